This is an optimization exercise on Yosys and OpenROAD, whose aim is small area and a short achievable clock period, not a production implementation.
Where RTL was checked, it was by simulation tests only, not by an equivalence proof against the original.
The runs stand in the order in which they began. Some may have run side by side, so a run need not build on the results above it, and the first need not be the original design.
Not every run is shown, and edits may drop behaviour that the tests do not exercise.
For run 2, only the layout was checked, not whether the RTL still works.
Power is estimated from default activity; no workload was simulated.

$ cat run.sh
#!/bin/bash
# synth_recipe.tcl (not shown) runs the flow's synth.tcl, then flattens the netlist and writes it again
# the make line also repeats each setting of config.mk as NAME=value (left out here)
make -C /OpenROAD-flow-scripts/flow DESIGN_CONFIG=/design/flow/config.mk WORK_HOME=/design/flow/orfs CLKGATE_MAP_FILE= SYNTH_SCRIPT=/design/flow/synth_recipe.tcl finish
$ cat config.mk
export PLATFORM = sky130hd
export DESIGN_NAME = spi_lcd_sequencer
export DESIGN_NICKNAME = spi_lcd_sequencer
export VERILOG_FILES = /design/flow/design.v
export SDC_FILE = /design/flow/constraint.sdc
export NUM_CORES = 4
export LEC_CHECK = 0
export CAP_MARGIN = 20
export CORE_MARGIN = 2
export CORE_UTILIZATION = 40
export SLEW_MARGIN = 20
$ cat constraint.sdc
create_clock -name core_clock -period 4.4 [get_ports {clk}]
set_input_delay 0.8800 -clock core_clock [delete_from_list [all_inputs] [get_ports {clk}]]
set_output_delay 0.8800 -clock core_clock [all_outputs]
set_load 0.01 [all_outputs]
$ cat design.v
module spi_lcd_sequencer #(
  parameter int MEM_BITS   = 10,
  parameter int ADDR_WIDTH = 8,
  parameter int DATA_BITS  = 8
) (
  input  logic                  clk,
  input  logic                  rst_n,
  input  logic                  sclk_pos_edge,
  input  logic                  sclk_neg_edge,
  input  logic                  start,
  input  logic                  wr_en,
  input  logic [ADDR_WIDTH-1:0] wr_addr,
  input  logic [MEM_BITS-1:0]   wr_data,
  output logic                  mosi,
  output logic                  cs,
  output logic                  dc,
  output logic                  busy,
  output logic                  done,
  output logic [ADDR_WIDTH-1:0] pc
);
  localparam int DEPTH  = 2 ** ADDR_WIDTH;
  localparam int BCNT_W = $clog2(DATA_BITS + 1);
  localparam logic [ADDR_WIDTH-1:0] PC_ONE    = ADDR_WIDTH'(1);
  localparam logic [BCNT_W-1:0]     BCNT_ONE  = BCNT_W'(1);
  localparam logic [BCNT_W-1:0]     BCNT_FULL = BCNT_W'(DATA_BITS);
  localparam logic [DATA_BITS-1:0]  DLY_ONE   = DATA_BITS'(1);
  localparam logic [1:0] OP_CMD   = 2'b00;
  localparam logic [1:0] OP_DATA  = 2'b01;
  localparam logic [1:0] OP_DELAY = 2'b10;
  typedef enum logic [2:0] {
    S_IDLE,
    S_FETCH,
    S_DECODE,
    S_SHIFT,
    S_DELAY,
    S_HALT
  } state_t;
  logic [MEM_BITS-1:0] mem_q [DEPTH];
  logic [MEM_BITS-1:0] rd_q;
  state_t                state_q, state_d;
  logic [ADDR_WIDTH-1:0] pc_q, pc_d;
  logic [DATA_BITS-1:0]  shreg_q, shreg_d;
  logic [DATA_BITS-1:0]  dly_q, dly_d;
  logic [BCNT_W-1:0]     bcnt_q, bcnt_d;
  logic                  started_q, started_d;
  logic                  mosi_q, mosi_d;
  logic                  cs_q, cs_d;
  logic                  dc_q, dc_d;
  logic                  busy_q, busy_d;
  logic                  done_q, done_d;
  logic                  pos_ev;
  logic                  neg_ev;
  logic [1:0]            opcode;
  logic [DATA_BITS-1:0]  operand;
  assign pos_ev  = sclk_pos_edge;
  assign neg_ev  = sclk_neg_edge & ~sclk_pos_edge;
  assign opcode  = rd_q[MEM_BITS-1 -: 2];
  assign operand = rd_q[DATA_BITS-1:0];
  always_ff @(posedge clk) begin
    if (wr_en && !busy_q) begin
      mem_q[wr_addr] <= wr_data;
    end
    rd_q <= mem_q[pc_q];
  end
  always_comb begin
    state_d   = state_q;
    pc_d      = pc_q;
    shreg_d   = shreg_q;
    dly_d     = dly_q;
    bcnt_d    = bcnt_q;
    started_d = started_q;
    mosi_d    = mosi_q;
    cs_d      = cs_q;
    dc_d      = dc_q;
    busy_d    = busy_q;
    done_d    = done_q;
    unique case (state_q)
      S_IDLE: begin
        if (start) begin
          state_d = S_FETCH;
          pc_d    = '0;
          busy_d  = 1'b1;
          done_d  = 1'b0;
        end
      end
      S_FETCH: begin
        state_d = S_DECODE;
      end
      S_DECODE: begin
        unique case (opcode)
          OP_CMD, OP_DATA: begin
            shreg_d   = operand;
            dc_d      = (opcode == OP_DATA);
            bcnt_d    = '0;
            started_d = 1'b0;
            state_d   = S_SHIFT;
          end
          OP_DELAY: begin
            dly_d = operand;
            if (operand == '0) begin
              pc_d    = pc_q + PC_ONE;
              state_d = S_FETCH;
            end else begin
              state_d = S_DELAY;
            end
          end
          default: begin
            state_d = S_HALT;
            busy_d  = 1'b0;
            done_d  = 1'b1;
            cs_d    = 1'b1;
          end
        endcase
      end
      S_SHIFT: begin
        if (pos_ev) begin
          if (started_q && (bcnt_q != BCNT_FULL)) begin
            bcnt_d = bcnt_q + BCNT_ONE;
          end
        end else if (neg_ev) begin
          if (!started_q) begin
            started_d = 1'b1;
            cs_d      = 1'b0;
            mosi_d    = shreg_q[DATA_BITS-1];
            shreg_d   = shreg_q << 1;
          end else if (bcnt_q == BCNT_FULL) begin
            cs_d    = 1'b1;
            pc_d    = pc_q + PC_ONE;
            state_d = S_FETCH;
          end else begin
            mosi_d  = shreg_q[DATA_BITS-1];
            shreg_d = shreg_q << 1;
          end
        end
      end
      S_DELAY: begin
        if (pos_ev) begin
          dly_d = dly_q - DLY_ONE;
          if (dly_q == DLY_ONE) begin
            pc_d    = pc_q + PC_ONE;
            state_d = S_FETCH;
          end
        end
      end
      S_HALT: begin
        cs_d = 1'b1;
        if (start) begin
          state_d = S_FETCH;
          pc_d    = '0;
          busy_d  = 1'b1;
          done_d  = 1'b0;
        end
      end
      default: begin
        state_d = S_IDLE;
      end
    endcase
  end
  always_ff @(posedge clk or negedge rst_n) begin
    if (!rst_n) begin
      state_q   <= S_IDLE;
      pc_q      <= '0;
      bcnt_q    <= '0;
      started_q <= 1'b0;
      mosi_q    <= 1'b0;
      cs_q      <= 1'b1;
      dc_q      <= 1'b0;
      busy_q    <= 1'b0;
      done_q    <= 1'b0;
    end else begin
      state_q   <= state_d;
      pc_q      <= pc_d;
      bcnt_q    <= bcnt_d;
      started_q <= started_d;
      mosi_q    <= mosi_d;
      cs_q      <= cs_d;
      dc_q      <= dc_d;
      busy_q    <= busy_d;
      done_q    <= done_d;
    end
  end
  always_ff @(posedge clk) begin
    shreg_q <= shreg_d;
    dly_q   <= dly_d;
  end
  assign mosi = mosi_q;
  assign cs   = cs_q;
  assign dc   = dc_q;
  assign busy = busy_q;
  assign done = done_q;
  assign pc   = pc_q;
endmodule
==> results_dict.tcl, run 1 <==
set metrics [dict create \
    status "timing/DRC/antenna clean" \
    setup_viol 0 \
    dp_hpwl_mm 186 \
    clkSinkCount 2607 \
    synth_mux_area_frac 0.148 \
    rsz0062_at_grt "no" \
    ant_nets 0 \
    wl_met2_mm 139 \
    syn_nets 4967 \
    arrival_ps 4930 \
    min_period_ps 4180 \
    nNetsFinal 5514 \
    synth-edff-count 2576 \
    die-area_um2 258000 \
    fillCellCount 20899 \
    insertion_delay_ps 940 \
    post-route-period-util 0.950 \
    vias 53806 \
    fp-row-count 184 \
    core-area_um2 252000 \
    fin_cells 9044 \
    peakVddDrop_mv 0.529 \
    critPathLaunchType "register" \
    avgRoutedWirePerCell_um 32.7 \
    cp_max_fo 42 \
    synth_seq_area_share 0.769 \
    ys_seq_elements 2607 \
    ctsRootBufferMaster "clkbuf_16" \
    r2r-end "rd_q[0]" \
    maxCapViolCount 0 \
    die_h_um 508 \
    ctsResizeCount 0 \
    synth_compound_area_frac 0.0366 \
    final_cell_mix "edfxtp_1, mux4_2, buf_4, nor2_1, mux2i_1" \
    drive_above_1_share 0.261 \
    crit_path_end_kind "register" \
    critPathRequiredTime_ps 5150 \
    placedCellCount 8542 \
    clk_pin_slew_ps 60 \
    p_leak_nw 37.3 \
    synth_cells 4938 \
    setup_tns_ps 0 \
    swShare 0.296 \
    clkPwrFrac 0.337 \
    grt_pass1_wl_mm 413 \
    area_growth_pct 16.0 \
    tightest_slew_ps 1190 \
    yosys_warnings 1 \
    relSlewSlack 0.206 \
    drt-met1-wl_mm 117 \
    cts_made_buffers 288 \
    path_class "register to register" \
    power_density_nw_per_um2 578 \
    vias_per_cell 5.95 \
    layout_commonest_cell "edfxtp_1" \
    syn-cell-area_um2 102000 \
    clock_path_buffers 4 \
    grt_max_degree 125 \
    grt_usage 0.227 \
    reg2reg_slack_ps 220 \
    io_pins 37 \
    ys_types 74 \
    synth-xor-area-share 0.000690 \
    dr_wl_met3_mm 28.9 \
    p_seq_frac 0.412 \
    cts_tree "done" \
    hold_slack_ps 481 \
    fin_worst_skew_ps 57.4 \
    power_frac_comb 0.251 \
    fmax_mhz 239 \
    grt_pass1_vias 53000 \
    synth_comb_area_leader "multiplexers" \
    cts-htree-levels 5 \
    r2r-start "pc_q[0]" \
    power.switching_w 0.0202 \
    async_reset_ff_frac 0.00806 \
    reg2regPathDepth 8 \
    overflow 0 \
    numPortBuffers 36 \
    gp_congestion 0.883 \
    hold_viol_final 0 \
    antenna_found_initial 16 \
    hold_class "input pin to async pin" \
    final_core_util 0.468 \
    slew_viol_final 0 \
    routed_wl_mm 296 \
    drt_pass1_iterations 6 \
    drc 0 \
    syn_avg_cell_area_um2 20.6 \
    intPower_w 0.0480 \
    start_util 0.403 \
    drt_iter0_drc 7382 \
    ys.flop_type "edfxtp_1" \
    dieWidth_um 508 \
    yosys.area_share.simple 0.0267 \
    top_signal_layer_used "met5" \
    synthAdderAreaFrac 0.000616 \
]
==> final cells by class <==
cell class                      instances  area (µm²)  area share
Multi-Input combinational cell       2014       21700       0.184
Timing Repair Buffer                  558        4900      0.0416
Antenna cell                            9        22.5    0.000191
Sequential cell                      2607       78100       0.663
Clock inverter                        135        1260      0.0107
Inverter                               16        65.1    0.000552
Clock buffer                          357        7560      0.0642
Tap cell                             3348        4190      0.0356
==> critical path, cell delays in order, from the launching register on <==
cell and delay, ps:
dfrtp_4 730, buf_12 390, mux4_2 560, mux2i_1 170, o21ai_0 160, nor3_1 490, a211oi_2 230, o41ai_1 940
o32ai_1 240
==> worst max path at each step <==
| stage | from | end | slack (ps) | cells past startpoint |
|---|---|---|---|---|
| after CTS | pc_q[0] | rd_q[0] | 280 | 8 |
| after detailed placement | pc_q[0] | rd_q[0] | 310 | 8 |
| final | pc_q[0] | rd_q[0] | 220 | 8 |
| after global placement | pc_q[0] | rd_q[0] | 350 | 8 |
| after global routing | pc_q[0] | rd_q[0] | 190 | 8 |
| after floorplan | wr_en | mem_q[112][0] | 1600 | 6 |
==> flip-flops by register name, indices dropped and copies added (netlist names), 3 cells and up <==
register  flops
pc_q          8
mem_q      2560
bcnt_q        4
rd_q         10
state_q       3
dly_q         8
shreg_q       8
==> cells by family after synthesis <==
family | after synthesis
fa+ha+maj | 5
flops | 2607
xor+xnor | 8
mux | 839
buf+inv | 317
compound gates | 534
simple gates | 628
==> metrics by stage <==
step	instance area, µm²	setup WS [ps]	power [W]
global placement	109000	354	0.0456
global route	118000	192	0.0701
finish	118000	220	0.0681
CTS	118000	276	0.0684
detailed placement	109000	311	0.0456
floorplan	102000	1600	0.0388
==> per-layer routing <==
layer | global-route usage | vias to the layer above
met5 | 0.00463 | -
met4 | 0.0799 | 10
met3 | 0.0483 | 526
met2 | 0.355 | 2962
met1 | 0.316 | 28640
li1 | - | 21668
==> Yosys cell counts, types with 37 or more instances <==
library cell / count / share of area
buf_2: 74 / 0.0036
mux4_2: 530 / 0.12
a221oi_1: 53 / 0.0046
clkbuf_1: 130 / 0.0048
mux2i_1: 293 / 0.029
buf_6: 45 / 0.0050
a21oi_1: 108 / 0.0053
a22oi_1: 82 / 0.0061
nand2_1: 141 / 0.0052
o22ai_1: 39 / 0.0024
edfxtp_1: 2576 / 0.76
nand3_1: 60 / 0.0030
o21ai_0: 65 / 0.0032
a211oi_1: 37 / 0.0027
nor2_1: 320 / 0.012
==> power groups by stage <==
stage	clock (W)	combinational (W)	sequential (W)
2_1_floorplan	0	0.0106	0.0282
3_3_place_gp	0	0.0170	0.0285
3_5_place_dp	0	0.0171	0.0285
4_1_cts	0.0232	0.0171	0.0280
5_1_grt	0.0242	0.0178	0.0280
6_report	0.0230	0.0171	0.0280
==> repair_timing <==
item | 4_1_cts | 5_1_grt
hold buffers | 1 | 0
setup buffers | 0 | 0
endpoints found under the hold margin | 20 | 0
==> inputs of run 2 (changes only) <==
==> design.v (replaced) <==
module spi_lcd_sequencer #(
  parameter int MEM_BITS   = 10,
  parameter int ADDR_WIDTH = 8,
  parameter int DATA_BITS  = 8
) (
  input  logic                  clk,
  input  logic                  rst_n,
  input  logic                  sclk_pos_edge,
  input  logic                  sclk_neg_edge,
  input  logic                  start,
  input  logic                  wr_en,
  input  logic [ADDR_WIDTH-1:0] wr_addr,
  input  logic [MEM_BITS-1:0]   wr_data,
  output logic                  mosi,
  output logic                  cs,
  output logic                  dc,
  output logic                  busy,
  output logic                  done,
  output logic [ADDR_WIDTH-1:0] pc
);
  localparam int DEPTH = 2 ** ADDR_WIDTH;
  typedef enum logic [2:0] {
    S_IDLE,
    S_FETCH,
    S_DECODE,
    S_SHIFT,
    S_DELAY,
    S_HALT
  } state_t;
  logic [MEM_BITS-1:0]   mem_q [DEPTH];
  logic [MEM_BITS-1:0]   rd_q, rd_d;
  logic [MEM_BITS-1:0]   grp [16];
  logic [15:0]           wlo, whi;
  logic [15:0]           rlo_q, rhi_q, rlo_d, rhi_d;
  logic                  busy_q;
  logic [ADDR_WIDTH-1:0] pc_q, pc_d;
  always_comb begin
    for (int k = 0; k < 16; k++) begin
      wlo[k] = (wr_addr[3:0] == 4'(k)) & wr_en & ~busy_q;
      whi[k] = (wr_addr[7:4] == 4'(k));
    end
  end
  for (genvar i = 0; i < DEPTH; i++) begin : g_word
    always_ff @(posedge clk) begin
      if (whi[i/16] & wlo[i%16]) mem_q[i] <= wr_data;
    end
  end
  always_comb begin
    rd_d = '0;
    for (int g = 0; g < 16; g++) begin
      grp[g] = '0;
      for (int k = 0; k < 16; k++) begin
        grp[g] = grp[g] | (mem_q[16*g+k] & {MEM_BITS{rlo_q[k]}});
      end
      rd_d = rd_d | (grp[g] & {MEM_BITS{rhi_q[g]}});
    end
  end
  always_ff @(posedge clk) begin
    rd_q <= rd_d;
  end
  state_t                state_q, state_d;
  logic [DATA_BITS-1:0]  shreg_q, shreg_d;
  logic [DATA_BITS-1:0]  dly_q, dly_d;
  logic [3:0]            bcnt_q, bcnt_d;
  logic                  started_q, started_d;
  logic                  mosi_q, mosi_d;
  logic                  cs_q, cs_d;
  logic                  dc_q, dc_d;
  logic                  busy_d;
  logic                  done_q, done_d;
  logic                  pc_zero, pc_step;
  logic                  pos_ev, neg_ev;
  logic [1:0]            opcode;
  logic [DATA_BITS-1:0]  operand;
  assign pos_ev  = sclk_pos_edge;
  assign neg_ev  = sclk_neg_edge & ~sclk_pos_edge;
  assign opcode  = rd_q[MEM_BITS-1 -: 2];
  assign operand = rd_q[DATA_BITS-1:0];
  always_comb begin
    state_d   = state_q;
    shreg_d   = shreg_q;
    dly_d     = dly_q;
    bcnt_d    = bcnt_q;
    started_d = started_q;
    mosi_d    = mosi_q;
    cs_d      = cs_q;
    dc_d      = dc_q;
    busy_d    = busy_q;
    done_d    = done_q;
    pc_zero   = 1'b0;
    pc_step   = 1'b0;
    case (state_q)
      S_IDLE, S_HALT: begin
        if (state_q == S_HALT) cs_d = 1'b1;
        if (start) begin
          state_d = S_FETCH;
          pc_zero = 1'b1;
          busy_d  = 1'b1;
          done_d  = 1'b0;
        end
      end
      S_FETCH: begin
        state_d = S_DECODE;
      end
      S_DECODE: begin
        case (opcode)
          2'b00, 2'b01: begin
            shreg_d   = operand;
            dc_d      = opcode[0];
            bcnt_d    = '0;
            started_d = 1'b0;
            state_d   = S_SHIFT;
          end
          2'b10: begin
            dly_d = operand;
            if (operand == '0) begin
              pc_step = 1'b1;
              state_d = S_FETCH;
            end else begin
              state_d = S_DELAY;
            end
          end
          default: begin
            state_d = S_HALT;
            busy_d  = 1'b0;
            done_d  = 1'b1;
            cs_d    = 1'b1;
          end
        endcase
      end
      S_SHIFT: begin
        if (pos_ev) begin
          if (started_q && (bcnt_q != 4'd8)) begin
            bcnt_d = bcnt_q + 4'd1;
          end
        end else if (neg_ev) begin
          if (!started_q) begin
            started_d = 1'b1;
            cs_d      = 1'b0;
            mosi_d    = shreg_q[DATA_BITS-1];
            shreg_d   = shreg_q << 1;
          end else if (bcnt_q == 4'd8) begin
            cs_d    = 1'b1;
            pc_step = 1'b1;
            state_d = S_FETCH;
          end else begin
            mosi_d  = shreg_q[DATA_BITS-1];
            shreg_d = shreg_q << 1;
          end
        end
      end
      S_DELAY: begin
        if (pos_ev) begin
          dly_d = dly_q - 8'd1;
          if (dly_q == 8'd1) begin
            pc_step = 1'b1;
            state_d = S_FETCH;
          end
        end
      end
      default: begin
        state_d = S_IDLE;
      end
    endcase
  end
  always_comb begin
    pc_d  = pc_q;
    rlo_d = rlo_q;
    rhi_d = rhi_q;
    if (pc_zero) begin
      pc_d  = '0;
      rlo_d = 16'h0001;
      rhi_d = 16'h0001;
    end else if (pc_step) begin
      pc_d  = pc_q + 8'd1;
      rlo_d = {rlo_q[14:0], rlo_q[15]};
      if (rlo_q[15]) rhi_d = {rhi_q[14:0], rhi_q[15]};
    end
  end
  always_ff @(posedge clk or negedge rst_n) begin
    if (!rst_n) begin
      state_q   <= S_IDLE;
      pc_q      <= '0;
      rlo_q     <= 16'h0001;
      rhi_q     <= 16'h0001;
      bcnt_q    <= '0;
      started_q <= 1'b0;
      mosi_q    <= 1'b0;
      cs_q      <= 1'b1;
      dc_q      <= 1'b0;
      busy_q    <= 1'b0;
      done_q    <= 1'b0;
    end else begin
      state_q   <= state_d;
      pc_q      <= pc_d;
      rlo_q     <= rlo_d;
      rhi_q     <= rhi_d;
      bcnt_q    <= bcnt_d;
      started_q <= started_d;
      mosi_q    <= mosi_d;
      cs_q      <= cs_d;
      dc_q      <= dc_d;
      busy_q    <= busy_d;
      done_q    <= done_d;
    end
  end
  always_ff @(posedge clk) begin
    shreg_q <= shreg_d;
    dly_q   <= dly_d;
  end
  assign mosi = mosi_q;
  assign cs   = cs_q;
  assign dc   = dc_q;
  assign busy = busy_q;
  assign done = done_q;
  assign pc   = pc_q;
endmodule
--- a/config.mk
+++ b/config.mk
@@ -7,5 +7,7 @@
 export LEC_CHECK = 0
 export CAP_MARGIN = 20
 export CORE_MARGIN = 2
-export CORE_UTILIZATION = 40
+export CORE_UTILIZATION = 65
+export PLACE_DENSITY = 0.75
+export SETUP_SLACK_MARGIN = 1.5
 export SLEW_MARGIN = 20
==> run 2 against run 1 <==
Net effect: wire length increased by 8.1%; clock power decreased by 6%; core utilization increased by 31 points; non-clock buffer count increased by 94; first-iteration DRC count increased by 73%; die area decreased by 42%; sequential power about the same; critical endpoint is now rd_q[7]; largest cell class unchanged; largest power group unchanged.
==> results_dict.tcl, run 2 <==
set metrics [dict create \
    status "timing/DRC/antenna clean" \
    yosysTopAreaCell "edfxtp_1" \
    drt_iter0_drc 12760 \
    reg2regPathDepth 7 \
    clock_path_buffers 4 \
    cp_max_fo 11 \
    async_reset_ff_frac 0.0201 \
    die-area_um2 150000 \
    synth_cells 5307 \
    synth_seq_area_share 0.824 \
    hold_viol_final 0 \
    synthTopCellsByArea "edfxtp_1, a22oi_1, a22o_1, a221oi_1, dfrtp_1" \
    fillCellCount 7306 \
    setup_viol 0 \
    power_density_nw_per_um2 483 \
    hold_buffers 0 \
    dieWidth_um 388 \
    tightest_slew_ps 1210 \
    die_h_um 388 \
    syn-cell-area_um2 95800 \
    numPortBuffers 36 \
    cpPeakStageDelay_ps 640 \
    post-place-ws_ps 414 \
    critPathRequiredTime_ps 5180 \
    vias 61690 \
    synth_top_area_frac 0.808 \
    ys.flop_type "edfxtp_1" \
    relSlewSlack 0.194 \
    p_leak_nw 36.2 \
    post-route-period-util 0.787 \
    fin_worst_skew_ps 73.3 \
    crit_path_end_kind "register" \
    drt_pass1_iterations 12 \
    ys_types 46 \
    ys_seq_elements 2639 \
    rsz0062_at_grt "yes" \
    synth-edff-count 2576 \
    fp-row-count 140 \
    routed_wl_mm 320 \
    area_growth_pct 17.8 \
    clkSinkCount 2639 \
    largestRegisters "mem_q: 2560 flops, rhi_q: 16 flops, rlo_q: 16 flops" \
    cpMaxStageDelayCell "dfrtp_4" \
    syn_nets 5336 \
    ant_nets 0 \
    vias_per_cell 7.71 \
    io_pins 37 \
    fmax_mhz 289 \
    setup_tns_ps 0 \
    clk_pin_slew_ps 60 \
    maxCapViolCount 0 \
    overflow 0 \
    worstPathCellList "buf_6 > buf_4 > a221oi_1 > nand3_1 > o21ai_1 > nand4_1 > or4_1" \
    yosys_warnings 3 \
    cts_tree "done" \
    cts-htree-levels 5 \
    peakVddDrop_mv 0.450 \
    nNetsFinal 5913 \
    synth_common_cells "edfxtp_1, a22oi_1, a22o_1" \
    avgRoutedWirePerCell_um 39.9 \
    slew_viol_final 0 \
    top_register "mem_q" \
    core-area_um2 146000 \
    ctsRootBufferMaster "clkbuf_16" \
    drc 0 \
    insertion_delay_ps 940 \
    gp_congestion 0.961 \
    dp_hpwl_mm 172 \
    antenna_found_initial 28 \
    largest_register_ffs 2560 \
    start_util 0.656 \
    grt_pass1_wl_mm 430 \
    grt_usage 0.408 \
    layout_commonest_cell "edfxtp_1" \
    setup_ws_ps 938 \
    yosysMostFrequentCell "edfxtp_1" \
    min_period_ps 3460 \
    path_class "register to register" \
    grt_pass1_vias 57815 \
    critPathLaunchType "register" \
    grt_max_degree 123 \
    syn_avg_cell_area_um2 18.0 \
    cts_made_buffers 274 \
    hold_class "input pin to async pin" \
    arrival_ps 4240 \
    final_cell_mix "edfxtp_1, a22oi_1, buf_4, a22o_1, clkbuf_16" \
    drive_above_1_share 0.193 \
]
run 2: critical path: cells and delay by family, from the launching register on:
kind | cells | cell delay [ps]
simple gates | 3 | 1390
compound gates | 2 | 830
flops | 1 | 640
buf+inv | 2 | 460
run 2: cell type report:
type	instances	area, µm²	share of cell area
sequential	2639	78900	0.700
multi-input combinational	2308	16500	0.147
clock buffer	350	7280	0.0645
timing repair buffer	652	6710	0.0595
tap	1917	2400	0.0213
clock inverter	112	870	0.00771
antenna	18	45.0	0.000399
inverter	9	33.8	0.000299
run 2: cell families after synthesis:
family                   Yosys count  synth area share
buffers and inverters            360            0.0143
XOR/XNOR                          11           0.00101
adder cells (fa/ha/maj)            5          0.000653
flip-flops                      2639             0.824
multiplexers                       9           0.00106
AO/OA/AOI/OAI                   1489             0.120
AND/OR/NAND/NOR                  794            0.0394
run 2: what timing repair did:
action / 4_1_cts / 5_1_grt
gates cloned: 6 / 13
pin swaps: 36 / 68
resized for setup: 160 / 171
setup endpoints to repair: 209 / 247
setup buffers: 61 / 53
run 2: metal layers:
| layer | up-vias | GRT usage | wire length, µm |
|---|---|---|---|
| met5 | - | 0 | 247 |
| met2 | 6685 | 0.590 | 140000 |
| met3 | 1429 | 0.145 | 56900 |
| met1 | 30226 | 0.536 | 98500 |
| li1 | 23316 | - | - |
| met4 | 34 | 0.249 | 24600 |
run 2: per-stage QoR:
stage          hold WS [ps]  power (W)  instances  utilization  cell area, µm²
6_report                105     0.0545       8005        0.773          113000
5_1_grt                 148     0.0553       7988        0.773          113000
4_1_cts                 113     0.0538       7921        0.761          111000
3_5_place_dp            484     0.0323       7392        0.695          101000
3_3_place_gp            486     0.0322       7392        0.695          101000
2_1_floorplan           455     0.0303       5307            -           95800
run 2: path summary, 6_finish.rpt:
kind / startpoint / endpoint / slack, ps
worst max-delay path: rlo_q[2] / rd_q[7] / 940
worst min-delay path: rst_n / dc_q / 100
worst max register to register: rlo_q[2] / rd_q[7] / 940
worst min register to register: cs_q / cs_q / 490
max in group asynchronous: rst_n / rlo_q[14] / 3690
min in group core_clock: cs_q / cs_q / 490
run 2: where the power goes:
part | switching, W | leakage (nW) | internal (W)
combinational | 0.00312 | 8.29 | 0.00152
clock | 0.00931 | 4.00 | 0.0124
sequential | 0.000284 | 23.9 | 0.0278
total | 0.0127 | 36.2 | 0.0417
==> inputs of run 3 (changes only) <==
--- a/design.v
+++ b/design.v
@@ -29,33 +29,54 @@
   } state_t;
   logic [MEM_BITS-1:0]   mem_q [DEPTH];
   logic [MEM_BITS-1:0]   rd_q, rd_d;
-  logic [MEM_BITS-1:0]   grp [16];
+  logic [MEM_BITS-1:0]   grp_q [8];
+  logic [MEM_BITS-1:0]   grp_d [8];
   logic [15:0]           wlo, whi;
-  logic [15:0]           rlo_q, rhi_q, rlo_d, rhi_d;
+  logic [31:0]           csel_q, csel_d;    
+  logic [7:0]            gsel_q, gsel_d;    
+  logic                  wr_ok, wr_zero;
+  logic [MEM_BITS-1:0]   wd_q;              
+  logic [15:0]           wlo_q, whi_q;      
+  logic                  wv_zero;
   logic                  busy_q;
   logic [ADDR_WIDTH-1:0] pc_q, pc_d;
+  assign wr_ok   = wr_en & ~busy_q;
+  assign wr_zero = wr_ok & (wr_addr == '0);
+  assign wv_zero = wlo_q[0] & whi_q[0];
   always_comb begin
     for (int k = 0; k < 16; k++) begin
-      wlo[k] = (wr_addr[3:0] == 4'(k)) & wr_en & ~busy_q;
+      wlo[k] = (wr_addr[3:0] == 4'(k)) & wr_ok;
       whi[k] = (wr_addr[7:4] == 4'(k));
     end
+  end
+  always_ff @(posedge clk) begin
+    wlo_q <= wlo;
+    whi_q <= whi;
+    wd_q  <= wr_data;
   end
   for (genvar i = 0; i < DEPTH; i++) begin : g_word
     always_ff @(posedge clk) begin
-      if (whi[i/16] & wlo[i%16]) mem_q[i] <= wr_data;
-    end
+      if (whi_q[i/16] & wlo_q[i%16]) mem_q[i] <= wd_q;
+    end
+  end
+  always_comb begin
+    for (int g = 0; g < 8; g++) begin
+      grp_d[g] = '0;
+      for (int k = 0; k < 32; k++) begin
+        grp_d[g] = grp_d[g] | (mem_q[32*g+k] & {MEM_BITS{csel_q[k]}});
+      end
+    end
+    if (wr_zero)      grp_d[0] = wr_data;
+    else if (wv_zero) grp_d[0] = wd_q;
   end
   always_comb begin
     rd_d = '0;
-    for (int g = 0; g < 16; g++) begin
-      grp[g] = '0;
-      for (int k = 0; k < 16; k++) begin
-        grp[g] = grp[g] | (mem_q[16*g+k] & {MEM_BITS{rlo_q[k]}});
-      end
-      rd_d = rd_d | (grp[g] & {MEM_BITS{rhi_q[g]}});
+    for (int g = 0; g < 8; g++) begin
+      rd_d = rd_d | (grp_q[g] & {MEM_BITS{gsel_q[g]}});
     end
   end
   always_ff @(posedge clk) begin
+    for (int g = 0; g < 8; g++) grp_q[g] <= grp_d[g];
     rd_q <= rd_d;
   end
   state_t                state_q, state_d;
@@ -164,25 +185,26 @@
     endcase
   end
   always_comb begin
-    pc_d  = pc_q;
-    rlo_d = rlo_q;
-    rhi_d = rhi_q;
+    pc_d   = pc_q;
+    gsel_d = gsel_q;
+    csel_d = csel_q;
     if (pc_zero) begin
-      pc_d  = '0;
-      rlo_d = 16'h0001;
-      rhi_d = 16'h0001;
+      pc_d   = '0;
+      gsel_d = 8'h01;
+      csel_d = 32'h2;
     end else if (pc_step) begin
-      pc_d  = pc_q + 8'd1;
-      rlo_d = {rlo_q[14:0], rlo_q[15]};
-      if (rlo_q[15]) rhi_d = {rhi_q[14:0], rhi_q[15]};
-    end
+      pc_d   = pc_q + 8'd1;
+      csel_d = {csel_q[30:0], csel_q[31]};
+      if (pc_q[4:0] == 5'h1f) gsel_d = {gsel_q[6:0], gsel_q[7]};
+    end
+    if (!busy_d) csel_d = 32'h1;
   end
   always_ff @(posedge clk or negedge rst_n) begin
     if (!rst_n) begin
       state_q   <= S_IDLE;
       pc_q      <= '0;
-      rlo_q     <= 16'h0001;
-      rhi_q     <= 16'h0001;
+      gsel_q    <= 8'h01;
+      csel_q    <= 32'h1;
       bcnt_q    <= '0;
       started_q <= 1'b0;
       mosi_q    <= 1'b0;
@@ -193,8 +215,8 @@
     end else begin
       state_q   <= state_d;
       pc_q      <= pc_d;
-      rlo_q     <= rlo_d;
-      rhi_q     <= rhi_d;
+      gsel_q    <= gsel_d;
+      csel_q    <= csel_d;
       bcnt_q    <= bcnt_d;
       started_q <= started_d;
       mosi_q    <= mosi_d;
==> flow/run.sh (new file) <==
#!/bin/bash
# Layout flow: the standard synthesis, then the standard ORFS steps with
# three changes to how the layout is made: resizer footprint matching off,
# buf_4 as the port buffer cell (instead of a delay cell), and explicit
# clock-tree settings. Each step's full output goes to its own log file.
set -euo pipefail
cd "$(dirname "$0")/.."
export CTS_ARGS='-sink_clustering_enable -repair_clock_nets -sink_clustering_size 24 -sink_clustering_max_diameter 50 -buf_list "sky130_fd_sc_hd__clkbuf_16" -root_buf sky130_fd_sc_hd__clkbuf_16 -dont_use_dummy_load'
export BUFFER_PORTS_ARGS='-buffer_cell sky130_fd_sc_hd__buf_4'
sed 's|"\${@:-finish}"|MATCH_CELL_FOOTPRINT=0 "${@:-finish}"|' standard.sh > my_standard.sh
bash standard.sh synth > log_synth.txt 2>&1
bash my_standard.sh > log_layout.txt 2>&1
==> standard.sh (new file) <==
#!/bin/bash
# synth_recipe.tcl (not shown) runs the flow's synth.tcl, then flattens the netlist and writes it again
# the make line also repeats each setting of config.mk as NAME=value (left out here)
make -C /OpenROAD-flow-scripts/flow DESIGN_CONFIG=/design/flow/config.mk WORK_HOME=/design/flow/orfs CLKGATE_MAP_FILE= SYNTH_SCRIPT=/design/flow/synth_recipe.tcl "${@:-finish}"
--- a/config.mk
+++ b/config.mk
@@ -7,7 +7,7 @@
 export LEC_CHECK = 0
 export CAP_MARGIN = 20
 export CORE_MARGIN = 2
-export CORE_UTILIZATION = 65
-export PLACE_DENSITY = 0.75
-export SETUP_SLACK_MARGIN = 1.5
+export CORE_UTILIZATION = 55
+export PLACE_DENSITY = 0.7
+export SETUP_SLACK_MARGIN = 1.9
 export SLEW_MARGIN = 20
removed: run.sh
==> run 3 against run 2 <==
Net effect: sequential share of layout area increased by 6.2 points; non-clock buffer count shrank 483; count of clock-buffer cells in the layout fell by 170; power shrank 13%; via count down 4.2%; sequential power rose by 6%; clock power decreased by 29%.
==> results_dict.tcl, run 3 <==
set metrics [dict create \
    worstPathCellList "buf_4 > and2_1" \
    vias 59127 \
    final_cell_mix "edfxtp_1, a22oi_1, nand4_1, and2_1, clkbuf_16" \
    clock_path_buffers 3 \
    syn_avg_cell_area_um2 18.1 \
    die_h_um 428 \
    setup_tns_ps 0 \
    die-area_um2 183000 \
    min_period_ps 2580 \
    maxCapViolCount 0 \
    routed_wl_mm 327 \
    syn_nets 5499 \
    io_pins 37 \
    synth-edff-count 2576 \
    slew_viol_final 0 \
    post-route-period-util 0.587 \
    rsz0062_at_grt "yes" \
    peakVddDrop_mv 0.469 \
    regArea_um2 81700 \
    drt_pass1_iterations 6 \
    crit_path_end_kind "register" \
    post-place-ws_ps 1230 \
    cpPeakStageDelay_ps 930 \
    largest_register_ffs 2560 \
    cp_max_fo 10 \
    setup_viol 0 \
    cts_tree "done" \
    synth_common_cells "edfxtp_1, a22oi_1, clkbuf_1" \
    core-area_um2 179000 \
    insertion_delay_ps 870 \
    dp_hpwl_mm 180 \
    synth_top_area_frac 0.781 \
    ant_nets 0 \
    nNetsFinal 5498 \
    hold_viol_final 0 \
    use_met2 0.515 \
    critPathLaunchType "register" \
    ctsRootBufferMaster "clkbuf_16" \
    yosys_warnings 4 \
    ys_seq_elements 2769 \
    cts-htree-levels 4 \
    cpMaxStageDelayCell "dfxtp_1" \
    arrival_ps 3040 \
    grt_pass1_wl_mm 440 \
    grt_usage 0.346 \
    fmax_mhz 387 \
    setup_ws_ps 1820 \
    layout_commonest_cell "edfxtp_1" \
    drt_iter0_drc 11997 \
    antenna_found_initial 20 \
    gr-usage-met1 0.471 \
    numPortBuffers 36 \
    ys.flop_type "edfxtp_1" \
    clkSinkCount 2769 \
    grt.busiest_layer "met2" \
    overflow 0 \
    synth_seq_area_share 0.823 \
    dieWidth_um 428 \
    tightest_slew_ps 1230 \
    hold_buffers 0 \
    async_reset_ff_frac 0.0220 \
    grt_pass1_vias 55186 \
    yosysMostFrequentCell "edfxtp_1" \
    path_class "register to register" \
    grtUsageMet3 0.0993 \
    top_register "mem_q" \
    critPathLaunch "wlo_q[13]" \
    drive_above_1_share 0.0790 \
    vias_per_cell 7.54 \
    gp_congestion 0.920 \
    avgRoutedWirePerCell_um 41.7 \
    relSlewSlack 0.172 \
    yosysTopAreaCell "edfxtp_1" \
    multi_input_area_um2 16200 \
    fp-row-count 155 \
    status "timing/DRC/antenna clean" \
    fin_worst_skew_ps 96.4 \
    syn-cell-area_um2 99000 \
    ys_types 58 \
    hold_class "input pin to async pin" \
    critPathRequiredTime_ps 4850 \
    p_leak_nw 32.6 \
    drc 0 \
    synthTopCellsByArea "edfxtp_1, a22oi_1, dfxtp_1, nand4_1, and2_1" \
    start_util 0.554 \
    fillCellCount 12496 \
    cts_made_buffers 180 \
    grt_max_degree 169 \
    power_density_nw_per_um2 443 \
    area_growth_pct 8.35 \
    synth_cells 5469 \
    r2r-start "wlo_q[13]" \
    clk_pin_slew_ps 70 \
    largestRegisters "mem_q: 2560 flops, grp_q: 80 flops, csel_q: 32 flops" \
]
[run 3: final timing paths]
| path | end | slack, ps | cells after the start |
|---|---|---|---|
| max | mem_q[141][9] | 1820 | 2 |
| max in group asynchronous | csel_q[27] | 3560 | 1 |
| min in group core_clock | wd_q[0] | 150 | 1 |
| min | pc_q[7] | 100 | 1 |
| min reg2reg | mosi_q | 470 | 1 |
| max reg2reg | mem_q[141][9] | 1820 | 2 |
[run 3: cell type report]
type | count | area share
Clock buffer | 180 | 0.0420
Antenna cell | 19 | 0.000443
Timing Repair Buffer | 169 | 0.0171
Sequential cell | 2769 | 0.762
Tap cell | 2355 | 0.0275
Inverter | 12 | 0.000420
Multi-Input combinational cell | 2336 | 0.151
[run 3: where the power goes]
part           internal, W  total, W  switching [W]
sequential          0.0292    0.0299       0.000736
combinational     0.000714   0.00231        0.00160
clock              0.00721    0.0153        0.00807
total               0.0371    0.0475         0.0104
[run 3: worst max-delay path, delay by kind of cell, from the launching register on]
kind | cells | cell delay, ps
flops | 1 | 930
simple gates | 1 | 800
buf+inv | 1 | 430
[run 3: repair_timing]
action	CTS	global route
gates resized for setup	19	19
setup buffers	6	17
endpoints found under the setup margin	84	65
pin swaps	2	4
[run 3: logic make-up (layout without fill, tap and decap cells)]
logic type | count (synthesis) | count (layout) | share of synthesized area
buf+inv | 364 | 361 | 0.0139
flops | 2769 | 2769 | 0.823
fa+ha+maj | 6 | 6 | 0.000758
compound gates | 1415 | 1415 | 0.106
simple gates | 895 | 895 | 0.0536
xor+xnor | 7 | 7 | 0.000619
other cells | 0 | 19 | 0
mux | 13 | 13 | 0.00143
[run 3: layer usage]
metal,wire (µm),up-vias,part of all wire
met5,97,-,0.00030
met2,144000,5881,0.44
li1,-,22479,-
met3,52900,1050,0.16
met1,110000,29703,0.34
met4,20000,14,0.061
[run 3: metrics by stage]
stage          instances  hold slack (ps)   util  total power [W]  cell area (µm²)
2_1_floorplan       5469              424      -           0.0312            99000
3_3_place_gp        7618              459  0.572           0.0325           102000
3_5_place_dp        7618              465  0.572           0.0325           102000
4_1_cts             7804             93.5  0.598           0.0472           107000
5_1_grt             7828              132  0.600           0.0483           107000
6_report            7840             99.2  0.601           0.0475           107000
==> inputs of run 4 (changes only) <==
--- a/config.mk
+++ b/config.mk
@@ -9,5 +9,5 @@
 export CORE_MARGIN = 2
 export CORE_UTILIZATION = 55
 export PLACE_DENSITY = 0.7
-export SETUP_SLACK_MARGIN = 1.9
+export SETUP_SLACK_MARGIN = 2.1
 export SLEW_MARGIN = 20
==> run 4 against run 3 <==
Net effect: flip-flop and latch count unchanged; sequential share of layout area fell by 1.2 points; core utilization is 0.94 points higher; sequential power about the same; fmax increased by 3.0%; still clean on timing, DRC and antenna; cell area rose by 1.6%; synthesized cell count is the same; critical path type unchanged; global-route usage increased by 1.6 points.
==> results_dict.tcl, run 4 <==
set metrics [dict create \
    status "timing/DRC/antenna clean" \
    routed_wl_mm 342 \
    overflow 0 \
    power_density_nw_per_um2 438 \
    fillCellCount 12255 \
    crit_path_end_kind "register" \
    gp_congestion 0.898 \
    grt_pass1_wl_mm 456 \
    core-area_um2 179000 \
    async_reset_ff_frac 0.0220 \
    ctsRootBufferMaster "clkbuf_16" \
    final_cell_mix "edfxtp_1, a22oi_1, nand4_1, and2_1, clkbuf_16" \
    r2r-end "mem_q[159][4]" \
    vias_per_cell 7.63 \
    maxCapViolCount 0 \
    ys_seq_elements 2769 \
    fp-row-count 155 \
    fin_cells 7983 \
    fmax_mhz 399 \
    layout_commonest_cell "edfxtp_1" \
    path_buf_inv 1 \
    start_util 0.554 \
    cts_tree "done" \
    io_pins 37 \
    clkSinkCount 2769 \
    peakVddDrop_mv 0.490 \
    slew_viol_final 0 \
    synth_common_cells "edfxtp_1, a22oi_1, clkbuf_1" \
    avgRoutedWirePerCell_um 42.9 \
    grt_pass1_vias 55704 \
    syn_nets 5499 \
    setup_tns_ps 0 \
    p_leak_nw 33.5 \
    numPortBuffers 36 \
    nNetsFinal 5619 \
    dieWidth_um 428 \
    drc 0 \
    synthTopCellsByArea "edfxtp_1, a22oi_1, dfxtp_1, nand4_1, and2_1" \
    cts_made_buffers 179 \
    syn_avg_cell_area_um2 18.1 \
    synth_seq_area_share 0.823 \
    grt_usage 0.362 \
    cts-htree-levels 4 \
    reg2reg_slack_ps 1890 \
    power.switching_w 0.0106 \
    post-route-period-util 0.570 \
    crit_family "simple AND/OR/NAND/NOR gates" \
    post-place-ws_ps 1160 \
    vias 60916 \
    relSlewSlack 0.279 \
    final_area_um2 109000 \
    tightest_slew_ps 1080 \
    hold_viol_final 0 \
    setup_viol 0 \
    placed_area_um2 102000 \
    clkPwrFrac 0.321 \
    drt_iter0_drc 12772 \
    drt_pass1_iterations 7 \
    final_core_util 0.610 \
    dp_hpwl_mm 178 \
    cpMaxStageDelayCell "and2_1" \
    min_period_ps 2510 \
    yosysTopAreaCell "edfxtp_1" \
    arrival_ps 2960 \
    cp_max_fo 10 \
    p_seq_frac 0.624 \
    r2r-start "wlo_q[15]" \
    ys_types 58 \
    synth_top_area_frac 0.781 \
    power_frac_comb 0.054 \
    rsz0062_at_grt "yes" \
    synth-edff-count 2576 \
    yosys_warnings 4 \
    path_class "register to register" \
    yosysMostFrequentCell "edfxtp_1" \
    ant_nets 0 \
    cpPeakStageDelay_ps 840 \
    drive_above_1_share 0.103 \
    critPathLaunchType "register" \
    critPathRequiredTime_ps 4850 \
    die_h_um 428 \
    synth_cells 5469 \
    clock_path_buffers 3 \
    multi_input_area_um2 16300 \
    regArea_um2 81700 \
    reg2regPathDepth 2 \
    worstPathCellList "buf_4 > and2_1" \
    intPower_w 0.0372 \
    ys.flop_type "edfxtp_1" \
    syn-cell-area_um2 99000 \
    grt_max_degree 237 \
    clk_pin_slew_ps 100 \
    largest_register_ffs 2560 \
    die-area_um2 183000 \
    hold_buffers 0 \
    largestRegisters "mem_q: 2560 flops, grp_q: 80 flops, csel_q: 32 flops" \
    setup_ws_ps 1890 \
    placedCellCount 7623 \
    antenna_found_initial 30 \
    hold_class "input pin to async pin" \
    insertion_delay_ps 870 \
    swShare 0.221 \
    area_growth_pct 10.1 \
    fin_worst_skew_ps 86.9 \
    top_register "mem_q" \
]
-- run 4: cell counts after synthesis --
Identical to the previous run, type by type.
-- run 4: final cells by class --
class | count | share of cell area
antenna | 41 | 0.000942
clock buffer | 179 | 0.0411
inverter | 12 | 0.000413
multi-input combinational | 2338 | 0.149
sequential | 2769 | 0.750
tap | 2355 | 0.0270
timing repair buffer | 289 | 0.0311
-- run 4: kinds of logic after synthesis --
family          Yosys count  synth area share
buf+inv                 364            0.0139
mux                      13           0.00143
simple gates            895            0.0536
flops                  2769             0.823
xor+xnor                  7          0.000619
compound gates         1415             0.106
fa+ha+maj                 6          0.000758
-- run 4: power by group through the flow --
stage | clock (W) | sequential (W) | combinational [W]
floorplan | 0 | 0.0301 | 0.00109
global placement | 0 | 0.0304 | 0.00204
detailed placement | 0 | 0.0304 | 0.00210
CTS | 0.0152 | 0.0298 | 0.00225
global route | 0.0160 | 0.0298 | 0.00263
finish | 0.0153 | 0.0298 | 0.00260
-- run 4: repair_timing --
| item | CTS | global route |
|---|---|---|
| gates resized for setup | 66 | 26 |
| setup endpoints to repair | 697 | 81 |
| gates cloned | 2 | 9 |
| setup buffers | 84 | 44 |
| pin swaps | 5 | 15 |
-- run 4: how the worst max path moves through the flow --
stage                  startpoint            end  slack (ps)  cells past startpoint
CTS                    csel_q[12]    grp_q[0][6]        1810                      6
detailed placement     wr_addr[3]    grp_q[0][6]        1160                      6
floorplan           sclk_pos_edge        pc_q[3]        2080                      7
global route               busy_q           busy        2000                      2
finish                  wlo_q[15]  mem_q[159][4]        1890                      2
global placement       wr_addr[3]    grp_q[0][1]        1200                      6
-- run 4: layer usage --
layer	routed length, µm	GRT usage	up-vias	share of wire
li1	-	-	22784	-
met1	112000	0.484	30458	0.33
met2	148000	0.518	6332	0.43
met3	59700	0.127	1316	0.17
met4	22200	0.204	26	0.065
met5	173	0.00625	-	0.00051
-- run 4: through the flow --
step	hold slack [ps]	power, W
6_report	155	0.0477
5_1_grt	142	0.0484
4_1_cts	126	0.0472
3_5_place_dp	492	0.0325
3_3_place_gp	469	0.0324
2_1_floorplan	424	0.0312
==> inputs of run 5 (changes only) <==
--- a/design.v
+++ b/design.v
@@ -36,13 +36,17 @@
   logic [7:0]            gsel_q, gsel_d;    
   logic                  wr_ok, wr_zero;
   logic [MEM_BITS-1:0]   wd_q;              
-  logic [15:0]           wlo_q, whi_q;      
+  logic [15:0]           wlo_nq, whi_nq;    
   logic                  wv_zero;
+  state_t                state_q, state_d;
   logic                  busy_q;
   logic [ADDR_WIDTH-1:0] pc_q, pc_d;
-  assign wr_ok   = wr_en & ~busy_q;
+  logic                  running;
+  assign running = (state_q == S_FETCH) || (state_q == S_DECODE) ||
+                   (state_q == S_SHIFT) || (state_q == S_DELAY);
+  assign wr_ok   = wr_en & ~running;
   assign wr_zero = wr_ok & (wr_addr == '0);
-  assign wv_zero = wlo_q[0] & whi_q[0];
+  assign wv_zero = ~(wlo_nq[0] | whi_nq[0]);
   always_comb begin
     for (int k = 0; k < 16; k++) begin
       wlo[k] = (wr_addr[3:0] == 4'(k)) & wr_ok;
@@ -50,13 +54,13 @@
     end
   end
   always_ff @(posedge clk) begin
-    wlo_q <= wlo;
-    whi_q <= whi;
+    wlo_nq <= ~wlo;
+    whi_nq <= ~whi;
     wd_q  <= wr_data;
   end
   for (genvar i = 0; i < DEPTH; i++) begin : g_word
     always_ff @(posedge clk) begin
-      if (whi_q[i/16] & wlo_q[i%16]) mem_q[i] <= wd_q;
+      if (!(whi_nq[i/16] | wlo_nq[i%16])) mem_q[i] <= wd_q;
     end
   end
   always_comb begin
@@ -79,7 +83,6 @@
     for (int g = 0; g < 8; g++) grp_q[g] <= grp_d[g];
     rd_q <= rd_d;
   end
-  state_t                state_q, state_d;
   logic [DATA_BITS-1:0]  shreg_q, shreg_d;
   logic [DATA_BITS-1:0]  dly_q, dly_d;
   logic [3:0]            bcnt_q, bcnt_d;
@@ -106,8 +109,6 @@
     mosi_d    = mosi_q;
     cs_d      = cs_q;
     dc_d      = dc_q;
-    busy_d    = busy_q;
-    done_d    = done_q;
     pc_zero   = 1'b0;
     pc_step   = 1'b0;
     case (state_q)
@@ -116,8 +117,6 @@
         if (start) begin
           state_d = S_FETCH;
           pc_zero = 1'b1;
-          busy_d  = 1'b1;
-          done_d  = 1'b0;
         end
       end
       S_FETCH: begin
@@ -143,8 +142,6 @@
           end
           default: begin
             state_d = S_HALT;
-            busy_d  = 1'b0;
-            done_d  = 1'b1;
             cs_d    = 1'b1;
           end
         endcase
@@ -184,6 +181,9 @@
       end
     endcase
   end
+  assign busy_d = (state_d == S_FETCH) || (state_d == S_DECODE) ||
+                  (state_d == S_SHIFT) || (state_d == S_DELAY);
+  assign done_d = (state_d == S_HALT);
   always_comb begin
     pc_d   = pc_q;
     gsel_d = gsel_q;
@@ -197,7 +197,7 @@
       csel_d = {csel_q[30:0], csel_q[31]};
       if (pc_q[4:0] == 5'h1f) gsel_d = {gsel_q[6:0], gsel_q[7]};
     end
-    if (!busy_d) csel_d = 32'h1;
+    if (state_d == S_IDLE || state_d == S_HALT) csel_d = 32'h1;
   end
   always_ff @(posedge clk or negedge rst_n) begin
     if (!rst_n) begin
==> flow/run.sh (replaced) <==
#!/bin/bash
# Layout flow: the standard synthesis, then the standard ORFS steps with
# three changes to how the layout is made: resizer footprint matching off,
# buf_4 as the port buffer cell (instead of a delay cell), and explicit
# clock-tree settings. Each step's full output goes to its own log file.
set -euo pipefail
cd "$(dirname "$0")/.."
export CTS_ARGS='-sink_clustering_enable -repair_clock_nets -sink_clustering_size 28 -sink_clustering_max_diameter 55 -buf_list "sky130_fd_sc_hd__clkbuf_16" -root_buf sky130_fd_sc_hd__clkbuf_16 -dont_use_dummy_load'
export BUFFER_PORTS_ARGS='-buffer_cell sky130_fd_sc_hd__buf_4'
sed 's|"\${@:-finish}"|MATCH_CELL_FOOTPRINT=0 "${@:-finish}"|' standard.sh > my_standard.sh
bash standard.sh synth > log_synth.txt 2>&1
bash my_standard.sh > log_layout.txt 2>&1
--- a/config.mk
+++ b/config.mk
@@ -7,7 +7,7 @@
 export LEC_CHECK = 0
 export CAP_MARGIN = 20
 export CORE_MARGIN = 2
-export CORE_UTILIZATION = 55
-export PLACE_DENSITY = 0.7
+export CORE_UTILIZATION = 58
+export PLACE_DENSITY = 0.72
 export SETUP_SLACK_MARGIN = 2.1
 export SLEW_MARGIN = 20
==> run 5 against run 4 <==
Net effect: still clean on timing, DRC and antenna; cell area rose by 0.91%; count of clock-buffer cells in the layout decreased by 28; power rose by 2.0%; critical path type unchanged; largest power group unchanged.
==> results_dict.tcl, run 5 <==
set metrics [dict create \
    die_h_um 416 \
    wl_met2_mm 146 \
    yosys_warnings 4 \
    core-area_um2 169000 \
    fmax_mhz 414 \
    drt_iter0_drc 13841 \
    crit_path_end_kind "register" \
    grt_pass1_vias 56878 \
    drt_pass1_iterations 8 \
    r2r-start "csel_q[27]" \
    drc 0 \
    status "timing/DRC/antenna clean" \
    peakVddDrop_mv 0.510 \
    antenna_found_initial 28 \
    grt_pass1_wl_mm 465 \
    multi_input_area_um2 16200 \
    clk_pin_slew_ps 90 \
    yosysTopAreaCell "edfxtp_1" \
    reg2reg_slack_ps 1980 \
    vias_per_cell 7.77 \
    cp_max_fo 11 \
    reg2regPathDepth 5 \
    path_class "register to register" \
    grt_max_degree 169 \
    vias 61947 \
    yosys.area_share.simple 0.0441 \
    cts_made_buffers 151 \
    synth_cells 5448 \
    arrival_ps 3120 \
    slew_viol_final 0 \
    hold_class "input pin to async pin" \
    final_area_um2 110000 \
    synth-edff-count 2576 \
    syn_nets 5478 \
    min_period_ps 2420 \
    maxCapViolCount 0 \
    ys.flop_type "edfxtp_1" \
    dieWidth_um 416 \
    synth_common_cells "edfxtp_1, a22oi_1, nor2_1" \
    syn-cell-area_um2 98600 \
    dp_hpwl_mm 187 \
    rsz0062_at_grt "yes" \
    synth_compound_area_frac 0.110 \
    synth_comb_area_leader "compound AO/OA/AOI/OAI gates" \
    crit_path_end "grp_q[1][3]" \
    ctsRootBufferMaster "clkbuf_16" \
    setup_viol 0 \
    layout_commonest_cell "edfxtp_1" \
    cts_tree "done" \
    ys_types 64 \
    post-route-period-util 0.549 \
    routed_wl_mm 347 \
    clock_path_buffers 3 \
    synthAdderAreaFrac 0.000761 \
    top_signal_layer_used "met5" \
    drive_above_1_share 0.151 \
    hold_viol_final 0 \
    overflow 0 \
    setup_tns_ps 0 \
    nNetsFinal 5763 \
    regArea_um2 81700 \
    synth_seq_area_share 0.826 \
    synth_top_area_frac 0.784 \
    hold_slack_ps 147 \
    ys_seq_elements 2769 \
    top_register "mem_q" \
    ant_nets 0 \
    p_leak_nw 34.3 \
    tightest_slew_ps 1400 \
    fp-row-count 151 \
    grt_usage 0.393 \
    yosysMostFrequentCell "edfxtp_1" \
    r2r-end "grp_q[1][3]" \
    largest_register_ffs 2560 \
    power_density_nw_per_um2 443 \
    critPathRequiredTime_ps 5110 \
    drt-met1-wl_mm 108 \
    cts-htree-levels 4 \
    die-area_um2 173000 \
    fillCellCount 10814 \
    placed_area_um2 103000 \
    clkSinkCount 2769 \
    numPortBuffers 36 \
    critPathLaunch "csel_q[27]" \
    start_util 0.583 \
    io_pins 37 \
    final_cell_mix "edfxtp_1, a22oi_1, buf_4, nor2_1, nand4_1" \
    dr_wl_met3_mm 64.1 \
    largestRegisters "mem_q: 2560 flops, grp_q: 80 flops, csel_q: 32 flops" \
    async_reset_ff_frac 0.0220 \
    synth_mux_area_frac 0.00216 \
    area_growth_pct 11.5 \
    insertion_delay_ps 860 \
    critPathLaunchType "register" \
    avgRoutedWirePerCell_um 43.6 \
    synth-xor-area-share 0.000977 \
    syn_avg_cell_area_um2 18.1 \
    relSlewSlack 0.0626 \
    gp_congestion 0.923 \
    synthTopCellsByArea "edfxtp_1, a22oi_1, dfxtp_1, dfrtp_1, a22o_1" \
    fin_worst_skew_ps 116 \
]
==> run 5: cell count changes in the layout (fill, tap and decap cells not counted), moves of 121 or more <==
| cell | before | now |
|---|---|---|
| and2_1 | 250 | 5 |
| nand4_1 | 321 | 187 |
| a22oi_1 | 1304 | 1033 |
| nand3_1 | 33 | 159 |
| buf_4 | 183 | 369 |
| a221oi_1 | 2 | 123 |
| nor2_1 | 42 | 254 |
| a22o_1 | 3 | 146 |
==> run 5: worst min-delay path by stage <==
stage / to / slack (ps) / depth (start not counted)
after floorplan: rd_q[0] / 420 / 2
after global placement: dc_q / 480 / 2
after detailed placement: mosi_q / 480 / 1
after CTS: wd_q[5] / 130 / 1
after global routing: wd_q[5] / 140 / 1
final: state_q[0] / 150 / 1
==> run 5: cells by family (layout without fill, tap and decap cells) <==
group | Yosys count | in the layout
other | 0 | 22
adders and majority gates | 6 | 6
and+or+nand+nor | 848 | 848
xor gates and xnor gates | 11 | 11
DFF | 2769 | 2769
buffers and inverters | 391 | 674
muxes | 19 | 19
AOI/OAI and AO/OA | 1404 | 1404
==> run 5: per-layer routing <==
metal	vias to the layer above	track usage
met5	-	0
met4	20	0.247
met3	1476	0.150
met2	6842	0.557
met1	30643	0.513
li1	22966	-
==> run 5: cell type report <==
cell class              count  area share
clock buffers             151      0.0344
well taps                2218      0.0252
multi-input cells        2288       0.147
inverters                  10    0.000341
flip-flops and latches   2769       0.743
diodes                     22    0.000501
repair buffers            513      0.0493
==> run 5: worst max-delay path: stages, from the launching register on <==
cell and delay (ps):
dfrtp_4 640, buf_4 220, buf_12 180, a221oi_1 490, nand3_1 190, or4_1 550
==> run 5: per-stage QoR <==
step	utilization	worst slack, ps	cells	total power (W)
floorplan	-	2100	5448	0.0320
global placement	0.609	1600	7624	0.0342
detailed placement	0.610	1620	7629	0.0343
CTS	0.645	2010	7918	0.0479
global route	0.650	2000	7954	0.0493
finish	0.650	1980	7971	0.0487
==> run 5: what timing repair did <==
| item | 4_1_cts | 5_1_grt |
|---|---|---|
| hold buffers | 0 | 0 |
| hold endpoints to repair | 0 | 0 |
| setup buffers | 136 | 25 |
| setup endpoints to repair | 133 | 94 |
| gates cloned | 2 | 5 |
| pin swaps | 8 | 24 |
| gates resized for setup | 78 | 90 |
==> run 5: power breakdown <==
group / internal, W / leakage [nW] / switching (W)
clock network: 0.00611 / 1.86 / 0.00784
registers: 0.0293 / 25.0 / 0.00112
logic: 0.00145 / 7.49 / 0.00289
total: 0.0369 / 34.3 / 0.0118
==> inputs of run 6 (changes only) <==
--- a/design.v
+++ b/design.v
@@ -36,7 +36,7 @@
   logic [7:0]            gsel_q, gsel_d;    
   logic                  wr_ok, wr_zero;
   logic [MEM_BITS-1:0]   wd_q;              
-  logic [15:0]           wlo_nq, whi_nq;    
+  logic [15:0]           wlo_q, whi_q;      
   logic                  wv_zero;
   state_t                state_q, state_d;
   logic                  busy_q;
@@ -46,7 +46,7 @@
                    (state_q == S_SHIFT) || (state_q == S_DELAY);
   assign wr_ok   = wr_en & ~running;
   assign wr_zero = wr_ok & (wr_addr == '0);
-  assign wv_zero = ~(wlo_nq[0] | whi_nq[0]);
+  assign wv_zero = wlo_q[0] & whi_q[0];
   always_comb begin
     for (int k = 0; k < 16; k++) begin
       wlo[k] = (wr_addr[3:0] == 4'(k)) & wr_ok;
@@ -54,13 +54,13 @@
     end
   end
   always_ff @(posedge clk) begin
-    wlo_nq <= ~wlo;
-    whi_nq <= ~whi;
+    wlo_q <= wlo;
+    whi_q <= whi;
     wd_q  <= wr_data;
   end
   for (genvar i = 0; i < DEPTH; i++) begin : g_word
     always_ff @(posedge clk) begin
-      if (!(whi_nq[i/16] | wlo_nq[i%16])) mem_q[i] <= wd_q;
+      if (whi_q[i/16] & wlo_q[i%16]) mem_q[i] <= wd_q;
     end
   end
   always_comb begin
--- a/config.mk
+++ b/config.mk
@@ -7,7 +7,7 @@
 export LEC_CHECK = 0
 export CAP_MARGIN = 20
 export CORE_MARGIN = 2
-export CORE_UTILIZATION = 58
-export PLACE_DENSITY = 0.72
+export CORE_UTILIZATION = 55
+export PLACE_DENSITY = 0.7
 export SETUP_SLACK_MARGIN = 2.1
 export SLEW_MARGIN = 20
==> run 6 against run 5 <==
Net effect: still clean; fmax decreased by 1.2%; via count down 2.4%; flip-flop and latch count unchanged; largest cell class unchanged; highest routed layer unchanged; hold slack got worse by 36 ps; critical path depth is 1 higher; register-to-register slack worse by 30 ps; clock skew is 12 ps lower; non-clock buffer count fell by 203.
==> results_dict.tcl, run 6 <==
set metrics [dict create \
    final_core_util 0.610 \
    avgRoutedWirePerCell_um 42.9 \
    area_growth_pct 9.84 \
    ys_seq_elements 2769 \
    synth_top_area_frac 0.779 \
    tightest_slew_ps 1170 \
    largestRegisters "mem_q: 2560 flops, grp_q: 80 flops, csel_q: 32 flops" \
    gp_congestion 0.919 \
    cpPeakStageDelay_ps 510 \
    yosysMostFrequentCell "edfxtp_1" \
    power_density_nw_per_um2 440 \
    synth-edff-count 2576 \
    reg2reg_slack_ps 1950 \
    ctsRootBufferMaster "clkbuf_16" \
    syn_nets 5497 \
    cts_tree "done" \
    syn_avg_cell_area_um2 18.2 \
    cts_made_buffers 160 \
    vias 60472 \
    syn-cell-area_um2 99200 \
    arrival_ps 3210 \
    hold_viol_final 0 \
    rsz0062_at_grt "yes" \
    clock_path_buffers 3 \
    critPathLaunchType "register" \
    nNetsFinal 5614 \
    cts-htree-levels 4 \
    p_leak_nw 33.8 \
    clkSinkCount 2769 \
    slew_viol_final 0 \
    numPortBuffers 36 \
    overflow 0 \
    synth_cells 5467 \
    worstPathCellList "buf_12 > a22oi_1 > nand4_1 > nor4_2 > a21oi_1 > mux2_2" \
    synth_common_cells "edfxtp_1, a22oi_1, and2_1" \
    die-area_um2 184000 \
    post-place-ws_ps 1650 \
    yosys_warnings 4 \
    grt_max_degree 166 \
    routed_wl_mm 342 \
    status "timing/DRC/antenna clean" \
    fin_worst_skew_ps 104 \
    dp_hpwl_mm 182 \
    drive_above_1_share 0.110 \
    die_h_um 429 \
    setup_ws_ps 1950 \
    synthTopCellsByArea "edfxtp_1, a22oi_1, dfxtp_1, and2_1, dfrtp_1" \
    ant_nets 0 \
    hold_buffers 0 \
    dieWidth_um 429 \
    drt_iter0_drc 12724 \
    async_reset_ff_frac 0.0220 \
    ys.flop_type "edfxtp_1" \
    yosysTopAreaCell "edfxtp_1" \
    clk_pin_slew_ps 80 \
    r2r-end "grp_q[0][2]" \
    io_pins 37 \
    drt_pass1_iterations 6 \
    hold_class "input pin to async pin" \
    grt_pass1_vias 55896 \
    r2r-start "csel_q[27]" \
    final_cell_mix "edfxtp_1, a22oi_1, and2_1, buf_4, nand4_1" \
    setup_viol 0 \
    hold_slack_ps 111 \
    critPathRequiredTime_ps 5160 \
    top_register "mem_q" \
    grt_pass1_wl_mm 457 \
    largest_register_ffs 2560 \
    insertion_delay_ps 870 \
    core-area_um2 179000 \
    cpMaxStageDelayCell "dfrtp_4" \
    drc 0 \
    relSlewSlack 0.219 \
    ys_types 54 \
    path_buf_inv 1 \
    maxCapViolCount 0 \
    crit_path_end_kind "register" \
    antenna_found_initial 35 \
    path_class "register to register" \
    vias_per_cell 7.60 \
    post-route-period-util 0.556 \
    reg2regPathDepth 6 \
    crit_family "compound AO/OA/AOI/OAI gates" \
    setup_tns_ps 0 \
    grt_usage 0.362 \
    start_util 0.555 \
    fp-row-count 155 \
    min_period_ps 2450 \
    peakVddDrop_mv 0.367 \
    synth_seq_area_share 0.821 \
    layout_commonest_cell "edfxtp_1" \
    fmax_mhz 409 \
    cp_max_fo 53 \
]
run 6: worst max path at each step:
stage                        from     endpoint  cells after the start  slack (ps)
detailed placement  sclk_pos_edge   csel_q[28]                      8        1650
finish                 csel_q[27]  grp_q[0][2]                      6        1950
CTS                          cs_q           cs                      1        2000
global placement    sclk_pos_edge   csel_q[10]                      8        1670
global route                 cs_q           cs                      1        2020
floorplan           sclk_pos_edge      pc_q[5]                      7        2110
run 6: repair_timing:
item / in CTS / in global routing
setup endpoints to repair: 200 / 169
resized for setup: 66 / 74
setup buffers: 120 / 21
cloned: 0 / 4
pin swaps: 5 / 19
run 6: logic make-up (layout without fill, tap and decap cells):
logic type,after synthesis,in the layout,share of synthesized area
AOI/OAI and AO/OA,1442,1442,0.110
xor gates and xnor gates,8,8,0.000706
adders and majority gates,6,6,0.000756
buffers and inverters,369,484,0.0142
DFF,2769,2769,0.821
muxes,21,21,0.00236
other,0,25,0
and+or+nand+nor,852,852,0.0502
run 6: cell type report:
type	count	area (µm²)
tap	2355	2950
inverter	14	52.6
fill	12434	69800
sequential	2769	81700
timing repair buffer	310	3640
multi-input combinational	2329	16600
antenna	25	62.6
clock buffer	160	4000
run 6: power breakdown:
| part | leakage, nW | total [W] | internal [W] | switching, W |
|---|---|---|---|---|
| clock network | 1.97 | 0.0144 | 0.00645 | 0.00795 |
| logic | 6.87 | 0.00339 | 0.00106 | 0.00233 |
| registers | 25.0 | 0.0302 | 0.0293 | 0.000929 |
| total | 33.8 | 0.0480 | 0.0368 | 0.0112 |
run 6: stage by stage:
| step | cell area [µm²] | instances | power, W |
|---|---|---|---|
| floorplan | 99300 | 5467 | 0.0317 |
| global placement | 103000 | 7631 | 0.0335 |
| detailed placement | 103000 | 7631 | 0.0336 |
| CTS | 108000 | 7911 | 0.0474 |
| global route | 109000 | 7943 | 0.0487 |
| finish | 109000 | 7962 | 0.0480 |
run 6: metal layers:
layer	routed length, µm	vias up	track usage
li1	-	22756	-
met3	60700	1209	0.132
met4	22400	44	0.202
met1	111000	30216	0.480
met5	378	-	0.000781
met2	148000	6247	0.520
==> inputs of run 7 (changes only) <==
--- a/config.mk
+++ b/config.mk
@@ -7,7 +7,7 @@
 export LEC_CHECK = 0
 export CAP_MARGIN = 20
 export CORE_MARGIN = 2
-export CORE_UTILIZATION = 55
-export PLACE_DENSITY = 0.7
-export SETUP_SLACK_MARGIN = 2.1
+export CORE_UTILIZATION = 58
+export PLACE_DENSITY = 0.72
+export SETUP_SLACK_MARGIN = 2.15
 export SLEW_MARGIN = 20
==> run 7 against run 6 <==
Net effect: still clean; first-iteration DRC count rose by 6.5%; non-clock buffer count rose by 13; wire length rose by 2.5%; via count rose by 1.8%; largest cell class unchanged; highest routed layer unchanged.
==> results_dict.tcl, run 7 <==
set metrics [dict create \
    min_period_ps 2390 \
    setup_viol 0 \
    fmax_mhz 419 \
    final_cell_mix "edfxtp_1, a22oi_1, and2_1, nand4_1, nand3_1" \
    antenna_found_initial 32 \
    area_growth_pct 10.5 \
    top_register "mem_q" \
    status "timing/DRC/antenna clean" \
    final_area_um2 110000 \
    ctsRootBufferMaster "clkbuf_16" \
    clkSinkCount 2769 \
    gp_congestion 0.978 \
    hold_class "input pin to async pin" \
    syn-cell-area_um2 99200 \
    vias_per_cell 7.86 \
    rsz0062_at_grt "yes" \
    io_pins 37 \
    drt_pass1_iterations 8 \
    grt_usage 0.387 \
    ys_seq_elements 2769 \
    syn_avg_cell_area_um2 18.2 \
    die_h_um 418 \
    relSlewSlack 0.223 \
    path_class "register to register" \
    ys.flop_type "edfxtp_1" \
    synth_seq_area_share 0.821 \
    overflow 0 \
    avgRoutedWirePerCell_um 44.7 \
    layout_commonest_cell "edfxtp_1" \
    maxCapViolCount 0 \
    cp_max_fo 10 \
    grt_max_degree 137 \
    largestRegisters "mem_q: 2560 flops, grp_q: 80 flops, csel_q: 32 flops" \
    peakVddDrop_mv 0.450 \
    drive_above_1_share 0.121 \
    r2r-end "mem_q[1][7]" \
    synth_top_area_frac 0.779 \
    r2r-start "wlo_q[1]" \
    power_density_nw_per_um2 435 \
    hold_viol_final 0 \
    placed_area_um2 102000 \
    crit_family "flip-flops" \
    cpPeakStageDelay_ps 920 \
    cts-htree-levels 4 \
    crit_path_end_kind "register" \
    largest_register_ffs 2560 \
    hold_buffers 0 \
    ant_nets 0 \
    setup_tns_ps 0 \
    cpMaxStageDelayCell "dfxtp_1" \
    async_reset_ff_frac 0.0220 \
    numPortBuffers 36 \
    fp-row-count 151 \
    insertion_delay_ps 880 \
    drt_iter0_drc 13545 \
    yosysMostFrequentCell "edfxtp_1" \
    start_util 0.585 \
    synth-edff-count 2576 \
    syn_nets 5497 \
    clock_path_buffers 3 \
    core-area_um2 170000 \
    arrival_ps 2820 \
    fin_worst_skew_ps 86.5 \
    clk_pin_slew_ps 110 \
    fillCellCount 10986 \
    synthTopCellsByArea "edfxtp_1, a22oi_1, dfxtp_1, and2_1, dfrtp_1" \
    p_leak_nw 34.0 \
    vias 61581 \
    critPathLaunchType "register" \
    ys_types 54 \
    path_buf_inv 1 \
    critPathRequiredTime_ps 4830 \
    tightest_slew_ps 1170 \
    routed_wl_mm 350 \
    cts_tree "done" \
    reg2reg_slack_ps 2010 \
    post-route-period-util 0.543 \
    synth_cells 5467 \
    drc 0 \
    cts_made_buffers 152 \
    synth_common_cells "edfxtp_1, a22oi_1, and2_1" \
    yosysTopAreaCell "edfxtp_1" \
    die-area_um2 174000 \
    yosys_warnings 4 \
    grt_pass1_wl_mm 458 \
    worstPathCellList "buf_4 > and2_1" \
    nNetsFinal 5620 \
    reg2regPathDepth 2 \
    grt_pass1_vias 56228 \
    dp_hpwl_mm 177 \
    slew_viol_final 0 \
    dieWidth_um 418 \
]
## run 7: cell counts after synthesis
Identical to the previous run, type by type.
## run 7: metal layers
layer	vias up	global-route usage	wire [µm]
li1	22765	-	-
met1	30579	0.504	110000
met2	6752	0.554	149000
met3	1455	0.154	64900
met4	30	0.227	26000
met5	-	0	346
## run 7: report_power, final
part	leakage (nW)	internal [W]	switching, W
combinational	7.14	0.00119	0.00238
clock	1.87	0.00615	0.00785
sequential	25.0	0.0293	0.000859
total	34.0	0.0366	0.0111
## run 7: stage by stage
step                 util  total power [W]  hold slack [ps]  cells  setup slack, ps
floorplan               -           0.0317              424   5467             2110
global placement    0.603           0.0334              471   7472             1440
detailed placement  0.603           0.0335              466   7472             1480
CTS                 0.637           0.0469              128   7758             2060
global route        0.646           0.0483              149   7808             2020
finish              0.646           0.0477              150   7838             2010
## run 7: layout make-up
type | instances | area [µm²] | area share
antenna | 32 | 80.1 | 0.000730
clock buffer | 152 | 3800 | 0.0347
inverter | 14 | 52.6 | 0.000479
multi-input combinational | 2330 | 17000 | 0.155
sequential | 2769 | 81700 | 0.745
tap | 2218 | 2780 | 0.0253
timing repair buffer | 323 | 4220 | 0.0384
## run 7: timing repair
item / 4_1_cts / 5_1_grt
endpoints found under the setup margin: 407 / 133
setup buffers: 134 / 34
pin swaps: 17 / 57
gates resized for setup: 96 / 167
cloned: 0 / 13
## run 7: cell families after synthesis
logic type / Yosys count / synth area share
flip-flops: 2769 / 0.821
AO/OA/AOI/OAI: 1442 / 0.110
AND/OR/NAND/NOR: 852 / 0.0502
buffers and inverters: 369 / 0.0142
multiplexers: 21 / 0.00236
XOR/XNOR: 8 / 0.000706
adder cells (fa/ha/maj): 6 / 0.000756
## run 7: worst max-delay path by stage
stage                        startpoint          end  slack (ps)  cells after the start
final                          wlo_q[1]  mem_q[1][7]        2010                      2
after global routing         csel_q[16]  grp_q[0][4]        2020                      6
after CTS                          cs_q           cs        2060                      1
after detailed placement     state_q[0]  grp_q[0][3]        1480                      5
after global placement       wr_addr[4]  grp_q[0][3]        1440                      4
after floorplan           sclk_pos_edge      pc_q[5]        2110                      7

## separate check: timing with driven ports
The results above use ideal ports. As a check the final layouts listed here were re-extracted and re-timed, cells and wires unchanged.
Step 1 assumes that a clkbuf_16 drives the clock port and a buf_2 every other input.
Step 2 times the ports against the registers' clock, not the clock port: input delays grow and output delays shrink by t, the midpoint of the rising clock arrivals with the driver on.
Three values: ideal ports, drivers, drivers and shift; two values: the first two.
| run | t (ns) | setup slack, ns | clock arrival spread, ns | worst slew at a driven data input, ns |
|---|---|---|---|---|
| run 1 | 1.019 | 0.220 / 0.220 / 0.220 | 0.067 / 0.067 | 0.13 |
| run 2 | 0.988 | 0.938 / 0.938 / 0.403 | 0.077 / 0.077 | 0.15 |
| run 3 | 0.915 | 1.816 / 1.816 / 1.299 | 0.113 / 0.112 | 0.15 |
| run 4 | 0.912 | 1.893 / 1.893 / 1.623 | 0.103 / 0.103 | 0.14 |
| run 5 | 0.894 | 1.983 / 1.949 / 1.690 | 0.123 / 0.124 | 0.14 |
| run 6 | 0.924 | 1.954 / 1.951 / 1.799 | 0.137 / 0.136 | 0.13 |
| run 7 | 0.926 | 2.011 / 1.972 / 1.576 | 0.089 / 0.088 | 0.04 |
After both steps setup and hold are still met in every run listed. For run 2, which loses most, drivers alone change the setup slack by 0.000 ns; drivers and shift together by -0.535 ns.
